Context: an optimization exercise on an open-source flow, tuned for small area. The choices shown serve that exercise and are no tape-out recipe.
At most, simulation tests tie the RTL to the original design; equivalence was not proved.
Order is by start time. A run may have started before the one above it ended, and the first run may already hold edits.
Some runs may be left out. An edit can pass the tests and still lose a function that they never use.
Only the layout flow was run in run 2; the RTL was not checked for function there.

## design.v

```verilog
module frame_fifo_slot #(
    parameter int WORD_W = 16
) (
    input  logic              sample_clk,
    input  logic              reset_n,
    input  logic              hit,
    input  logic              clr,
    input  logic [WORD_W-1:0] data_in,
    output logic [WORD_W-1:0] merged
);
    logic [WORD_W-1:0] slot_q, slot_d;
    always_comb begin
        slot_d = slot_q;
        if (clr)
            slot_d = '0;
        else if (hit)
            slot_d = data_in;
    end
    always_ff @(posedge sample_clk or negedge reset_n) begin
        if (!reset_n)
            slot_q <= '0;
        else
            slot_q <= slot_d;
    end
    assign merged = hit ? data_in : slot_q;
endmodule
module frame_fifo_sync #(
    parameter int WORD_W = 16,
    parameter int NUM_CH = 8,
    parameter int DEPTH  = 16,
    parameter int SEL_W  = $clog2(NUM_CH),
    parameter int CNT_W  = $clog2(DEPTH) + 1
) (
    input  logic                     sample_clk,
    input  logic                     reset_n,
    input  logic [WORD_W-1:0]        data_in,
    input  logic                     done,
    input  logic [SEL_W-1:0]         atmchsel,
    input  logic                     last_word,
    input  logic [CNT_W-1:0]         threshold,
    input  logic                     ovf_mode,
    input  logic                     flush,
    input  logic                     frame_pop,
    input  logic                     clear_flags,
    output logic [NUM_CH*WORD_W-1:0] frame_data_out,
    output logic                     fifo_ready,
    output logic [CNT_W-1:0]         frame_count,
    output logic                     overflow,
    output logic                     underflow
);
    localparam int PTR_W = $clog2(DEPTH);
    localparam int FRAME_W = NUM_CH * WORD_W;
    localparam logic [CNT_W-1:0] DEPTH_C = CNT_W'(DEPTH);
    logic [NUM_CH-1:0][WORD_W-1:0] frame_merged;
    logic [NUM_CH-1:0]             slot_hit;
    logic                          commit;
    logic                          stage_clr;
    logic [PTR_W-1:0] wr_ptr_q, wr_ptr_d;
    logic [PTR_W-1:0] rd_ptr_q, rd_ptr_d;
    logic [CNT_W-1:0] count_q, count_d;
    logic             ovf_q, ovf_d;
    logic             udf_q, udf_d;
    logic             wr_en;
    logic [FRAME_W-1:0] mem_q [DEPTH];
    assign commit    = done && last_word;
    assign stage_clr = flush || commit;
    genvar k;
    generate
        for (k = 0; k < NUM_CH; k++) begin : g_slot
            assign slot_hit[k] = done && (atmchsel == SEL_W'(k));
            frame_fifo_slot #(.WORD_W(WORD_W)) u_slot (
                .sample_clk (sample_clk),
                .reset_n    (reset_n),
                .hit        (slot_hit[k]),
                .clr        (stage_clr),
                .data_in    (data_in),
                .merged     (frame_merged[k])
            );
        end
    endgenerate
    always_comb begin
        logic full;
        logic do_pop;
        logic cnt_inc;
        logic rd_inc;
        logic ovf_set;
        logic udf_set;
        full    = (count_q == DEPTH_C);
        do_pop  = frame_pop && (count_q != '0);
        wr_en   = 1'b0;
        cnt_inc = 1'b0;
        rd_inc  = 1'b0;
        ovf_set = 1'b0;
        udf_set = 1'b0;
        wr_ptr_d = wr_ptr_q;
        rd_ptr_d = rd_ptr_q;
        count_d  = count_q;
        if (flush) begin
            wr_ptr_d = '0;
            rd_ptr_d = '0;
            count_d  = '0;
        end else begin
            udf_set = frame_pop && (count_q == '0);
            if (commit) begin
                if (!full || do_pop) begin
                    wr_en   = 1'b1;
                    cnt_inc = 1'b1;
                end else if (ovf_mode) begin
                    wr_en   = 1'b1;
                    rd_inc  = 1'b1;
                    ovf_set = 1'b1;
                end else begin
                    ovf_set = 1'b1;
                end
            end
            if (do_pop)
                rd_inc = 1'b1;
            if (wr_en)
                wr_ptr_d = wr_ptr_q + PTR_W'(1);
            if (rd_inc)
                rd_ptr_d = rd_ptr_q + PTR_W'(1);
            count_d = count_q + CNT_W'(cnt_inc) - CNT_W'(do_pop);
        end
        ovf_d = ovf_q;
        if (ovf_set)
            ovf_d = 1'b1;
        else if (clear_flags)
            ovf_d = 1'b0;
        udf_d = udf_q;
        if (udf_set)
            udf_d = 1'b1;
        else if (clear_flags)
            udf_d = 1'b0;
    end
    always_ff @(posedge sample_clk or negedge reset_n) begin
        if (!reset_n) begin
            wr_ptr_q <= '0;
            rd_ptr_q <= '0;
            count_q  <= '0;
            ovf_q    <= 1'b0;
            udf_q    <= 1'b0;
        end else begin
            wr_ptr_q <= wr_ptr_d;
            rd_ptr_q <= rd_ptr_d;
            count_q  <= count_d;
            ovf_q    <= ovf_d;
            udf_q    <= udf_d;
        end
    end
    always_ff @(posedge sample_clk) begin
        if (wr_en)
            mem_q[wr_ptr_q] <= frame_merged;
    end
    assign frame_data_out = (count_q != '0) ? mem_q[rd_ptr_q] : '0;
    assign fifo_ready     = count_q >= ((threshold == '0) ? CNT_W'(1) : threshold);
    assign frame_count    = count_q;
    assign overflow       = ovf_q;
    assign underflow      = udf_q;
endmodule
```

## run.sh

```bash
#!/bin/bash
# synth_recipe.tcl (not shown) runs the flow's synth.tcl, then flattens the netlist and writes it again
# the make line also repeats each setting of config.mk as NAME=value (left out here)
make -C /OpenROAD-flow-scripts/flow DESIGN_CONFIG=/design/flow/config.mk WORK_HOME=/design/flow/orfs CLKGATE_MAP_FILE= SYNTH_SCRIPT=/design/flow/synth_recipe.tcl finish
```

## config.mk

```make
export PLATFORM = sky130hd
export DESIGN_NAME = frame_fifo_sync
export DESIGN_NICKNAME = frame_fifo_sync
export VERILOG_FILES = /design/flow/design.v
export SDC_FILE = /design/flow/constraint.sdc
export NUM_CORES = 4
export LEC_CHECK = 0
export CAP_MARGIN = 20
export CORE_MARGIN = 2
export CORE_UTILIZATION = 40
export SLEW_MARGIN = 20
```

## constraint.sdc

```tcl
create_clock -name core_clock -period 6.0 [get_ports {sample_clk}]
set_input_delay 1.2000 -clock core_clock [delete_from_list [all_inputs] [get_ports {sample_clk}]]
set_output_delay 1.2000 -clock core_clock [all_outputs]
set_load 0.01 [all_outputs]
```

==> summary.txt, run 1 <==
Status
  – Outcome: no timing/DRC/antenna violations

Clock network
  – Post-CTS Setup Repair Bufs: 0
  – Clock latency at the later pin of the worst-skew pair: 830 ps
  – PostCTS Resize Cnt: 0
  – Clock Tree Buf Depth: 3
  – CTS tree: built
  – Deepest level of the CTS H-tree: 4
  – Root Buffer: sky130_fd_sc_hd__clkbuf_16
  – Hold buffer count at CTS: 0
  – Number of buffers added by the clock tree synthesis step: between 200 and 250
  – Clock transition at path regs: around 60 ps
  – CTS sink count: 2191

Yosys
  – Simple-gate area share of the yosys netlist: 2.154%
  – Synthesized-area fraction occupied by xor and xnor cells: less than 1%
  – Top cell types by occurrence after synthesis: sky130_fd_sc_hd__edfxtp_1, sky130_fd_sc_hd__mux4_2, sky130_fd_sc_hd__a22oi_1, sky130_fd_sc_hd__dfrtp_1, sky130_fd_sc_hd__nand2_1
  – Number of unique standard cell types used by synthesis: 47
  – Multiplexer share of the synthesized area: between 10% and 20%
  – Per-instance average area after synthesis: roughly 23 sq um
  – Most area-hungry cell type in the Yosys netlist: sky130_fd_sc_hd__edfxtp_1
  – Main combinational cell family by area after synthesis: multiplexers
  – Async set-reset flop share out of synthesis: between 6 and 7%
  – Nets in the synthesized netlist: 3727
  – Area share of fa/ha/maj cells after synthesis: 0.2642%
  – Gate count of the mapped netlist: roughly 3700
  – Number of synthesized flops with an enable pin: between 2000 and 2500
  – Syn. warnings: 2
  – Area share of the leading cell type in the synthesized netlist: about three quarters
  – Compound-cell area share of the yosys netlist: between 2 and 2.5%
  – Most area-consuming cells after synthesis: sky130_fd_sc_hd__edfxtp_1, sky130_fd_sc_hd__mux4_2, sky130_fd_sc_hd__dfrtp_1
  – Yosys reg bits: roughly 2200
  – Synthesized area: approximately 83000 sq um
  – Most used DFF post-synth: sky130_fd_sc_hd__edfxtp_1
  – Leading cell type by number of instances after synthesis: sky130_fd_sc_hd__edfxtp_1
  – Share of synthesized area occupied by flip-flops and latches: 78.08%

Routing
  – Vias post-DR: roughly 39000
  – First-iteration detailed-routing DRC count: 4078
  – ANT nets after route: 0
  – Average detailed-routed wire length per instance: approximately 30 um
  – Via density per instance: roughly 5.6
  – DRC Markers: 0
  – WL final: between 200000 and 250000 um
  – Number of iterations in the first detailed-routing pass: 7

Critical path
  – Reg2Reg Launch Point: count_q[3]
  – Data arrival time of the critical path: about 4000 ps
  – Worst r2r path cells: 13
  – Critical path type: reg -> out
  – Type of element capturing the critical path: primary output
  – Critical path startpoint category: flip-flop
  – Critical path startpoint: rd_ptr_q[0]
  – Required time worst endpoint: 4800 ps
  – R2r setup slk: 2740 ps
  – Crit Path Max Fanout: 79
  – Capturing point of the worst reg2reg path: count_q[4]

STA
  – Headroom to the max-slew limit: 27.31%
  – Total negative setup slack: 0 ps
  – Skew final: just under 30 ps
  – Final worst setup slack: between 800 and 900 ps
  – Max Slew Vio Count: 0
  – Final Hold Slack: 368.3 ps
  – Peak clock frequency supported by timing: 192.6 MHz
  – Total count of hold-check failures in the final report: 0
  – Transition time at the pin with the least slew margin: 1090 ps
  – Final setup vio count: 0
  – Unrepaired setup endpoints after global routing: false
  – Share of the clock period used by the worst path after layout: roughly 87%
  – Clock period minus worst slack: roughly 5200 ps

Layout
  – Area taken by multi-input logic gates: approximately 17000 sq um
  – Filler cell count in the final layout: approximately 17000
  – FF+latch area: about 65000 sq um
  – Number of standard cells in the layout, taps in and fillers out: approximately 7000
  – Proportion of layout cells with a drive suffix above 1: a little over a quarter
  – Layout Nets: a little over 4000
  – Area added between synthesis and finish: 15.24%

Global route
  – Overall overflow remaining after global route: 0
  – Largest net degree at the start of global routing: ~120
  – Gr usage total: between 15 and 20%
  – Number of antenna violations at the first check in global routing: 23
  – Via count of the first global-routing pass: between 40000 and 50000
  – First-pass GRT wire length: 292700 um

Die
  – Die X-Extent: 460.5 um
  – Core Box Area: slightly above 200000 sq um
  – Vertical die dimension: ~460 um
  – Initial Utilization: roughly two fifths
  – Cell row count: roughly 170
  – Area of the die: about 210000 sq um
  – Boundary Pins: between 150 and 200

Placement
  – Number of placed instances, taps included: ~6500
  – Setup WS pre-CTS: between 1000 and 1500 ps
  – Count of input and output buffers: around 170
  – Final weighted congestion of routability-driven global placement: roughly 0.73
  – Detailed placement HPWL: roughly 100000 um

Job
  – Number of maximum-capacitance violations: 0

Min path
  – Type of the worst min-delay path: in -> async
per-layer routing:
| layer | vias to the layer above | routed length [um] | track usage, % |
|---|---|---|---|
| met4 | 4 | 3959 | 4.383 |
| met5 | - | 27 | 0 |
| met3 | 264 | 12530 | 2.849 |
| li1 | 16053 | - | - |
| met1 | 21233 | 82960 | 26.13 |
| met2 | 1359 | 103500 | 32.77 |
state kept, by name, indices dropped and copies added, names as in the netlist:
register              count
count_q                   5
ovf_q                     1
mem_q                  2048
udf_q                     1
rd_ptr_q                  4
wr_ptr_q                  4
g_slot.u_slot.slot_q    128
stage by stage:
step                      utilization, %  area (sq um)
after floorplan                        -         83370
final                              46.38         96050
after global placement             43.10         89250
after global routing               46.38         96030
after detailed placement           43.11         89270
after CTS                          46.38         96030
cell families after synthesis:
family | count (synthesis)
XOR/XNOR | 4
AND/OR/NAND/NOR | 324
flip-flops | 2191
buffers and inverters | 219
adder cells (fa/ha/maj) | 17
multiplexers | 643
AO/OA/AOI/OAI | 280
cell usage in the layout (no fill, tap or decap), drive strengths merged, types with 7 or more instances in the layout:
cell type	n
a22oi	256
dfrtp	143
nand2	136
and2b	19
ha	16
buf	123
a21oi	8
inv	26
nor3	10
nor2b	113
bufinv	8
diode	7
mux2	130
clkinv	65
o21ai	7
clkbuf	317
nor2	19
mux4	512
clkdlybuf4s50	157
edfxtp	2048
worst max-delay path, cell delays in order (launching register included):
cell,delay [ps]
sky130_fd_sc_hd__dfrtp_4,940
sky130_fd_sc_hd__nor3b_2,490
sky130_fd_sc_hd__buf_12,510
sky130_fd_sc_hd__a22oi_1,200
sky130_fd_sc_hd__nand2_1,320
sky130_fd_sc_hd__clkdlybuf4s50_1,610
final cells by class:
cell class / count / share of cell area (%)
clock buffer: 316 / 6.321
clock inverter: 86 / 0.7152
tap: 2788 / 3.632
multi-input combinational: 1268 / 18.04
timing repair buffer: 281 / 3.435
antenna: 7 / 0.01824
sequential: 2191 / 67.77
inverter: 18 / 0.07034
worst max-delay path by stage:
stage | to | slack, ps
after global routing | frame_data_out[47] | 540
after floorplan | mem_q[12][0] | -1920
final | frame_data_out[96] | 810
after global placement | mem_q[11][20] | 1300
after CTS | frame_data_out[36] | 630
after detailed placement | mem_q[6][109] | 1350
Power of run 1 is not shown: the default activity estimate is doubtful for this run.
==> inputs of run 2 (changes only) <==
--- a/design.v
+++ b/design.v
@@ -1,29 +1,3 @@
-module frame_fifo_slot #(
-    parameter int WORD_W = 16
-) (
-    input  logic              sample_clk,
-    input  logic              reset_n,
-    input  logic              hit,
-    input  logic              clr,
-    input  logic [WORD_W-1:0] data_in,
-    output logic [WORD_W-1:0] merged
-);
-    logic [WORD_W-1:0] slot_q, slot_d;
-    always_comb begin
-        slot_d = slot_q;
-        if (clr)
-            slot_d = '0;
-        else if (hit)
-            slot_d = data_in;
-    end
-    always_ff @(posedge sample_clk or negedge reset_n) begin
-        if (!reset_n)
-            slot_q <= '0;
-        else
-            slot_q <= slot_d;
-    end
-    assign merged = hit ? data_in : slot_q;
-endmodule
 module frame_fifo_sync #(
     parameter int WORD_W = 16,
     parameter int NUM_CH = 8,
@@ -51,10 +25,12 @@
     localparam int PTR_W = $clog2(DEPTH);
     localparam int FRAME_W = NUM_CH * WORD_W;
     localparam logic [CNT_W-1:0] DEPTH_C = CNT_W'(DEPTH);
-    logic [NUM_CH-1:0][WORD_W-1:0] frame_merged;
-    logic [NUM_CH-1:0]             slot_hit;
     logic                          commit;
     logic                          stage_clr;
+    logic [NUM_CH-1:0]             slot_hit;
+    logic [NUM_CH-1:0]             slot_vld_q;
+    logic [NUM_CH-1:0][WORD_W-1:0] slot_q;
+    logic [NUM_CH-1:0][WORD_W-1:0] frame_merged;
     logic [PTR_W-1:0] wr_ptr_q, wr_ptr_d;
     logic [PTR_W-1:0] rd_ptr_q, rd_ptr_d;
     logic [CNT_W-1:0] count_q, count_d;
@@ -68,14 +44,20 @@
     generate
         for (k = 0; k < NUM_CH; k++) begin : g_slot
             assign slot_hit[k] = done && (atmchsel == SEL_W'(k));
-            frame_fifo_slot #(.WORD_W(WORD_W)) u_slot (
-                .sample_clk (sample_clk),
-                .reset_n    (reset_n),
-                .hit        (slot_hit[k]),
-                .clr        (stage_clr),
-                .data_in    (data_in),
-                .merged     (frame_merged[k])
-            );
+            always_ff @(posedge sample_clk) begin
+                if (slot_hit[k])
+                    slot_q[k] <= data_in;
+            end
+            always_ff @(posedge sample_clk or negedge reset_n) begin
+                if (!reset_n)
+                    slot_vld_q[k] <= 1'b0;
+                else if (stage_clr)
+                    slot_vld_q[k] <= 1'b0;
+                else if (slot_hit[k])
+                    slot_vld_q[k] <= 1'b1;
+            end
+            assign frame_merged[k] = slot_hit[k] ? data_in
+                                   : (slot_q[k] & {WORD_W{slot_vld_q[k]}});
         end
     endgenerate
     always_comb begin
@@ -147,11 +129,45 @@
             udf_q    <= udf_d;
         end
     end
+    logic [DEPTH-1:0] wsel_q, wsel_n_q, wsel_d;
+    always_comb begin
+        wsel_d = '0;
+        wsel_d[wr_ptr_d] = 1'b1;
+    end
+    always_ff @(posedge sample_clk or negedge reset_n) begin
+        if (!reset_n) begin
+            wsel_q   <= DEPTH'(1);
+            wsel_n_q <= ~DEPTH'(1);
+        end else begin
+            wsel_q   <= wsel_d;
+            wsel_n_q <= ~wsel_d;
+        end
+    end
+    logic [DEPTH-1:0] mem_we, mem_hold;
+    assign mem_we   = wsel_q & {DEPTH{wr_en}};
+    assign mem_hold = wsel_n_q | {DEPTH{!wr_en}};
     always_ff @(posedge sample_clk) begin
-        if (wr_en)
-            mem_q[wr_ptr_q] <= frame_merged;
+        for (int e = 0; e < DEPTH; e++)
+            mem_q[e] <= (mem_q[e] & {FRAME_W{mem_hold[e]}}) | (frame_merged & {FRAME_W{mem_we[e]}});
     end
-    assign frame_data_out = (count_q != '0) ? mem_q[rd_ptr_q] : '0;
+    logic [DEPTH-1:0] rd_sel_q, rd_sel_d;
+    always_comb begin
+        rd_sel_d = '0;
+        if (count_d != '0)
+            rd_sel_d[rd_ptr_d] = 1'b1;
+    end
+    always_ff @(posedge sample_clk or negedge reset_n) begin
+        if (!reset_n)
+            rd_sel_q <= '0;
+        else
+            rd_sel_q <= rd_sel_d;
+    end
+    wire [DEPTH-1:0] rd_sel = rd_sel_q;
+    always_comb begin
+        frame_data_out = '0;
+        for (int e = 0; e < DEPTH; e++)
+            frame_data_out = frame_data_out | (mem_q[e] & {FRAME_W{rd_sel[e]}});
+    end
     assign fifo_ready     = count_q >= ((threshold == '0) ? CNT_W'(1) : threshold);
     assign frame_count    = count_q;
     assign overflow       = ovf_q;
==> run 2 against run 1 <==
  * Via count grew 87%
  * Wire length is 69% higher
  * Die area is 2.7% lower
  * Synthesized cell count rose by 140%
  * Synthesized area decreased by 2.7%
  * Cell area down 3.2%
  * Register-to-register slack got worse by 580 ps
  * Clock-buffer cell count is 32 higher
  * Clock skew down 2.8 ps
  * Non-clock buffer count rose by 96
  * Worst hold slack better by 13 ps
  * Worst setup slack improved by 55 ps
  * Critical path type unchanged
  * Critical endpoint is now frame_data_out[18]
  * Largest cell class unchanged
==> summary.txt, run 2 <==
Clock network
  – PostCTS Resize Cnt: 0 (unchanged)
  – Clock Tree Buf Depth: 3 (unchanged)
  – Number of buffers added by the clock tree synthesis step: 221 (was 213)
  – Hold buffer count at CTS: 0 (unchanged)
  – CTS tree: built (unchanged)
  – CTS sink count: 2247 (was 2191)
  – Post-CTS Setup Repair Bufs: 0 (unchanged)
  – Root Buffer: sky130_fd_sc_hd__clkbuf_16 (unchanged)
  – Clock transition at path regs: 60 ps (about the same)
  – Deepest level of the CTS H-tree: 4 (unchanged)
  – Clock latency at the later pin of the worst-skew pair: 880 ps (was 830 ps)

Die
  – Core Box Area: 201900 sq um (was 207100 sq um)
  – Boundary Pins: 168 (unchanged)
  – Area of the die: 206400 sq um (was 212000 sq um)
  – Cell row count: 165 (was 167)
  – Die X-Extent: 454.3 um (was 460.5 um)
  – Initial Utilization: 40.18% (was 40.25%)
  – Vertical die dimension: 454.3 um (was 460.5 um)

Critical path
  – Data arrival time of the critical path: 3940 ps (was 3990 ps)
  – Kind of cell adding the most delay to the critical path: buffers and inverters (unchanged)
  – List of cells traversed by the critical path: buf_4, a22o_1, a221oi_1, nand4_1, clkdlybuf4s50_1 (was nor3b_2, buf_12, a22oi_1, nand2_1, clkdlybuf4s50_1)
  – Crit Path Max Fanout: 43 (was 79)
  – Required time worst endpoint: 4800 ps (about the same)
  – Critical path type: reg -> out (unchanged)
  – Worst r2r path cells: 16 (was 13)
  – Delay of the slowest cell on the worst path: 1100 ps (was 940 ps)
  – Buffers and inverters on the worst path: 2 (unchanged)
  – Number of gates on the worst path with buffers counted: 5 (unchanged)
  – Type of element capturing the critical path: primary output (unchanged)
  – Worst path slowest cell: sky130_fd_sc_hd__dfrtp_4 (unchanged)
  – Critical path startpoint category: flip-flop (unchanged)
  – R2r setup slk: 2160 ps (was 2740 ps)

Status
  – Outcome: no timing/DRC/antenna violations (unchanged)

Yosys
  – Number of unique standard cell types used by synthesis: 72 (was 47)
  – Async set-reset flop share out of synthesis: 3.160% (was 6.527%)
  – Area share of the leading cell type in the synthesized netlist: 50.54% (was 73.78%)
  – Nets in the synthesized netlist: 8938 (was 3727)
  – Share of synthesized area occupied by flip-flops and latches: 57.47% (was 78.08%)
  – Synthesized area: 81120 sq um (was 83350 sq um)
  – Leading cell type by number of instances after synthesis: sky130_fd_sc_hd__nand2_1 (was sky130_fd_sc_hd__edfxtp_1)
  – Syn. warnings: 2 (unchanged)
  – Number of synthesized flops with an enable pin: 128 (was 2048)
  – Top cell types by occurrence after synthesis: sky130_fd_sc_hd__nand2_1, sky130_fd_sc_hd__o21ai_0, sky130_fd_sc_hd__dfxtp_1, sky130_fd_sc_hd__clkbuf_1, sky130_fd_sc_hd__a22o_1 (was sky130_fd_sc_hd__edfxtp_1, sky130_fd_sc_hd__mux4_2, sky130_fd_sc_hd__a22oi_1, sky130_fd_sc_hd__dfrtp_1, sky130_fd_sc_hd__nand2_1)
  – Yosys reg bits: 2247 (was 2191)
  – Gate count of the mapped netlist: 8887 (was 3678)
  – Per-instance average area after synthesis: 9.128 sq um (was 22.66 sq um)
  – Most area-consuming cells after synthesis: sky130_fd_sc_hd__dfxtp_1, sky130_fd_sc_hd__o21ai_0, sky130_fd_sc_hd__nand2_1 (was sky130_fd_sc_hd__edfxtp_1, sky130_fd_sc_hd__mux4_2, sky130_fd_sc_hd__dfrtp_1)
  – Most area-hungry cell type in the Yosys netlist: sky130_fd_sc_hd__dfxtp_1 (was sky130_fd_sc_hd__edfxtp_1)
  – Most used DFF post-synth: sky130_fd_sc_hd__dfxtp_1 (was sky130_fd_sc_hd__edfxtp_1)

Routing
  – Average detailed-routed wire length per instance: 29.77 um (was 29.18 um)
  – First-iteration detailed-routing DRC count: 9609 (was 4078)
  – DRC Markers: 0 (unchanged)
  – Number of iterations in the first detailed-routing pass: 6 (was 7)
  – Via density per instance: 6.341 (was 5.595)
  – WL final: 342500 um (was 203000 um)
  – ANT nets after route: 0 (unchanged)
  – Vias post-DR: 72955 (was 38913)

Placement
  – Area after DPL: 85400 sq um (was 89270 sq um)
  – Setup WS pre-CTS: 998.2 ps (was 1353 ps)
  – Detailed placement HPWL: 173600 um (was 103200 um)
  – Count of input and output buffers: 167 (unchanged)
  – Final weighted congestion of routability-driven global placement: 0.8101 (was 0.7337)

STA
  – Peak clock frequency supported by timing: 194.7 MHz (was 192.6 MHz)
  – Final worst setup slack: 864.2 ps (was 808.7 ps)
  – Unrepaired setup endpoints after global routing: false (unchanged)
  – Total count of hold-check failures in the final report: 0 (unchanged)
  – Headroom to the max-slew limit: 16.52% (was 27.31%)
  – Transition time at the pin with the least slew margin: 1252 ps (was 1090 ps)
  – Clock period minus worst slack: 5136 ps (was 5191 ps)
  – Total negative setup slack: 0 ps (unchanged)
  – Share of the clock period used by the worst path after layout: 85.60% (was 86.52%)
  – Skew final: 26.90 ps (was 29.74 ps)
  – Max Slew Vio Count: 0 (unchanged)
  – Final setup vio count: 0 (unchanged)

Global route
  – Overall overflow remaining after global route: 0 (unchanged)
  – Via count of the first global-routing pass: 68931 (was 40385)
  – First-pass GRT wire length: 488400 um (was 292700 um)
  – Number of antenna violations at the first check in global routing: 16 (was 23)
  – Largest net degree at the start of global routing: 88 (was 118)
  – Gr usage total: 32.10% (was 19.22%)

Layout
  – Filler cell count in the final layout: 19051 (was 16997)
  – Largest register FFs: 2048 (unchanged)
  – Proportion of layout cells with a drive suffix above 1: 7.593% (was 26.61%)
  – Final instance area: 93020 sq um (was 96050 sq um)
  – FF+latch area: 46680 sq um (was 65090 sq um)
  – Biggest register: mem_q (unchanged)
  – Area added between synthesis and finish: 14.67% (was 15.24%)
  – Area taken by multi-input logic gates: 31240 sq um (was 17330 sq um)
  – Top library cells by usage in the layout, fill and taps aside: sky130_fd_sc_hd__nand2_1, sky130_fd_sc_hd__o21ai_0, sky130_fd_sc_hd__dfxtp_1 (was sky130_fd_sc_hd__edfxtp_1, sky130_fd_sc_hd__mux4_2, sky130_fd_sc_hd__a22oi_1)
  – Most common library cell in the layout ignoring fill and taps: sky130_fd_sc_hd__nand2_1 (was sky130_fd_sc_hd__edfxtp_1)
  – Final core area utilization: 46.07% (was 46.38%)
  – Largest registers: mem_q x2048, slot_q x128 (was mem_q x2048, g_slot.u_slot.slot_q x128, count_q x5)
  – Layout Nets: 8686 (was 4022)

Job
  – Number of maximum-capacitance violations: 0 (unchanged)

Min path
  – Type of the worst min-delay path: in -> async (unchanged)
==> run 2: changes by cell type after synthesis, moves of 127 or more <==
cell / change
sky130_fd_sc_hd__and3_1: +129
sky130_fd_sc_hd__a22o_1: +514
sky130_fd_sc_hd__edfxtp_1: -1920
sky130_fd_sc_hd__nand2_1: +1941
sky130_fd_sc_hd__nand4_1: +131
sky130_fd_sc_hd__a22oi_1: -255
sky130_fd_sc_hd__mux4_2: -512
sky130_fd_sc_hd__a221oi_1: +512
sky130_fd_sc_hd__o21ai_0: +2043
sky130_fd_sc_hd__dfxtp_1: +2048
sky130_fd_sc_hd__clkbuf_1: +574
sky130_fd_sc_hd__a21oi_1: +127
==> run 2: final cells by class <==
type / instances / share of cell area (%)
antenna: 9 / 0.02421
multi-input combinational: 5752 / 33.59
timing repair buffer: 377 / 4.468
inverter: 36 / 0.1453
clock inverter: 64 / 0.7963
tap: 2672 / 3.594
sequential: 2247 / 50.19
clock buffer: 348 / 7.198
==> run 2: kinds of logic after synthesis <==
| family | after synthesis | share of synthesized area, % |
|---|---|---|
| AO/OA/AOI/OAI | 3263 | 25.12 |
| AND/OR/NAND/NOR | 2458 | 12.52 |
| flip-flops | 2247 | 57.47 |
| buffers and inverters | 888 | 4.396 |
| adder cells (fa/ha/maj) | 19 | 0.3023 |
| XOR/XNOR | 6 | 0.09719 |
| multiplexers | 6 | 0.09408 |
==> run 2: metrics by stage <==
stage | instances | hold slack [ps]
after floorplan | 8887 | 425.4
after global placement | 11076 | 432.8
after detailed placement | 11077 | 442.1
after CTS | 11489 | 351.1
after global routing | 11500 | 401.3
final | 11505 | 381.0
==> run 2: path summary, 6_finish.rpt <==
path / from / to
max reg2reg: count_q[3] / rd_sel_q[0]
max: rd_sel_q[0] / frame_data_out[18]
min: reset_n / udf_q
min in group core_clock: mem_q[0][122] / mem_q[0][122]
max in group asynchronous: reset_n / slot_vld_q[2]
min reg2reg: mem_q[0][122] / mem_q[0][122]
==> run 2: metal layers <==
metal,up-vias,part of all wire (%),global-route usage (%)
li1,31128,-,-
met1,35733,39,42.95
met2,4978,43,49.09
met3,1106,12,6.206
met4,10,5.8,16.72
met5,-,0.019,0
Power of run 2 is not shown: the default activity estimate is doubtful for this run.
==> inputs of run 3 (changes only) <==
--- a/design.v
+++ b/design.v
@@ -137,7 +137,7 @@
     always_ff @(posedge sample_clk or negedge reset_n) begin
         if (!reset_n) begin
             wsel_q   <= DEPTH'(1);
-            wsel_n_q <= ~DEPTH'(1);
+            wsel_n_q <= {{(DEPTH-1){1'b1}}, 1'b0};
         end else begin
             wsel_q   <= wsel_d;
             wsel_n_q <= ~wsel_d;
--- a/config.mk
+++ b/config.mk
@@ -5,7 +5,9 @@
 export SDC_FILE = /design/flow/constraint.sdc
 export NUM_CORES = 4
 export LEC_CHECK = 0
-export CAP_MARGIN = 20
+export CAP_MARGIN = 10
 export CORE_MARGIN = 2
-export CORE_UTILIZATION = 40
-export SLEW_MARGIN = 20
+export CORE_UTILIZATION = 60
+export CTS_BUF_LIST = sky130_fd_sc_hd__clkbuf_8
+export CTS_CLUSTER_SIZE = 30
+export SLEW_MARGIN = 10
==> run 3 against run 2 <==
  * Clock skew up 13 ps
  * Non-clock buffer count down 31
  * Cell area is 2.3% lower
  * Flip-flop and latch count did not move
  * Sequential share of layout area increased by 1.2 points
==> summary.txt, run 3 <==
STA
  – Skew final: 40.21 ps (was 26.90 ps)
  – Clock period minus worst slack: 5362 ps (was 5136 ps)
  – Headroom to the max-slew limit: 8.262% (was 16.52%)
  – Share of the clock period used by the worst path after layout: 89.37% (was 85.60%)
  – Unrepaired setup endpoints after global routing: false (unchanged)
  – Total count of hold-check failures in the final report: 0 (unchanged)
  – Final setup vio count: 0 (unchanged)
  – Max Slew Vio Count: 0 (unchanged)
  – Total negative setup slack: 0 ps (unchanged)
  – Transition time at the pin with the least slew margin: 1372 ps (was 1252 ps)
  – Peak clock frequency supported by timing: 186.5 MHz (was 194.7 MHz)

Global route
  – Number of antenna violations at the first check in global routing: 14 (was 16)
  – First-pass GRT wire length: 458400 um (was 488400 um)
  – Gr usage total: 44.69% (was 32.10%)
  – Via count of the first global-routing pass: 69021 (was 68931)
  – Overall overflow remaining after global route: 0 (unchanged)
  – Largest net degree at the start of global routing: 129 (was 88)

Placement
  – Area after DPL: 83800 sq um (was 85400 sq um)
  – Number of placed instances, taps included: 10148 (was 11077)
  – Count of input and output buffers: 167 (unchanged)
  – Final weighted congestion of routability-driven global placement: 0.8217 (was 0.8101)
  – Detailed placement HPWL: 158600 um (was 173600 um)

Routing
  – Via density per instance: 6.818 (was 6.341)
  – Vias post-DR: 73488 (was 72955)
  – ANT nets after route: 0 (unchanged)
  – Number of iterations in the first detailed-routing pass: 6 (unchanged)
  – First-iteration detailed-routing DRC count: 10253 (was 9609)
  – WL final: 318200 um (was 342500 um)
  – Average detailed-routed wire length per instance: 29.52 um (was 29.77 um)
  – DRC Markers: 0 (unchanged)

Die
  – Cell row count: 134 (was 165)
  – Vertical die dimension: 371.7 um (was 454.3 um)
  – Initial Utilization: 60.64% (was 40.18%)
  – Die X-Extent: 371.7 um (was 454.3 um)
  – Boundary Pins: 168 (unchanged)
  – Core Box Area: 133800 sq um (was 201900 sq um)
  – Area of the die: 138200 sq um (was 206400 sq um)

Yosys
  – Most area-consuming cells after synthesis: sky130_fd_sc_hd__dfxtp_1, sky130_fd_sc_hd__o21ai_0, sky130_fd_sc_hd__nand2_1 (unchanged)
  – Most used DFF post-synth: sky130_fd_sc_hd__dfxtp_1 (unchanged)
  – Leading cell type by number of instances after synthesis: sky130_fd_sc_hd__nand2_1 (unchanged)
  – Yosys reg bits: 2247 (unchanged)
  – Area share of the leading cell type in the synthesized netlist: 50.53% (was 50.54%)
  – Syn. warnings: 2 (unchanged)
  – Number of unique standard cell types used by synthesis: 72 (unchanged)
  – Top cell types by occurrence after synthesis: sky130_fd_sc_hd__nand2_1, sky130_fd_sc_hd__o21ai_0, sky130_fd_sc_hd__dfxtp_1, sky130_fd_sc_hd__clkbuf_1, sky130_fd_sc_hd__a22o_1 (unchanged)
  – Gate count of the mapped netlist: 8887 (unchanged)
  – Share of synthesized area occupied by flip-flops and latches: 57.48% (was 57.47%)
  – Nets in the synthesized netlist: 8938 (unchanged)
  – Async set-reset flop share out of synthesis: 3.160% (unchanged)
  – Number of synthesized flops with an enable pin: 128 (unchanged)
  – Synthesized area: 81140 sq um (was 81120 sq um)
  – Most area-hungry cell type in the Yosys netlist: sky130_fd_sc_hd__dfxtp_1 (unchanged)
  – Per-instance average area after synthesis: 9.130 sq um (was 9.128 sq um)

Critical path
  – Crit Path Max Fanout: 45 (was 43)
  – Type of element capturing the critical path: primary output (unchanged)
  – Worst r2r path cells: 16 (unchanged)
  – Termination of the worst setup path: frame_data_out[42] (was frame_data_out[18])
  – Required time worst endpoint: 4800 ps (about the same)
  – Critical path startpoint: rd_sel_q[15] (was rd_sel_q[0])
  – Capturing point of the worst reg2reg path: rd_sel_q[1] (was rd_sel_q[0])
  – Data arrival time of the critical path: 4160 ps (was 3940 ps)
  – Reg2Reg Launch Point: count_q[3] (unchanged)
  – Critical path startpoint category: flip-flop (unchanged)
  – Critical path type: reg -> out (unchanged)
  – R2r setup slk: 2040 ps (was 2160 ps)

Clock network
  – PostCTS Resize Cnt: 0 (unchanged)
  – Number of buffers added by the clock tree synthesis step: 365 (was 221)
  – Root Buffer: sky130_fd_sc_hd__clkbuf_8 (was sky130_fd_sc_hd__clkbuf_16)
  – CTS tree: built (unchanged)
  – Clock Tree Buf Depth: 4 (was 3)
  – Post-CTS Setup Repair Bufs: 0 (unchanged)
  – CTS sink count: 2247 (unchanged)
  – Hold buffer count at CTS: 0 (unchanged)
  – Clock latency at the later pin of the worst-skew pair: 1040 ps (was 880 ps)
  – Deepest level of the CTS H-tree: 5 (was 4)
  – Clock transition at path regs: 60 ps (about the same)

Layout
  – Biggest register: mem_q (unchanged)
  – FF+latch area: 46700 sq um (was 46680 sq um)
  – Area added between synthesis and finish: 11.99% (was 14.67%)
  – Final instance area: 90860 sq um (was 93020 sq um)
  – Number of standard cells in the layout, taps in and fillers out: 10778 (was 11505)
  – Layout Nets: 8799 (was 8686)
  – Area taken by multi-input logic gates: 31140 sq um (was 31240 sq um)
  – Largest register FFs: 2048 (unchanged)
  – Filler cell count in the final layout: 10932 (was 19051)
  – Most common library cell in the layout ignoring fill and taps: sky130_fd_sc_hd__nand2_1 (unchanged)
  – Largest registers: mem_q x2048, slot_q x128 (unchanged)
  – Proportion of layout cells with a drive suffix above 1: 8.685% (was 7.593%)
  – Top library cells by usage in the layout, fill and taps aside: sky130_fd_sc_hd__nand2_1, sky130_fd_sc_hd__o21ai_0, sky130_fd_sc_hd__dfxtp_1 (unchanged)

Job
  – Number of maximum-capacitance violations: 0 (unchanged)

Status
  – Outcome: no timing/DRC/antenna violations (unchanged)

Min path
  – Type of the worst min-delay path: in -> async (unchanged)
-- run 3: cell types whose count changed after synthesis, sizes merged --
cell,change
dfrtp,-14
dfstp,+14
-- run 3: final cells by class --
cell class | count | share of cell area (%)
clock buffers | 454 | 6.877
flip-flops and latches | 2247 | 51.40
inverters | 36 | 0.1487
repair buffers | 346 | 3.991
clock inverters | 169 | 0.8606
multi-input cells | 5752 | 34.28
well taps | 1768 | 2.435
diodes | 6 | 0.01652
-- run 3: cell families (layout without fill, tap and decap cells) --
kind of cell | count (synthesis) | in the layout | share of synthesized area (%)
buf+inv | 888 | 1005 | 4.395
mux | 6 | 6 | 0.09406
other cells | 0 | 6 | 0
compound gates | 3263 | 3263 | 25.11
simple gates | 2458 | 2458 | 12.52
flops | 2247 | 2247 | 57.48
fa+ha+maj | 19 | 19 | 0.3023
xor+xnor | 6 | 6 | 0.09717
-- run 3: through the flow --
stage	hold slack [ps]	setup WS (ps)	util, %
after floorplan	425.4	2358	-
after global placement	432.6	1219	62.64
after global routing	135.4	714.2	67.90
after CTS	80.22	788.5	67.89
after detailed placement	442.1	1320	62.64
final	125.2	637.8	67.91
-- run 3: critical path, stage by stage, from the launching register on --
cell                              delay, ps
sky130_fd_sc_hd__dfrtp_4               1170
sky130_fd_sc_hd__buf_4                  620
sky130_fd_sc_hd__a22o_1                 230
sky130_fd_sc_hd__a221oi_1                60
sky130_fd_sc_hd__nand4_1                320
sky130_fd_sc_hd__clkdlybuf4s50_1        600
-- run 3: worst min path at each step --
stage                   endpoint  slack, ps  cells after the start
floorplan           mem_q[0][23]        430                      2
global placement    mem_q[3][60]        430                      2
detailed placement  mem_q[3][54]        440                      2
CTS                   count_q[2]         80                      1
global route          count_q[0]        140                      1
finish                count_q[2]        130                      1
-- run 3: metal layers --
metal	global-route usage, %	part of all wire, %	wire length (um)
met4	23.08	5.9	18730
met1	59.41	38	120500
met2	68.22	43	137100
met5	0	0.023	74
met3	10.17	13	41750
Power of run 3 is not shown: the default activity estimate is doubtful for this run.
==> inputs of run 4 (changes only) <==
==> config.mk (replaced) <==
export PLATFORM = sky130hd
export DESIGN_NAME = frame_fifo_sync
export DESIGN_NICKNAME = frame_fifo_sync
export VERILOG_FILES = /design/flow/design.v
export SDC_FILE = /design/flow/constraint.sdc
export NUM_CORES = 4
export LEC_CHECK = 0
export CAP_MARGIN = 20
export CORE_MARGIN = 2
export CORE_UTILIZATION = 55
export CTS_BUF_LIST = sky130_fd_sc_hd__clkbuf_16
export CTS_CLUSTER_DIAMETER = 80
export CTS_CLUSTER_SIZE = 25
export SLEW_MARGIN = 20
==> run 4 against run 3 <==
  * Wire length is 2.8% higher
  * Utilization decreased by 7.4 points
  * Cell area shrank 2.7%
  * Synthesized cell count did not move
  * Worst hold slack improved by 180 ps
  * Via count fell by 2.5%
  * Register-to-register slack better by 20 ps
  * Critical path depth fell by 1
  * Clock skew fell by 7.8 ps
  * Largest cell class unchanged
==> summary.txt, run 4 <==
Placement
  – Detailed placement HPWL: 169200 um (was 158600 um)
  – Final weighted congestion of routability-driven global placement: 0.8180 (was 0.8217)
  – Setup WS pre-CTS: 1124 ps (was 1320 ps)
  – Count of input and output buffers: 167 (unchanged)

Die
  – Boundary Pins: 168 (unchanged)
  – Initial Utilization: 55.54% (was 60.64%)
  – Vertical die dimension: 388.1 um (was 371.7 um)
  – Core Box Area: 146100 sq um (was 133800 sq um)
  – Die X-Extent: 388.1 um (was 371.7 um)
  – Area of the die: 150600 sq um (was 138200 sq um)
  – Cell row count: 140 (was 134)

Clock network
  – Hold buffer count at CTS: 0 (unchanged)
  – Number of buffers added by the clock tree synthesis step: 115 (was 365)
  – Clock Tree Buf Depth: 3 (was 4)
  – Root Buffer: sky130_fd_sc_hd__clkbuf_16 (was sky130_fd_sc_hd__clkbuf_8)
  – Clock transition at path regs: 100 ps (was 60 ps)
  – Deepest level of the CTS H-tree: 3 (was 5)
  – CTS tree: built (unchanged)
  – PostCTS Resize Cnt: 0 (unchanged)
  – Post-CTS Setup Repair Bufs: 0 (unchanged)
  – Clock latency at the later pin of the worst-skew pair: 790 ps (was 1040 ps)
  – CTS sink count: 2247 (unchanged)

Critical path
  – List of cells traversed by the critical path: buf_4, a221oi_1, nand4_1, clkdlybuf4s50_1 (was buf_4, a22o_1, a221oi_1, nand4_1, clkdlybuf4s50_1)
  – Critical path type: reg -> out (unchanged)
  – Required time worst endpoint: 4800 ps (about the same)
  – Data arrival time of the critical path: 3890 ps (was 4160 ps)
  – Worst path slowest cell: sky130_fd_sc_hd__dfrtp_4 (unchanged)
  – Type of element capturing the critical path: primary output (unchanged)
  – Critical path startpoint category: flip-flop (unchanged)
  – Crit Path Max Fanout: 47 (was 45)
  – Delay of the slowest cell on the worst path: 1160 ps (was 1170 ps)

STA
  – Transition time at the pin with the least slew margin: 1301 ps (was 1372 ps)
  – Final worst setup slack: 910.1 ps (was 637.8 ps)
  – Final setup vio count: 0 (unchanged)
  – Skew final: 32.45 ps (was 40.21 ps)
  – Total count of hold-check failures in the final report: 0 (unchanged)
  – Unrepaired setup endpoints after global routing: false (unchanged)
  – Share of the clock period used by the worst path after layout: 84.83% (was 89.37%)
  – Total negative setup slack: 0 ps (unchanged)
  – Clock period minus worst slack: 5090 ps (was 5362 ps)
  – Peak clock frequency supported by timing: 196.5 MHz (was 186.5 MHz)
  – Headroom to the max-slew limit: 12.99% (was 8.262%)
  – Max Slew Vio Count: 0 (unchanged)

Yosys
  – Leading cell type by number of instances after synthesis: sky130_fd_sc_hd__nand2_1 (unchanged)
  – Nets in the synthesized netlist: 8938 (unchanged)
  – Number of synthesized flops with an enable pin: 128 (unchanged)
  – Top cell types by occurrence after synthesis: sky130_fd_sc_hd__nand2_1, sky130_fd_sc_hd__o21ai_0, sky130_fd_sc_hd__dfxtp_1, sky130_fd_sc_hd__clkbuf_1, sky130_fd_sc_hd__a22o_1 (unchanged)
  – Gate count of the mapped netlist: 8887 (unchanged)
  – Async set-reset flop share out of synthesis: 3.160% (unchanged)
  – Synthesized area: 81140 sq um (unchanged)
  – Area share of the leading cell type in the synthesized netlist: 50.53% (unchanged)
  – Number of unique standard cell types used by synthesis: 72 (unchanged)
  – Yosys reg bits: 2247 (unchanged)
  – Syn. warnings: 2 (unchanged)
  – Most area-consuming cells after synthesis: sky130_fd_sc_hd__dfxtp_1, sky130_fd_sc_hd__o21ai_0, sky130_fd_sc_hd__nand2_1 (unchanged)
  – Most area-hungry cell type in the Yosys netlist: sky130_fd_sc_hd__dfxtp_1 (unchanged)
  – Most used DFF post-synth: sky130_fd_sc_hd__dfxtp_1 (unchanged)
  – Per-instance average area after synthesis: 9.130 sq um (unchanged)
  – Share of synthesized area occupied by flip-flops and latches: 57.48% (unchanged)

Min path
  – Type of the worst min-delay path: in -> async (unchanged)

Routing
  – Number of iterations in the first detailed-routing pass: 6 (unchanged)
  – Average detailed-routed wire length per instance: 31.07 um (was 29.52 um)
  – Via density per instance: 6.805 (was 6.818)
  – DRC Markers: 0 (unchanged)
  – ANT nets after route: 0 (unchanged)
  – WL final: 327200 um (was 318200 um)
  – First-iteration detailed-routing DRC count: 9318 (was 10253)
  – Vias post-DR: 71661 (was 73488)

Layout
  – Most common library cell in the layout ignoring fill and taps: sky130_fd_sc_hd__nand2_1 (unchanged)
  – Area added between synthesis and finish: 9.015% (was 11.99%)
  – Layout Nets: 8574 (was 8799)
  – Largest register FFs: 2048 (unchanged)
  – Largest registers: mem_q x2048, slot_q x128 (unchanged)
  – Top library cells by usage in the layout, fill and taps aside: sky130_fd_sc_hd__nand2_1, sky130_fd_sc_hd__o21ai_0, sky130_fd_sc_hd__dfxtp_1 (unchanged)
  – Proportion of layout cells with a drive suffix above 1: 6.365% (was 8.685%)
  – Biggest register: mem_q (unchanged)

Global route
  – Number of antenna violations at the first check in global routing: 13 (was 14)
  – Via count of the first global-routing pass: 66832 (was 69021)
  – Gr usage total: 41.97% (was 44.69%)
  – Largest net degree at the start of global routing: 129 (unchanged)
  – First-pass GRT wire length: 469100 um (was 458400 um)
  – Overall overflow remaining after global route: 0 (unchanged)

Job
  – Number of maximum-capacitance violations: 0 (unchanged)

Status
  – Outcome: no timing/DRC/antenna violations (unchanged)
-- run 4: cell counts after synthesis --
Identical to the previous run, type by type.
-- run 4: final timing paths --
path / slack [ps] / endpoint / depth (start not counted) / from
worst max-delay path: 910 / frame_data_out[84] / 4 / rd_sel_q[3]
worst min-delay path: 300 / udf_q / 1 / reset_n
worst max register to register: 2060 / mem_q[6][54] / 8 / count_q[2]
worst min register to register: 460 / mem_q[11][59] / 2 / mem_q[11][59]
max in group asynchronous: 4480 / rd_sel_q[3] / 2 / reset_n
min in group core_clock: 460 / mem_q[11][59] / 2 / mem_q[11][59]
-- run 4: logic make-up after synthesis --
family | count (synthesis) | synth area share, %
AOI/OAI and AO/OA | 3263 | 25.11
and+or+nand+nor | 2458 | 12.52
buffers and inverters | 888 | 4.395
adders and majority gates | 19 | 0.3023
xor gates and xnor gates | 6 | 0.09717
muxes | 6 | 0.09406
DFF | 2247 | 57.48
-- run 4: per-stage QoR --
stage          hold WS (ps)  instance area [sq um]  utilization, %  instances
6_report              300.2                  88450           60.55      10531
3_5_place_dp          442.0                  84320           57.72      10316
5_1_grt               297.6                  88440           60.54      10527
2_1_floorplan         425.4                  81140               -       8887
3_3_place_gp          433.0                  84250           57.67      10314
4_1_cts               279.6                  88220           60.39      10520
-- run 4: layout make-up --
cell class                      instances  area (sq um)
Antenna cell                            4         10.01
Clock inverter                         77         720.7
Fill cell                           12866         57640
Inverter                               36         135.1
Multi-Input combinational cell       5752         31340
Timing Repair Buffer                  371          3974
Clock buffer                          127          3178
Sequential cell                      2247         46700
Tap cell                             1917          2399
-- run 4: worst max-delay path: cells and delay by family (launching register included) --
kind / cells / cell delay [ps]
DFF: 1 / 1160
buffers and inverters: 2 / 1310
AOI/OAI and AO/OA: 1 / 220
and+or+nand+nor: 1 / 350
-- run 4: layer usage --
metal | global-route usage [%] | share of wire, % | routed length [um] | up-vias
met5 | 0 | 0.016 | 53 | -
met4 | 16.47 | 4.6 | 14940 | 10
met3 | 8.252 | 12 | 40630 | 925
met2 | 65.13 | 44 | 143600 | 4657
met1 | 57.68 | 39 | 128000 | 35278
li1 | - | - | - | 30791
Power of run 4 is not shown: the default activity estimate is doubtful for this run.
==> inputs of run 5 (changes only) <==
--- a/design.v
+++ b/design.v
@@ -146,9 +146,12 @@
     logic [DEPTH-1:0] mem_we, mem_hold;
     assign mem_we   = wsel_q & {DEPTH{wr_en}};
     assign mem_hold = wsel_n_q | {DEPTH{!wr_en}};
+    logic [DEPTH-1:0] mem_tag_q;
     always_ff @(posedge sample_clk) begin
-        for (int e = 0; e < DEPTH; e++)
-            mem_q[e] <= (mem_q[e] & {FRAME_W{mem_hold[e]}}) | (frame_merged & {FRAME_W{mem_we[e]}});
+        for (int e = 0; e < DEPTH; e++) begin
+            mem_q[e]     <= ~((mem_q[e] | {FRAME_W{mem_we[e]}}) & (frame_merged | {FRAME_W{mem_hold[e]}}));
+            mem_tag_q[e] <= ~((mem_tag_q[e] | mem_we[e]) & mem_hold[e]);
+        end
     end
     logic [DEPTH-1:0] rd_sel_q, rd_sel_d;
     always_comb begin
@@ -163,11 +166,17 @@
             rd_sel_q <= rd_sel_d;
     end
     wire [DEPTH-1:0] rd_sel = rd_sel_q;
+    logic [FRAME_W-1:0] rd_raw;
+    logic               rd_tag;
     always_comb begin
-        frame_data_out = '0;
-        for (int e = 0; e < DEPTH; e++)
-            frame_data_out = frame_data_out | (mem_q[e] & {FRAME_W{rd_sel[e]}});
+        rd_raw = '0;
+        rd_tag = 1'b0;
+        for (int e = 0; e < DEPTH; e++) begin
+            rd_raw = rd_raw | (mem_q[e] & {FRAME_W{rd_sel[e]}});
+            rd_tag = rd_tag | (mem_tag_q[e] & rd_sel[e]);
+        end
     end
+    assign frame_data_out = rd_raw ^ {FRAME_W{rd_tag}};
     assign fifo_ready     = count_q >= ((threshold == '0) ? CNT_W'(1) : threshold);
     assign frame_count    = count_q;
     assign overflow       = ovf_q;
==> run 5 against run 4 <==
  * Wire length shrank 2.0%
  * Worst setup slack worse by 580 ps
  * Utilization down 0.12 points
  * Worst hold slack worse by 30 ps
  * Clock skew is 6.0 ps lower
  * Fmax is 10% lower
  * Flip-flop and latch count rose by 16
  * Global-route usage is 0.61 points higher
  * Via count decreased by 5.2%
  * Highest routed layer unchanged
  * Final cell count is 17% lower
  * Still clean on timing, DRC and antenna
==> summary.txt, run 5 <==
STA
  – Headroom to the max-slew limit: 21.48% (was 12.99%)
  – Peak clock frequency supported by timing: 176.5 MHz (was 196.5 MHz)
  – Final setup vio count: 0 (unchanged)
  – Total negative setup slack: 0 ps (unchanged)
  – Clock period minus worst slack: 5666 ps (was 5090 ps)
  – Unrepaired setup endpoints after global routing: false (unchanged)
  – Transition time at the pin with the least slew margin: 1170 ps (was 1301 ps)
  – Max Slew Vio Count: 0 (unchanged)
  – Total count of hold-check failures in the final report: 0 (unchanged)
  – Skew final: 26.50 ps (was 32.45 ps)
  – Share of the clock period used by the worst path after layout: 94.43% (was 84.83%)

Yosys
  – Top cell types by occurrence after synthesis: sky130_fd_sc_hd__dfxtp_1, sky130_fd_sc_hd__o22ai_1, sky130_fd_sc_hd__clkbuf_1, sky130_fd_sc_hd__a22o_1, sky130_fd_sc_hd__a221oi_1 (was sky130_fd_sc_hd__nand2_1, sky130_fd_sc_hd__o21ai_0, sky130_fd_sc_hd__dfxtp_1, sky130_fd_sc_hd__clkbuf_1, sky130_fd_sc_hd__a22o_1)
  – Yosys reg bits: 2263 (was 2247)
  – Most used DFF post-synth: sky130_fd_sc_hd__dfxtp_1 (unchanged)
  – Number of unique standard cell types used by synthesis: 61 (was 72)
  – Synthesized area: 77750 sq um (was 81140 sq um)
  – Number of synthesized flops with an enable pin: 128 (unchanged)
  – Most area-consuming cells after synthesis: sky130_fd_sc_hd__dfxtp_1, sky130_fd_sc_hd__o22ai_1, sky130_fd_sc_hd__a22o_1 (was sky130_fd_sc_hd__dfxtp_1, sky130_fd_sc_hd__o21ai_0, sky130_fd_sc_hd__nand2_1)
  – Async set-reset flop share out of synthesis: 3.137% (was 3.160%)
  – Area share of the leading cell type in the synthesized netlist: 53.14% (was 50.53%)
  – Gate count of the mapped netlist: 7149 (was 8887)
  – Share of synthesized area occupied by flip-flops and latches: 60.40% (was 57.48%)
  – Most area-hungry cell type in the Yosys netlist: sky130_fd_sc_hd__dfxtp_1 (unchanged)
  – Leading cell type by number of instances after synthesis: sky130_fd_sc_hd__dfxtp_1 (was sky130_fd_sc_hd__nand2_1)
  – Syn. warnings: 2 (unchanged)
  – Nets in the synthesized netlist: 7200 (was 8938)
  – Per-instance average area after synthesis: 10.88 sq um (was 9.130 sq um)

Clock network
  – Root Buffer: sky130_fd_sc_hd__clkbuf_16 (unchanged)
  – CTS tree: built (unchanged)
  – Clock transition at path regs: 100 ps (about the same)
  – Clock latency at the later pin of the worst-skew pair: 780 ps (was 790 ps)
  – Deepest level of the CTS H-tree: 3 (unchanged)
  – Post-CTS Setup Repair Bufs: 0 (unchanged)
  – CTS sink count: 2263 (was 2247)
  – PostCTS Resize Cnt: 0 (unchanged)
  – Clock Tree Buf Depth: 3 (unchanged)
  – Hold buffer count at CTS: 0 (unchanged)
  – Number of buffers added by the clock tree synthesis step: 107 (was 115)

Die
  – Area of the die: 144400 sq um (was 150600 sq um)
  – Core Box Area: 139900 sq um (was 146100 sq um)
  – Initial Utilization: 55.59% (was 55.54%)
  – Vertical die dimension: 380.0 um (was 388.1 um)
  – Die X-Extent: 380.0 um (was 388.1 um)
  – Cell row count: 137 (was 140)
  – Boundary Pins: 168 (unchanged)

Routing
  – DRC Markers: 0 (unchanged)
  – Average detailed-routed wire length per instance: 36.86 um (was 31.07 um)
  – Number of iterations in the first detailed-routing pass: 6 (unchanged)
  – Vias post-DR: 67964 (was 71661)
  – ANT nets after route: 0 (unchanged)
  – WL final: 320700 um (was 327200 um)
  – First-iteration detailed-routing DRC count: 9271 (was 9318)
  – Via density per instance: 7.810 (was 6.805)

Layout
  – Proportion of layout cells with a drive suffix above 1: 7.680% (was 6.365%)
  – Final core area utilization: 60.42% (was 60.55%)
  – Filler cell count in the final layout: 11707 (was 12866)
  – Most common library cell in the layout ignoring fill and taps: sky130_fd_sc_hd__dfxtp_1 (was sky130_fd_sc_hd__nand2_1)
  – Largest registers: mem_q x2048, slot_q x128 (unchanged)
  – Layout Nets: 6803 (was 8574)
  – FF+latch area: 47020 sq um (was 46700 sq um)
  – Area taken by multi-input logic gates: 27580 sq um (was 31340 sq um)
  – Area added between synthesis and finish: 8.704% (was 9.015%)
  – Final instance area: 84520 sq um (was 88450 sq um)
  – Number of standard cells in the layout, taps in and fillers out: 8702 (was 10531)
  – Top library cells by usage in the layout, fill and taps aside: sky130_fd_sc_hd__dfxtp_1, sky130_fd_sc_hd__o22ai_1, sky130_fd_sc_hd__a22o_1 (was sky130_fd_sc_hd__nand2_1, sky130_fd_sc_hd__o21ai_0, sky130_fd_sc_hd__dfxtp_1)
  – Largest register FFs: 2048 (unchanged)
  – Biggest register: mem_q (unchanged)

Critical path
  – Critical path startpoint: rd_sel_q[5] (was rd_sel_q[3])
  – Critical path type: reg -> out (unchanged)
  – Type of element capturing the critical path: primary output (unchanged)
  – Critical path startpoint category: flip-flop (unchanged)
  – Crit Path Max Fanout: 24 (was 47)
  – Worst path slowest cell: sky130_fd_sc_hd__nor2_4 (was sky130_fd_sc_hd__dfrtp_4)
  – Reg2Reg Launch Point: count_q[3] (was count_q[2])
  – Required time worst endpoint: 4800 ps (about the same)
  – Delay of the slowest cell on the worst path: 880 ps (was 1160 ps)
  – List of cells traversed by the critical path: a22o_1, a221oi_1, nand3_1, nor2_4, buf_4, xnor2_1, clkdlybuf4s50_1 (was buf_4, a221oi_1, nand4_1, clkdlybuf4s50_1)
  – Data arrival time of the critical path: 4470 ps (was 3890 ps)

Status
  – Outcome: no timing/DRC/antenna violations (unchanged)

Min path
  – Type of the worst min-delay path: in -> async (unchanged)

Global route
  – Overall overflow remaining after global route: 0 (unchanged)
  – Via count of the first global-routing pass: 64105 (was 66832)
  – Largest net degree at the start of global routing: 107 (was 129)
  – Number of antenna violations at the first check in global routing: 11 (was 13)
  – Gr usage total: 42.58% (was 41.97%)
  – First-pass GRT wire length: 458900 um (was 469100 um)

Placement
  – Detailed placement HPWL: 160600 um (was 169200 um)
  – Number of placed instances, taps included: 8508 (was 10316)
  – Area after DPL: 80970 sq um (was 84320 sq um)
  – Final weighted congestion of routability-driven global placement: 0.8273 (was 0.8180)
  – Count of input and output buffers: 167 (unchanged)

Job
  – Number of maximum-capacitance violations: 0 (unchanged)
==> run 5: cell types whose count changed after synthesis, sizes merged, moves of 7 or more <==
| cell | before | now |
|---|---|---|
| a21oi | 137 | 23 |
| a32o | 8 | 0 |
| a32oi | 8 | 0 |
| and2 | 3 | 20 |
| and3 | 129 | 1 |
| buf | 217 | 303 |
| clkbuf | 635 | 576 |
| dfxtp | 2048 | 2064 |
| inv | 34 | 25 |
| nand2 | 2076 | 272 |
| nor2b | 13 | 6 |
| o21ai | 2052 | 149 |
| o22ai | 0 | 2048 |
| xnor2 | 4 | 135 |
==> run 5: worst max-delay path, delay by kind of cell (launching register included) <==
kind | cells | cell delay [ps]
simple gates | 2 | 1160
buf+inv | 2 | 1130
flops | 1 | 640
xor+xnor | 1 | 200
compound gates | 2 | 500
==> run 5: per-layer routing <==
layer / vias to the layer above / share of wire (%) / GRT usage [%]
met5: - / 0.030 / 0
met4: 16 / 5.1 / 18.54
met3: 1127 / 13 / 9.881
met2: 5186 / 43 / 64.12
met1: 34043 / 39 / 58.62
li1: 27592 / - / -
==> run 5: cell families (layout without fill, tap and decap cells) <==
kind of cell / count (synthesis) / after routing / share of synthesized area (%)
AO/OA/AOI/OAI: 3288 / 3288 / 29.60
flip-flops: 2263 / 2263 / 60.40
buffers and inverters: 904 / 578 / 4.736
AND/OR/NAND/NOR: 534 / 534 / 3.350
XOR/XNOR: 136 / 136 / 1.532
adder cells (fa/ha/maj): 19 / 19 / 0.3154
multiplexers: 5 / 5 / 0.06598
other: 0 / 3 / 0
==> run 5: per-stage QoR <==
stage | hold slack, ps | worst slack [ps]
6_report | 270.5 | 334.1
5_1_grt | 265.0 | 362.7
4_1_cts | 247.7 | 411.2
3_5_place_dp | 427.7 | 1256
3_3_place_gp | 417.5 | 1254
2_1_floorplan | 411.6 | 2390
==> run 5: path summary, 6_finish.rpt <==
kind / endpoint / slack, ps / cells after the start
max: frame_data_out[17] / 330 / 7
min: wsel_q[6] / 270 / 1
max reg2reg: rd_sel_q[10] / 2010 / 15
min reg2reg: mem_q[1][41] / 440 / 1
max in group asynchronous: rd_sel_q[7] / 4470 / 2
min in group core_clock: mem_q[1][41] / 440 / 1
==> run 5: area by class of cell <==
type / instances / area share (%)
clock inverters: 68 / 0.4589
repair buffers: 373 / 5.064
multi-input cells: 3982 / 32.63
well taps: 1876 / 2.777
flip-flops and latches: 2263 / 55.63
inverters: 25 / 0.1110
clock buffers: 112 / 3.316
diodes: 3 / 0.008882
Power of run 5 is not shown: the default activity estimate is doubtful for this run.
==> inputs of run 6 (changes only) <==
--- a/design.v
+++ b/design.v
@@ -129,23 +129,24 @@
             udf_q    <= udf_d;
         end
     end
-    logic [DEPTH-1:0] wsel_q, wsel_n_q, wsel_d;
+    logic [DEPTH-1:0] wsel_q, wsel_d;
     always_comb begin
         wsel_d = '0;
         wsel_d[wr_ptr_d] = 1'b1;
     end
     always_ff @(posedge sample_clk or negedge reset_n) begin
-        if (!reset_n) begin
-            wsel_q   <= DEPTH'(1);
-            wsel_n_q <= {{(DEPTH-1){1'b1}}, 1'b0};
-        end else begin
-            wsel_q   <= wsel_d;
-            wsel_n_q <= ~wsel_d;
+        if (!reset_n)
+            wsel_q <= DEPTH'(1);
+        else
+            wsel_q <= wsel_d;
+    end
+    logic [DEPTH-1:0] mem_we, mem_hold;
+    always_comb begin
+        for (int e = 0; e < DEPTH; e++) begin
+            mem_we[e]   = wsel_q[e] && wr_en;
+            mem_hold[e] = (wr_ptr_q != PTR_W'(e)) || !wr_en;
         end
     end
-    logic [DEPTH-1:0] mem_we, mem_hold;
-    assign mem_we   = wsel_q & {DEPTH{wr_en}};
-    assign mem_hold = wsel_n_q | {DEPTH{!wr_en}};
     logic [DEPTH-1:0] mem_tag_q;
     always_ff @(posedge sample_clk) begin
         for (int e = 0; e < DEPTH; e++) begin
==> flow/run.sh (new file) <==
#!/bin/bash
# Standard layout with a leaner clock tree (no dummy balancing loads, larger sink
# clusters on clkbuf_16) and minimum-size port buffers. Every other step is the standard flow's own.
set -euo pipefail
bash standard.sh \
  "CTS_ARGS=-sink_clustering_enable -repair_clock_nets -dont_use_dummy_load -buf_list sky130_fd_sc_hd__clkbuf_16 -sink_clustering_size 25 -sink_clustering_max_diameter 80" \
  "BUFFER_PORTS_ARGS=-buffer_cell sky130_fd_sc_hd__buf_1" \
  finish > run_flow.log 2>&1
==> standard.sh (new file) <==
#!/bin/bash
# synth_recipe.tcl (not shown) runs the flow's synth.tcl, then flattens the netlist and writes it again
# the make line also repeats each setting of config.mk as NAME=value (left out here)
make -C /OpenROAD-flow-scripts/flow DESIGN_CONFIG=/design/flow/config.mk WORK_HOME=/design/flow/orfs CLKGATE_MAP_FILE= SYNTH_SCRIPT=/design/flow/synth_recipe.tcl "${@:-finish}"
--- a/config.mk
+++ b/config.mk
@@ -8,7 +8,4 @@
 export CAP_MARGIN = 20
 export CORE_MARGIN = 2
 export CORE_UTILIZATION = 55
-export CTS_BUF_LIST = sky130_fd_sc_hd__clkbuf_16
-export CTS_CLUSTER_DIAMETER = 80
-export CTS_CLUSTER_SIZE = 25
 export SLEW_MARGIN = 20
removed: run.sh
==> run 6 against run 5 <==
  * Final cell count down 1.0%
  * Via count down 0.81%
  * Utilization down 1.4 points
  * Synthesized area down 0.60%
  * Die area down 0.60%
  * Global-route usage up 0.35 points
  * Clock-buffer cell count down 6
  * Critical path type unchanged
  * Largest cell class unchanged
==> summary.txt, run 6 <==
Status
  – Outcome: no timing/DRC/antenna violations (unchanged)

Layout
  – Layout Nets: 6793 (was 6803)
  – Filler cell count in the final layout: 11860 (was 11707)
  – Area added between synthesis and finish: 6.638% (was 8.704%)
  – Proportion of layout cells with a drive suffix above 1: 7.143% (was 7.680%)
  – Final instance area: 82410 sq um (was 84520 sq um)
  – Largest register FFs: 2048 (unchanged)
  – Largest registers: mem_q x2048, slot_q x128 (unchanged)
  – Top library cells by usage in the layout, fill and taps aside: sky130_fd_sc_hd__dfxtp_1, sky130_fd_sc_hd__o22ai_1, sky130_fd_sc_hd__a221oi_1 (was sky130_fd_sc_hd__dfxtp_1, sky130_fd_sc_hd__o22ai_1, sky130_fd_sc_hd__a22o_1)
  – Number of standard cells in the layout, taps in and fillers out: 8611 (was 8702)
  – Biggest register: mem_q (unchanged)
  – Most common library cell in the layout ignoring fill and taps: sky130_fd_sc_hd__dfxtp_1 (unchanged)

Die
  – Initial Utilization: 55.39% (was 55.59%)
  – Vertical die dimension: 378.9 um (was 380.0 um)
  – Cell row count: 137 (unchanged)
  – Area of the die: 143500 sq um (was 144400 sq um)
  – Boundary Pins: 168 (unchanged)
  – Core Box Area: 139500 sq um (was 139900 sq um)
  – Die X-Extent: 378.9 um (was 380.0 um)

Yosys
  – Gate count of the mapped netlist: 7125 (was 7149)
  – Leading cell type by number of instances after synthesis: sky130_fd_sc_hd__dfxtp_1 (unchanged)
  – Most used DFF post-synth: sky130_fd_sc_hd__dfxtp_1 (unchanged)
  – Syn. warnings: 2 (unchanged)
  – Async set-reset flop share out of synthesis: 2.448% (was 3.137%)
  – Share of synthesized area occupied by flip-flops and latches: 60.22% (was 60.40%)
  – Area share of the leading cell type in the synthesized netlist: 53.47% (was 53.14%)
  – Synthesized area: 77280 sq um (was 77750 sq um)
  – Nets in the synthesized netlist: 7182 (was 7200)
  – Top cell types by occurrence after synthesis: sky130_fd_sc_hd__dfxtp_1, sky130_fd_sc_hd__o22ai_1, sky130_fd_sc_hd__clkbuf_1, sky130_fd_sc_hd__a221oi_1, sky130_fd_sc_hd__a22o_1 (was sky130_fd_sc_hd__dfxtp_1, sky130_fd_sc_hd__o22ai_1, sky130_fd_sc_hd__clkbuf_1, sky130_fd_sc_hd__a22o_1, sky130_fd_sc_hd__a221oi_1)
  – Number of unique standard cell types used by synthesis: 61 (unchanged)
  – Most area-consuming cells after synthesis: sky130_fd_sc_hd__dfxtp_1, sky130_fd_sc_hd__o22ai_1, sky130_fd_sc_hd__a221oi_1 (was sky130_fd_sc_hd__dfxtp_1, sky130_fd_sc_hd__o22ai_1, sky130_fd_sc_hd__a22o_1)
  – Number of synthesized flops with an enable pin: 128 (unchanged)
  – Yosys reg bits: 2247 (was 2263)
  – Per-instance average area after synthesis: 10.85 sq um (was 10.88 sq um)
  – Most area-hungry cell type in the Yosys netlist: sky130_fd_sc_hd__dfxtp_1 (unchanged)

Job
  – Number of maximum-capacitance violations: 0 (unchanged)

Global route
  – Via count of the first global-routing pass: 63167 (was 64105)
  – Number of antenna violations at the first check in global routing: 9 (was 11)
  – Largest net degree at the start of global routing: 130 (was 107)
  – Gr usage total: 42.92% (was 42.58%)
  – First-pass GRT wire length: 453900 um (was 458900 um)
  – Overall overflow remaining after global route: 0 (unchanged)

Critical path
  – Worst path slowest cell: sky130_fd_sc_hd__dfrtp_4 (was sky130_fd_sc_hd__nor2_4)
  – Delay of the slowest cell on the worst path: 840 ps (was 880 ps)
  – Crit Path Max Fanout: 33 (was 24)
  – Data arrival time of the critical path: 3940 ps (was 4470 ps)
  – Kind of cell adding the most delay to the critical path: buffers and inverters (was simple AND/OR/NAND/NOR gates)
  – Required time worst endpoint: 4800 ps (about the same)
  – R2r setup slk: 1920 ps (was 2010 ps)
  – List of cells traversed by the critical path: buf_4, buf_4, a22o_1, a221oi_1, nand4_1, xnor2_1, buf_1 (was a22o_1, a221oi_1, nand3_1, nor2_4, buf_4, xnor2_1, clkdlybuf4s50_1)
  – Critical path startpoint: rd_sel_q[1] (was rd_sel_q[5])
  – Reg2Reg Launch Point: count_q[3] (unchanged)
  – Type of element capturing the critical path: primary output (unchanged)
  – Critical path startpoint category: flip-flop (unchanged)
  – Buffers and inverters on the worst path: 3 (was 2)
  – Critical path type: reg -> out (unchanged)
  – Most common cell type on the critical path: sky130_fd_sc_hd__buf_4

Routing
  – Number of iterations in the first detailed-routing pass: 5 (was 6)
  – DRC Markers: 0 (unchanged)
  – First-iteration detailed-routing DRC count: 9797 (was 9271)
  – Average detailed-routed wire length per instance: 37.03 um (was 36.86 um)
  – Vias post-DR: 67413 (was 67964)
  – Via density per instance: 7.829 (was 7.810)
  – WL final: 318800 um (was 320700 um)
  – ANT nets after route: 0 (unchanged)

Placement
  – Detailed placement HPWL: 160700 um (was 160600 um)
  – Number of placed instances, taps included: 8500 (was 8508)
  – Area after DPL: 79440 sq um (was 80970 sq um)
  – Count of input and output buffers: 167 (unchanged)
  – Final weighted congestion of routability-driven global placement: 0.8062 (was 0.8273)

STA
  – Final Hold Slack: 438.1 ps (was 270.5 ps)
  – Max Slew Vio Count: 0 (unchanged)
  – Total count of hold-check failures in the final report: 0 (unchanged)
  – Transition time at the pin with the least slew margin: 1259 ps (was 1170 ps)
  – Skew final: 76.41 ps (was 26.50 ps)
  – Final setup vio count: 0 (unchanged)
  – Clock period minus worst slack: 5144 ps (was 5666 ps)
  – Total negative setup slack: 0 ps (unchanged)
  – Share of the clock period used by the worst path after layout: 85.73% (was 94.43%)
  – Peak clock frequency supported by timing: 194.4 MHz (was 176.5 MHz)
  – Unrepaired setup endpoints after global routing: false (unchanged)
  – Headroom to the max-slew limit: 16.05% (was 21.48%)

Clock network
  – CTS tree: built (unchanged)
  – Hold buffer count at CTS: 0 (unchanged)
  – Clock transition at path regs: 100 ps (about the same)
  – Number of buffers added by the clock tree synthesis step: 106 (was 107)
  – Deepest level of the CTS H-tree: 3 (unchanged)
  – Clock Tree Buf Depth: 3 (unchanged)
  – Root Buffer: sky130_fd_sc_hd__clkbuf_16 (unchanged)
  – Post-CTS Setup Repair Bufs: 0 (unchanged)
  – Clock latency at the later pin of the worst-skew pair: 780 ps (about the same)
  – CTS sink count: 2247 (was 2263)
  – PostCTS Resize Cnt: 0 (unchanged)

Min path
  – Type of the worst min-delay path: reg -> reg (was in -> async)
  – Worst hold start: mem_q[11][33]
[run 6: changes by cell type after synthesis, moves of 6 or more]
cell                       delta
sky130_fd_sc_hd__buf_2       -22
sky130_fd_sc_hd__xor2_1       +6
sky130_fd_sc_hd__nand3_1      +6
sky130_fd_sc_hd__nor2_1       +7
sky130_fd_sc_hd__or3_1       -16
sky130_fd_sc_hd__clkbuf_1    +46
sky130_fd_sc_hd__dfstp_2     -15
sky130_fd_sc_hd__buf_1       -24
sky130_fd_sc_hd__nand2_1      +6
sky130_fd_sc_hd__ha_1         +6
sky130_fd_sc_hd__a21oi_1     -13
[run 6: cells by family (layout without fill, tap and decap cells)]
family / after synthesis / count (layout) / synth area share (%)
fa+ha+maj: 25 / 25 / 0.4145
xor+xnor: 139 / 139 / 1.575
mux: 8 / 8 / 0.1117
buf+inv: 904 / 513 / 4.729
simple gates: 532 / 532 / 3.277
compound gates: 3270 / 3270 / 29.67
flops: 2247 / 2247 / 60.22
other cells: 0 / 1 / 0
[run 6: metal layers]
layer | global-route usage [%] | share of wire (%) | vias to the layer above
li1 | - | - | 27421
met5 | 0 | 0.0094 | -
met4 | 17.02 | 4.6 | 6
met3 | 10.60 | 13 | 982
met1 | 59.40 | 39 | 33950
met2 | 64.46 | 43 | 5054
[run 6: layout make-up]
cell class              instances  area, sq um  area share, %
inverters                      25        93.84         0.1139
clock buffers                 106         2653          3.219
well taps                    1876         2347          2.848
diodes                          1        2.502       0.003036
repair buffers                382         3027          3.673
flip-flops and latches       2247        46600          56.55
multi-input cells            3974        27690          33.60
[run 6: final timing paths]
check                                           to  cells past startpoint
max in group asynchronous              rd_sel_q[8]                      2
worst min register to register       mem_q[11][33]                      1
worst max-delay path            frame_data_out[23]                      7
worst min-delay path                 mem_q[11][33]                      1
worst max register to register         rd_sel_q[0]                     15
min in group asynchronous             rd_sel_q[13]                      2
[run 6: stage by stage]
stage / util [%] / setup WS [ps]
2_1_floorplan: - / 2355
3_3_place_gp: 56.89 / 1493
3_5_place_dp: 56.93 / 1429
4_1_cts: 58.83 / 955.2
5_1_grt: 59.06 / 875.1
6_report: 59.06 / 856.0
Power of run 6 is not shown: the default activity estimate is doubtful for this run.
==> inputs of run 7 (changes only) <==
==> run.sh (new file) <==
#!/bin/bash
# synth_recipe.tcl (not shown) runs the flow's synth.tcl, then flattens the netlist and writes it again
# the make line also repeats each setting of config.mk as NAME=value (left out here)
make -C /OpenROAD-flow-scripts/flow DESIGN_CONFIG=/design/flow/config.mk WORK_HOME=/design/flow/orfs CLKGATE_MAP_FILE= SYNTH_SCRIPT=/design/flow/synth_recipe.tcl finish
--- a/config.mk
+++ b/config.mk
@@ -5,7 +5,10 @@
 export SDC_FILE = /design/flow/constraint.sdc
 export NUM_CORES = 4
 export LEC_CHECK = 0
-export CAP_MARGIN = 20
+export CAP_MARGIN = 5
 export CORE_MARGIN = 2
 export CORE_UTILIZATION = 55
-export SLEW_MARGIN = 20
+export CTS_BUF_LIST = sky130_fd_sc_hd__clkbuf_16
+export CTS_CLUSTER_DIAMETER = 80
+export CTS_CLUSTER_SIZE = 25
+export SLEW_MARGIN = 5
removed: flow/run.sh
removed: standard.sh
==> run 7 against run 6 <==
  * Clock-buffer cell count grew 9
  * Utilization grew 0.95 points
  * Worst hold slack improved by 0.79 ps
==> summary.txt, run 7 <==
Routing
  – Average detailed-routed wire length per instance: 37.01 um (was 37.03 um)
  – Via density per instance: 7.826 (was 7.829)
  – Number of iterations in the first detailed-routing pass: 8 (was 5)
  – First-iteration detailed-routing DRC count: 9501 (was 9797)
  – WL final: 321300 um (was 318800 um)
  – DRC Markers: 0 (unchanged)
  – ANT nets after route: 0 (unchanged)
  – Vias post-DR: 67952 (was 67413)

Die
  – Core Box Area: 139500 sq um (unchanged)
  – Initial Utilization: 55.39% (unchanged)
  – Die X-Extent: 378.9 um (unchanged)
  – Cell row count: 137 (unchanged)
  – Area of the die: 143500 sq um (unchanged)
  – Boundary Pins: 168 (unchanged)
  – Vertical die dimension: 378.9 um (unchanged)

Min path
  – Number of cells on the worst hold path: 1 (unchanged)
  – Type of the worst min-delay path: reg -> reg (unchanged)
  – Worst hold start: mem_q[1][95] (was mem_q[11][33])
  – Worst hold path endpoint: mem_q[1][95] (was mem_q[11][33])

Layout
  – Layout Nets: 6780 (was 6793)
  – Proportion of layout cells with a drive suffix above 1: 6.278% (was 7.143%)
  – Largest register FFs: 2048 (unchanged)
  – Biggest register: mem_q (unchanged)
  – Filler cell count in the final layout: 11710 (was 11860)
  – Top library cells by usage in the layout, fill and taps aside: sky130_fd_sc_hd__dfxtp_1, sky130_fd_sc_hd__o22ai_1, sky130_fd_sc_hd__a221oi_1 (unchanged)
  – Area added between synthesis and finish: 8.348% (was 6.638%)
  – Most common library cell in the layout ignoring fill and taps: sky130_fd_sc_hd__dfxtp_1 (unchanged)
  – Largest registers: mem_q x2048, slot_q x128 (unchanged)

Job
  – Number of maximum-capacitance violations: 0 (unchanged)

Critical path
  – Critical path startpoint category: flip-flop (unchanged)
  – Critical path type: reg -> out (unchanged)
  – Data arrival time of the critical path: 4240 ps (was 3940 ps)
  – Worst r2r path cells: 15 (unchanged)
  – R2r setup slk: 1840 ps (was 1920 ps)
  – Reg2Reg Launch Point: count_q[3] (unchanged)
  – Required time worst endpoint: 4800 ps (about the same)
  – Type of element capturing the critical path: primary output (unchanged)
  – Crit Path Max Fanout: 39 (was 33)
  – Capturing point of the worst reg2reg path: rd_sel_q[0] (unchanged)

Placement
  – Count of input and output buffers: 167 (unchanged)
  – Detailed placement HPWL: 161900 um (was 160700 um)
  – Final weighted congestion of routability-driven global placement: 0.8281 (was 0.8062)

Yosys
  – Synthesized area: 77280 sq um (unchanged)
  – Most used DFF post-synth: sky130_fd_sc_hd__dfxtp_1 (unchanged)
  – Top cell types by occurrence after synthesis: sky130_fd_sc_hd__dfxtp_1, sky130_fd_sc_hd__o22ai_1, sky130_fd_sc_hd__clkbuf_1, sky130_fd_sc_hd__a221oi_1, sky130_fd_sc_hd__a22o_1 (unchanged)
  – Yosys reg bits: 2247 (unchanged)
  – Most area-consuming cells after synthesis: sky130_fd_sc_hd__dfxtp_1, sky130_fd_sc_hd__o22ai_1, sky130_fd_sc_hd__a221oi_1 (unchanged)
  – Share of synthesized area occupied by flip-flops and latches: 60.22% (unchanged)
  – Synthesized-area fraction occupied by xor and xnor cells: 1.575% (unchanged)
  – Area share of the leading cell type in the synthesized netlist: 53.47% (unchanged)
  – Most area-hungry cell type in the Yosys netlist: sky130_fd_sc_hd__dfxtp_1 (unchanged)
  – Compound-cell area share of the yosys netlist: 29.67% (unchanged)
  – Syn. warnings: 2 (unchanged)
  – Per-instance average area after synthesis: 10.85 sq um (unchanged)
  – Nets in the synthesized netlist: 7182 (unchanged)
  – Simple-gate area share of the yosys netlist: 3.277% (unchanged)
  – Gate count of the mapped netlist: 7125 (unchanged)
  – Area share of fa/ha/maj cells after synthesis: 0.4145% (unchanged)
  – Number of unique standard cell types used by synthesis: 61 (unchanged)
  – Multiplexer share of the synthesized area: 0.1117% (unchanged)
  – Number of synthesized flops with an enable pin: 128 (unchanged)
  – Main combinational cell family by area after synthesis: compound AO/OA/AOI/OAI gates (unchanged)
  – Async set-reset flop share out of synthesis: 2.448% (unchanged)
  – Leading cell type by number of instances after synthesis: sky130_fd_sc_hd__dfxtp_1 (unchanged)

Clock network
  – PostCTS Resize Cnt: 0 (unchanged)
  – Clock latency at the later pin of the worst-skew pair: 780 ps (about the same)
  – Hold buffer count at CTS: 0 (unchanged)
  – Clock Tree Buf Depth: 3 (unchanged)
  – Deepest level of the CTS H-tree: 3 (unchanged)
  – Post-CTS Setup Repair Bufs: 0 (unchanged)
  – Root Buffer: sky130_fd_sc_hd__clkbuf_16 (unchanged)
  – Number of buffers added by the clock tree synthesis step: 107 (was 106)
  – CTS tree: built (unchanged)
  – Clock transition at path regs: 100 ps (about the same)
  – CTS sink count: 2247 (unchanged)

STA
  – Peak clock frequency supported by timing: 183.8 MHz (was 194.4 MHz)
  – Total count of hold-check failures in the final report: 0 (unchanged)
  – Clock period minus worst slack: 5440 ps (was 5144 ps)
  – Transition time at the pin with the least slew margin: 1350 ps (was 1259 ps)
  – Total negative setup slack: 0 ps (unchanged)
  – Max Slew Vio Count: 0 (unchanged)
  – Headroom to the max-slew limit: 9.734% (was 16.05%)
  – Unrepaired setup endpoints after global routing: false (unchanged)
  – Share of the clock period used by the worst path after layout: 90.66% (was 85.73%)
  – Final setup vio count: 0 (unchanged)
  – Skew final: 30.28 ps (was 76.41 ps)

Status
  – Outcome: no timing/DRC/antenna violations (unchanged)

Global route
  – Largest net degree at the start of global routing: 104 (was 130)
  – Number of antenna violations at the first check in global routing: 7 (was 9)
  – Gr usage total: 43.28% (was 42.92%)
  – Via count of the first global-routing pass: 63321 (was 63167)
  – First-pass GRT wire length: 456500 um (was 453900 um)
  – Overall overflow remaining after global route: 0 (unchanged)
==> run 7: changes by cell type in the layout (fill, tap and decap cells not counted), sizes merged, moves of 4 or more <==
cell | before | now
buf | 380 | 212
clkdlybuf4s50 | 0 | 156
clkinv | 0 | 13
diode | 1 | 5
clkbuf | 108 | 115
inv | 25 | 81
==> run 7: through the flow <==
step	utilization [%]	setup WS (ps)	area (sq um)	std cells	hold WS (ps)
global placement	57.60	1115	80380	8489	417.4
global route	60.00	558.7	83720	8678	447.1
finish	60.01	560.5	83730	8683	438.9
detailed placement	57.60	1079	80370	8489	427.1
floorplan	-	2355	77280	7125	411.6
CTS	60.00	710.0	83710	8677	440.7
==> run 7: layout make-up <==
class	instances	area (sq um)	area share, %
flip-flops and latches	2247	46600	55.65
multi-input cells	3974	27390	32.70
clock inverters	73	465.4	0.5559
inverters	25	93.84	0.1121
well taps	1876	2347	2.803
repair buffers	368	3951	4.719
diodes	5	12.51	0.01494
clock buffers	115	2878	3.437
==> run 7: cells by family (layout without fill, tap and decap cells) <==
| logic type | after synthesis | in the layout |
|---|---|---|
| fa+ha+maj | 25 | 25 |
| compound gates | 3270 | 3270 |
| other cells | 0 | 5 |
| mux | 8 | 8 |
| flops | 2247 | 2247 |
| xor+xnor | 139 | 139 |
| simple gates | 532 | 532 |
| buf+inv | 904 | 581 |
==> run 7: layer usage <==
| metal | global-route usage (%) | share of wire [%] | vias up |
|---|---|---|---|
| li1 | - | - | 27488 |
| met1 | 61.14 | 39 | 34212 |
| met2 | 64.22 | 42 | 5197 |
| met3 | 8.908 | 13 | 1047 |
| met4 | 18.67 | 5.3 | 8 |
| met5 | 0 | 0.015 | - |
==> run 7: how the worst max path moves through the flow <==
stage | from | to | slack (ps) | cells past startpoint
2_1_floorplan | frame_pop | rd_sel_q[0] | 2360 | 14
3_3_place_gp | atmchsel[2] | mem_q[5][99] | 1110 | 6
3_5_place_dp | frame_pop | rd_sel_q[0] | 1080 | 15
4_1_cts | rd_sel_q[0] | frame_data_out[24] | 710 | 7
5_1_grt | rd_sel_q[0] | frame_data_out[24] | 560 | 7
6_report | rd_sel_q[0] | frame_data_out[24] | 560 | 7
==> run 7: critical path, stage by stage (launching register included) <==
cell and delay, ps:
sky130_fd_sc_hd__dfrtp_4 500, sky130_fd_sc_hd__buf_4 760, sky130_fd_sc_hd__buf_4 720, sky130_fd_sc_hd__a22o_1 250
sky130_fd_sc_hd__a221oi_1 50, sky130_fd_sc_hd__nand4_1 350, sky130_fd_sc_hd__xnor2_1 170, sky130_fd_sc_hd__clkdlybuf4s50_1 570
Power of run 7 is not shown: the default activity estimate is doubtful for this run.
==> inputs of run 8 (changes only) <==
==> flow/run.sh (new file) <==
#!/bin/bash
# Standard layout with a leaner clock tree (no dummy balancing loads, clkbuf_8 sink
# clusters) and minimum-size port buffers. Every other step is the standard flow's own.
set -euo pipefail
bash standard.sh \
  "CTS_ARGS=-sink_clustering_enable -repair_clock_nets -dont_use_dummy_load -buf_list sky130_fd_sc_hd__clkbuf_8 -sink_clustering_size 16 -sink_clustering_max_diameter 60" \
  "BUFFER_PORTS_ARGS=-buffer_cell sky130_fd_sc_hd__buf_1" \
  finish > run_flow.log 2>&1
==> standard.sh (new file) <==
#!/bin/bash
# synth_recipe.tcl (not shown) runs the flow's synth.tcl, then flattens the netlist and writes it again
# the make line also repeats each setting of config.mk as NAME=value (left out here)
make -C /OpenROAD-flow-scripts/flow DESIGN_CONFIG=/design/flow/config.mk WORK_HOME=/design/flow/orfs CLKGATE_MAP_FILE= SYNTH_SCRIPT=/design/flow/synth_recipe.tcl "${@:-finish}"
--- a/config.mk
+++ b/config.mk
@@ -8,7 +8,4 @@
 export CAP_MARGIN = 5
 export CORE_MARGIN = 2
 export CORE_UTILIZATION = 55
-export CTS_BUF_LIST = sky130_fd_sc_hd__clkbuf_16
-export CTS_CLUSTER_DIAMETER = 80
-export CTS_CLUSTER_SIZE = 25
 export SLEW_MARGIN = 5
removed: run.sh
==> run 8 against run 7 <==
  * Cell area shrank 2.4%
  * Clock skew grew 38 ps
  * Critical path depth is the same
  * Final cell count is essentially flat
  * Critical endpoint is now frame_data_out[23]
==> summary.txt, run 8 <==
Status
  – Outcome: no timing/DRC/antenna violations (unchanged)

STA
  – Headroom to the max-slew limit: 1.741% (was 9.734%)
  – Transition time at the pin with the least slew margin: 1474 ps (was 1350 ps)
  – Clock period minus worst slack: 5317 ps (was 5440 ps)
  – Total negative setup slack: 0 ps (unchanged)
  – Final setup vio count: 0 (unchanged)
  – Peak clock frequency supported by timing: 188.1 MHz (was 183.8 MHz)
  – Total count of hold-check failures in the final report: 0 (unchanged)
  – Final worst setup slack: 683.1 ps (was 560.5 ps)
  – Share of the clock period used by the worst path after layout: 88.61% (was 90.66%)
  – Skew final: 68.23 ps (was 30.28 ps)
  – Final Hold Slack: 438.2 ps (was 438.9 ps)
  – Max Slew Vio Count: 0 (unchanged)
  – Unrepaired setup endpoints after global routing: false (unchanged)

Clock network
  – Root Buffer: sky130_fd_sc_hd__clkbuf_8 (was sky130_fd_sc_hd__clkbuf_16)
  – Hold buffer count at CTS: 0 (unchanged)
  – Clock latency at the later pin of the worst-skew pair: 940 ps (was 780 ps)
  – Clock Tree Buf Depth: 3 (unchanged)
  – Post-CTS Setup Repair Bufs: 0 (unchanged)
  – Number of buffers added by the clock tree synthesis step: 165 (was 107)
  – PostCTS Resize Cnt: 0 (unchanged)
  – Clock transition at path regs: 90 ps (was 100 ps)
  – CTS sink count: 2247 (unchanged)
  – Deepest level of the CTS H-tree: 4 (was 3)
  – CTS tree: built (unchanged)

Placement
  – Detailed placement HPWL: 160600 um (was 161900 um)
  – Count of input and output buffers: 167 (unchanged)
  – Setup WS pre-CTS: 1400 ps (was 1079 ps)
  – Final weighted congestion of routability-driven global placement: 0.8062 (was 0.8281)

Routing
  – Number of iterations in the first detailed-routing pass: 5 (was 8)
  – First-iteration detailed-routing DRC count: 8990 (was 9501)
  – Vias post-DR: 67617 (was 67952)
  – DRC Markers: 0 (unchanged)
  – Average detailed-routed wire length per instance: 36.84 um (was 37.01 um)
  – ANT nets after route: 0 (unchanged)
  – Via density per instance: 7.790 (was 7.826)
  – WL final: 319800 um (was 321300 um)

Critical path
  – Required time worst endpoint: 4800 ps (about the same)
  – Delay of the slowest cell on the worst path: 830 ps (was 760 ps)
  – Crit Path Max Fanout: 33 (was 39)
  – Buffers and inverters on the worst path: 3 (unchanged)
  – Worst path slowest cell: sky130_fd_sc_hd__dfrtp_4 (was sky130_fd_sc_hd__buf_4)
  – Critical path startpoint category: flip-flop (unchanged)
  – Type of element capturing the critical path: primary output (unchanged)
  – Reg2Reg Launch Point: count_q[3] (unchanged)
  – Data arrival time of the critical path: 4120 ps (was 4240 ps)
  – Number of gates on the worst path with buffers counted: 7 (unchanged)
  – Most common cell type on the critical path: sky130_fd_sc_hd__buf_4 (unchanged)
  – Critical path type: reg -> out (unchanged)
  – Kind of cell adding the most delay to the critical path: buffers and inverters (unchanged)
  – List of cells traversed by the critical path: buf_4, buf_4, a22o_1, a221oi_1, nand4_1, xnor2_1, buf_1 (was buf_4, buf_4, a22o_1, a221oi_1, nand4_1, xnor2_1, clkdlybuf4s50_1)
  – Worst r2r path cells: 15 (unchanged)
  – Capturing point of the worst reg2reg path: rd_sel_q[0] (unchanged)
  – R2r setup slk: 1930 ps (was 1840 ps)

Yosys
  – Gate count of the mapped netlist: 7125 (unchanged)
  – Per-instance average area after synthesis: 10.85 sq um (unchanged)
  – Most area-consuming cells after synthesis: sky130_fd_sc_hd__dfxtp_1, sky130_fd_sc_hd__o22ai_1, sky130_fd_sc_hd__a221oi_1 (unchanged)
  – Leading cell type by number of instances after synthesis: sky130_fd_sc_hd__dfxtp_1 (unchanged)
  – Number of synthesized flops with an enable pin: 128 (unchanged)
  – Yosys reg bits: 2247 (unchanged)
  – Area share of the leading cell type in the synthesized netlist: 53.47% (unchanged)
  – Syn. warnings: 2 (unchanged)
  – Async set-reset flop share out of synthesis: 2.448% (unchanged)
  – Synthesized area: 77280 sq um (unchanged)
  – Nets in the synthesized netlist: 7182 (unchanged)
  – Most used DFF post-synth: sky130_fd_sc_hd__dfxtp_1 (unchanged)
  – Top cell types by occurrence after synthesis: sky130_fd_sc_hd__dfxtp_1, sky130_fd_sc_hd__o22ai_1, sky130_fd_sc_hd__clkbuf_1, sky130_fd_sc_hd__a221oi_1, sky130_fd_sc_hd__a22o_1 (unchanged)
  – Share of synthesized area occupied by flip-flops and latches: 60.22% (unchanged)
  – Number of unique standard cell types used by synthesis: 61 (unchanged)
  – Most area-hungry cell type in the Yosys netlist: sky130_fd_sc_hd__dfxtp_1 (unchanged)

Die
  – Boundary Pins: 168 (unchanged)
  – Die X-Extent: 378.9 um (unchanged)
  – Area of the die: 143500 sq um (unchanged)
  – Core Box Area: 139500 sq um (unchanged)
  – Vertical die dimension: 378.9 um (unchanged)
  – Cell row count: 137 (unchanged)
  – Initial Utilization: 55.39% (unchanged)

Min path
  – Type of the worst min-delay path: reg -> reg (unchanged)
  – Number of cells on the worst hold path: 1 (unchanged)
  – Worst hold start: mem_q[8][124] (was mem_q[1][95])
  – Worst hold path endpoint: mem_q[8][124] (was mem_q[1][95])

Global route
  – Via count of the first global-routing pass: 63936 (was 63321)
  – First-pass GRT wire length: 455800 um (was 456500 um)
  – Overall overflow remaining after global route: 0 (unchanged)
  – Largest net degree at the start of global routing: 130 (was 104)
  – Number of antenna violations at the first check in global routing: 7 (unchanged)
  – Gr usage total: 43.20% (was 43.28%)

Layout
  – Largest register FFs: 2048 (unchanged)
  – Final core area utilization: 58.57% (was 60.01%)
  – Proportion of layout cells with a drive suffix above 1: 6.658% (was 6.278%)
  – Layout Nets: 6848 (was 6780)
  – Area added between synthesis and finish: 5.744% (was 8.348%)
  – Largest registers: mem_q x2048, slot_q x128 (unchanged)
  – Most common library cell in the layout ignoring fill and taps: sky130_fd_sc_hd__dfxtp_1 (unchanged)
  – Biggest register: mem_q (unchanged)
  – Top library cells by usage in the layout, fill and taps aside: sky130_fd_sc_hd__dfxtp_1, sky130_fd_sc_hd__o22ai_1, sky130_fd_sc_hd__a221oi_1 (unchanged)

Job
  – Number of maximum-capacitance violations: 0 (unchanged)
run 8: cell count changes in the layout (fill, tap and decap cells not counted), sizes merged:
cell and change:
buf +166, clkdlybuf4s50 -156, inv -56, clkbuf +50, clkinv -13, diode +10, bufinv -2, clkinvlp -2
run 8: how the worst max path moves through the flow:
| stage | slack [ps] | end | from |
|---|---|---|---|
| final | 680 | frame_data_out[23] | rd_sel_q[1] |
| after global routing | 680 | frame_data_out[23] | rd_sel_q[1] |
| after CTS | 730 | frame_data_out[39] | rd_sel_q[11] |
| after detailed placement | 1400 | mem_q[8][85] | frame_pop |
| after global placement | 1490 | mem_q[8][84] | frame_pop |
| after floorplan | 2360 | rd_sel_q[0] | frame_pop |
run 8: cell families after synthesis:
| logic type | synth area share, % |
|---|---|
| fa+ha+maj | 0.4145 |
| mux | 0.1117 |
| xor+xnor | 1.575 |
| buf+inv | 4.729 |
| compound gates | 29.67 |
| simple gates | 3.277 |
| flops | 60.22 |
run 8: metal layers:
metal / GRT usage (%) / wire length [um] / vias up
met5: 0 / 163 / -
met4: 17.74 / 14480 / 4
met3: 11.04 / 42250 / 1038
met2: 64.45 / 136800 / 5065
met1: 59.67 / 126100 / 34012
li1: - / - / 27498
run 8: final cells by class:
type	instances	area, sq um
antenna	15	37.54
clock buffer	165	2271
fill	12006	57810
inverter	25	93.84
multi-input combinational	3974	27390
sequential	2247	46600
tap	1876	2347
timing repair buffer	378	2983
run 8: stage by stage:
| stage | cells | instance area [sq um] |
|---|---|---|
| 6_report | 8680 | 81720 |
| 5_1_grt | 8667 | 81690 |
| 4_1_cts | 8661 | 81640 |
| 3_5_place_dp | 8496 | 79370 |
| 3_3_place_gp | 8496 | 79370 |
| 2_1_floorplan | 7125 | 77280 |
Power of run 8 is not shown: the default activity estimate is doubtful for this run.
==> inputs of run 9 (changes only) <==
--- a/config.mk
+++ b/config.mk
@@ -7,5 +7,6 @@
 export LEC_CHECK = 0
 export CAP_MARGIN = 5
 export CORE_MARGIN = 2
-export CORE_UTILIZATION = 55
+export CORE_UTILIZATION = 62
+export PLACE_DENSITY = 0.7
 export SLEW_MARGIN = 5
==> run 9 against run 8 <==
  * Still clean on timing, DRC and antenna
  * Global-route usage rose by 2.9 points
  * Utilization rose by 6.9 points
  * Via count rose by 0.45%
  * Critical path depth did not move
  * Cell area fell by 0.91%
  * Sequential share of layout area rose by 0.52 points
  * Wire length fell by 4.7%
  * Critical path type unchanged
  * Critical endpoint is now frame_data_out[69]
==> summary.txt, run 9 <==
STA
  – Headroom to the max-slew limit: 4.945% (was 1.741%)
  – Clock period minus worst slack: 5051 ps (was 5317 ps)
  – Transition time at the pin with the least slew margin: 1426 ps (was 1474 ps)
  – Skew final: 96.25 ps (was 68.23 ps)
  – Total count of hold-check failures in the final report: 0 (unchanged)
  – Max Slew Vio Count: 0 (unchanged)
  – Peak clock frequency supported by timing: 198.0 MHz (was 188.1 MHz)
  – Share of the clock period used by the worst path after layout: 84.19% (was 88.61%)
  – Total negative setup slack: 0 ps (unchanged)
  – Final setup vio count: 0 (unchanged)
  – Unrepaired setup endpoints after global routing: false (unchanged)

Clock network
  – Post-CTS Setup Repair Bufs: 0 (unchanged)
  – Number of buffers added by the clock tree synthesis step: 163 (was 165)
  – Clock transition at path regs: 100 ps (was 90 ps)
  – Hold buffer count at CTS: 0 (unchanged)
  – Root Buffer: sky130_fd_sc_hd__clkbuf_8 (unchanged)
  – CTS tree: built (unchanged)
  – CTS sink count: 2247 (unchanged)
  – Clock latency at the later pin of the worst-skew pair: 950 ps (was 940 ps)
  – Deepest level of the CTS H-tree: 4 (unchanged)
  – PostCTS Resize Cnt: 0 (unchanged)
  – Clock Tree Buf Depth: 3 (unchanged)

Yosys
  – Most used DFF post-synth: sky130_fd_sc_hd__dfxtp_1 (unchanged)
  – Most area-hungry cell type in the Yosys netlist: sky130_fd_sc_hd__dfxtp_1 (unchanged)
  – Number of unique standard cell types used by synthesis: 61 (unchanged)
  – Number of synthesized flops with an enable pin: 128 (unchanged)
  – Yosys reg bits: 2247 (unchanged)
  – Synthesized area: 77280 sq um (unchanged)
  – Top cell types by occurrence after synthesis: sky130_fd_sc_hd__dfxtp_1, sky130_fd_sc_hd__o22ai_1, sky130_fd_sc_hd__clkbuf_1, sky130_fd_sc_hd__a221oi_1, sky130_fd_sc_hd__a22o_1 (unchanged)
  – Syn. warnings: 2 (unchanged)
  – Async set-reset flop share out of synthesis: 2.448% (unchanged)
  – Most area-consuming cells after synthesis: sky130_fd_sc_hd__dfxtp_1, sky130_fd_sc_hd__o22ai_1, sky130_fd_sc_hd__a221oi_1 (unchanged)
  – Share of synthesized area occupied by flip-flops and latches: 60.22% (unchanged)
  – Area share of the leading cell type in the synthesized netlist: 53.47% (unchanged)
  – Leading cell type by number of instances after synthesis: sky130_fd_sc_hd__dfxtp_1 (unchanged)
  – Per-instance average area after synthesis: 10.85 sq um (unchanged)
  – Gate count of the mapped netlist: 7125 (unchanged)
  – Nets in the synthesized netlist: 7182 (unchanged)

Layout
  – Filler cell count in the final layout: 9773 (was 12006)
  – Proportion of layout cells with a drive suffix above 1: 6.076% (was 6.658%)
  – Largest register FFs: 2048 (unchanged)
  – FF+latch area: 46600 sq um (unchanged)
  – Area added between synthesis and finish: 4.782% (was 5.744%)
  – Top library cells by usage in the layout, fill and taps aside: sky130_fd_sc_hd__dfxtp_1, sky130_fd_sc_hd__o22ai_1, sky130_fd_sc_hd__a221oi_1 (unchanged)
  – Number of standard cells in the layout, taps in and fillers out: 8390 (was 8680)
  – Most common library cell in the layout ignoring fill and taps: sky130_fd_sc_hd__dfxtp_1 (unchanged)
  – Largest registers: mem_q x2048, slot_q x128 (unchanged)
  – Biggest register: mem_q (unchanged)
  – Layout Nets: 6807 (was 6848)
  – Area taken by multi-input logic gates: 27390 sq um (about the same)

Placement
  – Detailed placement HPWL: 148000 um (was 160600 um)
  – Number of placed instances, taps included: 8221 (was 8496)
  – Final weighted congestion of routability-driven global placement: 0.8217 (was 0.8062)
  – Count of input and output buffers: 167 (unchanged)

Min path
  – Worst hold path endpoint: mem_q[1][112] (was mem_q[8][124])
  – Number of cells on the worst hold path: 1 (unchanged)
  – Worst hold start: mem_q[1][112] (was mem_q[8][124])
  – Type of the worst min-delay path: reg -> reg (unchanged)

Routing
  – First-iteration detailed-routing DRC count: 10406 (was 8990)
  – Average detailed-routed wire length per instance: 36.31 um (was 36.84 um)
  – DRC Markers: 0 (unchanged)
  – Vias post-DR: 67920 (was 67617)
  – Via density per instance: 8.095 (was 7.790)
  – WL final: 304600 um (was 319800 um)
  – ANT nets after route: 0 (unchanged)
  – Number of iterations in the first detailed-routing pass: 8 (was 5)

Critical path
  – Delay of the slowest cell on the worst path: 680 ps (was 830 ps)
  – Critical path startpoint category: flip-flop (unchanged)
  – Buffers and inverters on the worst path: 3 (unchanged)
  – Kind of cell adding the most delay to the critical path: buffers and inverters (unchanged)
  – List of cells traversed by the critical path: buf_4, buf_4, a22o_1, a221oi_1, nand4_1, xnor2_1, buf_1 (unchanged)
  – R2r setup slk: 1970 ps (was 1930 ps)
  – Critical path type: reg -> out (unchanged)
  – Reg2Reg Launch Point: count_q[3] (unchanged)
  – Crit Path Max Fanout: 28 (was 33)
  – Type of element capturing the critical path: primary output (unchanged)
  – Capturing point of the worst reg2reg path: rd_sel_q[0] (unchanged)
  – Data arrival time of the critical path: 3850 ps (was 4120 ps)
  – Most common cell type on the critical path: sky130_fd_sc_hd__buf_4 (unchanged)
  – Required time worst endpoint: 4800 ps (about the same)
  – Worst r2r path cells: 15 (unchanged)
  – Worst path slowest cell: sky130_fd_sc_hd__dfrtp_4 (unchanged)

Die
  – Core Box Area: 123600 sq um (was 139500 sq um)
  – Die X-Extent: 357.1 um (was 378.9 um)
  – Area of the die: 127500 sq um (was 143500 sq um)
  – Initial Utilization: 62.51% (was 55.39%)
  – Vertical die dimension: 357.1 um (was 378.9 um)
  – Boundary Pins: 168 (unchanged)
  – Cell row count: 129 (was 137)

Global route
  – Gr usage total: 46.14% (was 43.20%)
  – First-pass GRT wire length: 437500 um (was 455800 um)
  – Largest net degree at the start of global routing: 130 (unchanged)
  – Overall overflow remaining after global route: 0 (unchanged)
  – Number of antenna violations at the first check in global routing: 10 (was 7)
  – Via count of the first global-routing pass: 64136 (was 63936)

Status
  – Outcome: no timing/DRC/antenna violations (unchanged)

Job
  – Number of maximum-capacitance violations: 0 (unchanged)
-- run 9: cell counts after synthesis --
No cell type changed its count.
-- run 9: worst max-delay path by stage --
stage / cells past startpoint / to / from
after global placement: 8 / mem_q[11][64] / frame_pop
final: 7 / frame_data_out[69] / rd_sel_q[13]
after CTS: 7 / frame_data_out[69] / rd_sel_q[13]
after global routing: 7 / frame_data_out[69] / rd_sel_q[13]
after floorplan: 14 / rd_sel_q[0] / frame_pop
after detailed placement: 8 / mem_q[11][62] / frame_pop
-- run 9: worst reg2reg max path, delay by kind of cell (launching register included) --
kind,cells,cell delay [ps]
compound gates,3,720
fa+ha+maj,4,1050
buf+inv,3,240
flops,1,420
simple gates,5,1510
-- run 9: area by class of cell --
cell class / count / share of cell area, %
multi-input cells: 3974 / 33.82
inverters: 25 / 0.1159
diodes: 5 / 0.01545
repair buffers: 339 / 3.205
well taps: 1637 / 2.529
clock buffers: 163 / 2.770
flip-flops and latches: 2247 / 57.55
-- run 9: metal layers --
metal  track usage, %  wire length (um)  vias up
met3            13.47             48780     1376
met1            62.66            111000    33029
met4            23.98             18970        4
met2            66.88            125900     6137
met5                0                22        -
li1                 -                 -    27374
-- run 9: cell families after synthesis --
family                   after synthesis  share of synthesized area [%]
multiplexers                           8                         0.1117
flip-flops                          2247                          60.22
XOR/XNOR                             139                          1.575
AO/OA/AOI/OAI                       3270                          29.67
buffers and inverters                904                          4.729
AND/OR/NAND/NOR                      532                          3.277
adder cells (fa/ha/maj)               25                         0.4145
-- run 9: metrics by stage --
stage               worst slack [ps]  area [sq um]  hold WS (ps)  utilization (%)
floorplan                       2355         77280         411.6                -
global placement                1403         78710         417.2            63.66
detailed placement              1350         78720         427.1            63.67
CTS                             1023         80960         437.6            65.48
global route                   916.0         80970         447.2            65.49
finish                         948.7         80980         438.9            65.50
Power of run 9 is not shown: the default activity estimate is doubtful for this run.
==> inputs of run 10 (changes only) <==
==> flow/run.sh (replaced) <==
#!/bin/bash
# Standard layout with a leaner clock tree (no dummy balancing loads, clkbuf_8 sink
# clusters) and minimum-size port buffers. Every other step is the standard flow's own.
set -euo pipefail
bash standard.sh \
  "CTS_ARGS=-sink_clustering_enable -repair_clock_nets -dont_use_dummy_load -buf_list sky130_fd_sc_hd__clkbuf_8 -sink_clustering_size 17 -sink_clustering_max_diameter 65" \
  "BUFFER_PORTS_ARGS=-buffer_cell sky130_fd_sc_hd__buf_1" \
  finish > run_flow.log 2>&1
--- a/config.mk
+++ b/config.mk
@@ -7,6 +7,6 @@
 export LEC_CHECK = 0
 export CAP_MARGIN = 5
 export CORE_MARGIN = 2
-export CORE_UTILIZATION = 62
-export PLACE_DENSITY = 0.7
+export CORE_UTILIZATION = 55
+export GPL_ROUTABILITY_DRIVEN = 0
 export SLEW_MARGIN = 5
==> run 10 against run 9 <==
  * Worst setup slack worse by 290 ps
  * Fmax decreased by 5.4%
  * Via count down 0.49%
  * Register-to-register slack got worse by 80 ps
  * Clock skew decreased by 43 ps
  * Global-route usage shrank 3.0 points
  * Clock-buffer cell count fell by 9
  * Wire length rose by 5.0%
  * Non-clock buffer count up 39
  * Critical path type unchanged
==> summary.txt, run 10 <==
Layout
  – Proportion of layout cells with a drive suffix above 1: 6.521% (was 6.076%)
  – Area added between synthesis and finish: 5.524% (was 4.782%)
  – Largest registers: mem_q x2048, slot_q x128 (unchanged)
  – Biggest register: mem_q (unchanged)
  – Most common library cell in the layout ignoring fill and taps: sky130_fd_sc_hd__dfxtp_1 (unchanged)
  – Top library cells by usage in the layout, fill and taps aside: sky130_fd_sc_hd__dfxtp_1, sky130_fd_sc_hd__o22ai_1, sky130_fd_sc_hd__a221oi_1 (unchanged)
  – Layout Nets: 6837 (was 6807)
  – Largest register FFs: 2048 (unchanged)

Die
  – Cell row count: 137 (was 129)
  – Area of the die: 143500 sq um (was 127500 sq um)
  – Boundary Pins: 168 (unchanged)
  – Core Box Area: 139500 sq um (was 123600 sq um)
  – Die X-Extent: 378.9 um (was 357.1 um)
  – Initial Utilization: 55.39% (was 62.51%)
  – Vertical die dimension: 378.9 um (was 357.1 um)

Yosys
  – Most area-consuming cells after synthesis: sky130_fd_sc_hd__dfxtp_1, sky130_fd_sc_hd__o22ai_1, sky130_fd_sc_hd__a221oi_1 (unchanged)
  – Area share of the leading cell type in the synthesized netlist: 53.47% (unchanged)
  – Most used DFF post-synth: sky130_fd_sc_hd__dfxtp_1 (unchanged)
  – Leading cell type by number of instances after synthesis: sky130_fd_sc_hd__dfxtp_1 (unchanged)
  – Synthesized-area fraction occupied by xor and xnor cells: 1.575% (unchanged)
  – Compound-cell area share of the yosys netlist: 29.67% (unchanged)
  – Yosys reg bits: 2247 (unchanged)
  – Top cell types by occurrence after synthesis: sky130_fd_sc_hd__dfxtp_1, sky130_fd_sc_hd__o22ai_1, sky130_fd_sc_hd__clkbuf_1, sky130_fd_sc_hd__a221oi_1, sky130_fd_sc_hd__a22o_1 (unchanged)
  – Per-instance average area after synthesis: 10.85 sq um (unchanged)
  – Area share of fa/ha/maj cells after synthesis: 0.4145% (unchanged)
  – Nets in the synthesized netlist: 7182 (unchanged)
  – Simple-gate area share of the yosys netlist: 3.277% (unchanged)
  – Main combinational cell family by area after synthesis: compound AO/OA/AOI/OAI gates (unchanged)
  – Most area-hungry cell type in the Yosys netlist: sky130_fd_sc_hd__dfxtp_1 (unchanged)
  – Synthesized area: 77280 sq um (unchanged)
  – Number of unique standard cell types used by synthesis: 61 (unchanged)
  – Async set-reset flop share out of synthesis: 2.448% (unchanged)
  – Share of synthesized area occupied by flip-flops and latches: 60.22% (unchanged)
  – Syn. warnings: 2 (unchanged)
  – Number of synthesized flops with an enable pin: 128 (unchanged)
  – Multiplexer share of the synthesized area: 0.1117% (unchanged)
  – Gate count of the mapped netlist: 7125 (unchanged)

Routing
  – Average detailed-routed wire length per instance: 36.94 um (was 36.31 um)
  – Via density per instance: 7.804 (was 8.095)
  – Number of iterations in the first detailed-routing pass: 8 (unchanged)
  – DRC Markers: 0 (unchanged)
  – ANT nets after route: 0 (unchanged)
  – Vias post-DR: 67589 (was 67920)
  – WL final: 320000 um (was 304600 um)
  – First-iteration detailed-routing DRC count: 9100 (was 10406)

STA
  – Headroom to the max-slew limit: 6.789% (was 4.945%)
  – Peak clock frequency supported by timing: 187.3 MHz (was 198.0 MHz)
  – Clock period minus worst slack: 5339 ps (was 5051 ps)
  – Total count of hold-check failures in the final report: 0 (unchanged)
  – Share of the clock period used by the worst path after layout: 88.98% (was 84.19%)
  – Transition time at the pin with the least slew margin: 1389 ps (was 1426 ps)
  – Max Slew Vio Count: 0 (unchanged)
  – Unrepaired setup endpoints after global routing: false (unchanged)
  – Skew final: 53.16 ps (was 96.25 ps)
  – Final setup vio count: 0 (unchanged)
  – Total negative setup slack: 0 ps (unchanged)

Critical path
  – Type of element capturing the critical path: primary output (unchanged)
  – Reg2Reg Launch Point: count_q[3] (unchanged)
  – Data arrival time of the critical path: 4140 ps (was 3850 ps)
  – Critical path startpoint category: flip-flop (unchanged)
  – Crit Path Max Fanout: 33 (was 28)
  – Required time worst endpoint: 4800 ps (about the same)
  – Critical path type: reg -> out (unchanged)
  – Critical path startpoint: rd_sel_q[1] (was rd_sel_q[13])

Placement
  – Detailed placement HPWL: 160600 um (was 148000 um)
  – Count of input and output buffers: 167 (unchanged)

Global route
  – Overall overflow remaining after global route: 0 (unchanged)
  – First-pass GRT wire length: 455500 um (was 437500 um)
  – Number of antenna violations at the first check in global routing: 11 (was 10)
  – Largest net degree at the start of global routing: 130 (unchanged)
  – Via count of the first global-routing pass: 63991 (was 64136)
  – Gr usage total: 43.16% (was 46.14%)

Clock network
  – Root Buffer: sky130_fd_sc_hd__clkbuf_8 (unchanged)
  – Clock latency at the later pin of the worst-skew pair: 940 ps (was 950 ps)
  – Deepest level of the CTS H-tree: 4 (unchanged)
  – PostCTS Resize Cnt: 0 (unchanged)
  – CTS tree: built (unchanged)
  – CTS sink count: 2247 (unchanged)
  – Clock Tree Buf Depth: 3 (unchanged)
  – Hold buffer count at CTS: 0 (unchanged)
  – Clock transition at path regs: 100 ps (about the same)
  – Post-CTS Setup Repair Bufs: 0 (unchanged)
  – Number of buffers added by the clock tree synthesis step: 154 (was 163)

Job
  – Number of maximum-capacitance violations: 0 (unchanged)

Min path
  – Type of the worst min-delay path: reg -> reg (unchanged)
  – Worst hold start: mem_q[12][35] (was mem_q[1][112])

Status
  – Outcome: no timing/DRC/antenna violations (unchanged)
run 10: worst max-delay path: stages (launching register included):
cell,delay (ps)
sky130_fd_sc_hd__dfrtp_4,850
sky130_fd_sc_hd__buf_4,670
sky130_fd_sc_hd__buf_4,590
sky130_fd_sc_hd__a22o_1,250
sky130_fd_sc_hd__a221oi_1,60
sky130_fd_sc_hd__nand4_1,350
sky130_fd_sc_hd__xnor2_1,170
sky130_fd_sc_hd__buf_1,180
run 10: cell type report:
type / count / area, sq um
fill: 12011 / 57980
sequential: 2247 / 46600
multi-input combinational: 3974 / 27390
timing repair buffer: 378 / 2984
tap: 1876 / 2347
clock buffer: 154 / 2120
inverter: 25 / 93.84
antenna: 7 / 17.52
run 10: cell families (layout without fill, tap and decap cells):
logic type                 count (synthesis)  count (layout)
adders and majority gates                 25              25
and+or+nand+nor                          532             532
buffers and inverters                    904             557
xor gates and xnor gates                 139             139
DFF                                     2247            2247
AOI/OAI and AO/OA                       3270            3270
muxes                                      8               8
other                                      0               7
run 10: metal layers:
| metal | track usage [%] | wire length, um | vias to the layer above |
|---|---|---|---|
| met4 | 18.43 | 15370 | 14 |
| met1 | 59.33 | 125100 | 33929 |
| met2 | 64.21 | 136400 | 5061 |
| met3 | 11.25 | 42880 | 1088 |
| li1 | - | - | 27497 |
| met5 | 0 | 120 | - |
run 10: path summary, 6_finish.rpt:
path                                      end  depth (start not counted)  slack [ps]
hold / removal                  mem_q[12][35]                          1         440
setup / recovery           frame_data_out[23]                          7         660
hold reg to reg                 mem_q[12][35]                          1         440
setup reg to reg                  rd_sel_q[0]                         15        1890
max in group asynchronous         rd_sel_q[8]                          2        4770
min in group asynchronous         rd_sel_q[7]                          2         470
run 10: through the flow:
stage | instance area (sq um) | utilization, % | hold slack, ps | worst slack [ps] | cells
after detailed placement | 79370 | 56.89 | 427.1 | 1400 | 8496
after global placement | 79370 | 56.89 | 417.0 | 1493 | 8496
after CTS | 81490 | 58.40 | 439.6 | 694.6 | 8650
final | 81550 | 58.45 | 439.7 | 661.3 | 8661
after global routing | 81540 | 58.44 | 448.1 | 669.0 | 8655
after floorplan | 77280 | - | 411.6 | 2355 | 7125
Power of run 10 is not shown: the default activity estimate is doubtful for this run.
==> inputs of run 11 (changes only) <==
==> flow/run.sh (replaced) <==
#!/bin/bash
# Standard layout with a leaner clock tree (no dummy balancing loads, clkbuf_8 sink
# clusters) and minimum-size port buffers. Every other step is the standard flow's own.
set -euo pipefail
bash standard.sh \
  "CTS_ARGS=-sink_clustering_enable -repair_clock_nets -dont_use_dummy_load -buf_list sky130_fd_sc_hd__clkbuf_8 -sink_clustering_size 16 -sink_clustering_max_diameter 60" \
  "BUFFER_PORTS_ARGS=-buffer_cell sky130_fd_sc_hd__buf_1" \
  finish > run_flow.log 2>&1
--- a/config.mk
+++ b/config.mk
@@ -7,6 +7,6 @@
 export LEC_CHECK = 0
 export CAP_MARGIN = 5
 export CORE_MARGIN = 2
-export CORE_UTILIZATION = 55
-export GPL_ROUTABILITY_DRIVEN = 0
+export CORE_UTILIZATION = 65
+export PLACE_DENSITY = 0.74
 export SLEW_MARGIN = 5
==> run 11 against run 10 <==
  * Now fails the layout checks on capacitance limit, slew limit
  * Clock-buffer cell count is 6 higher
  * Die area is 15% lower
  * Global-route usage is 4.5 points higher
  * First-iteration DRC count is 21% higher
  * Clock skew is 32 ps higher
  * Register-to-register slack better by 40 ps
  * Worst setup slack better by 160 ps
  * Utilization is 10 points higher
  * Critical path depth is 1 lower
  * Worst hold slack worse by 2.6 ps
  * Synthesized cell count stayed put
  * Critical endpoint is now frame_data_out[49]
  * Largest cell class unchanged
  * Highest routed layer unchanged
==> summary.txt, run 11 <==
Die
  – Die X-Extent: 348.8 um (was 378.9 um)
  – Boundary Pins: 168 (unchanged)
  – Vertical die dimension: 348.8 um (was 378.9 um)
  – Cell row count: 126 (was 137)
  – Core Box Area: 117900 sq um (was 139500 sq um)
  – Initial Utilization: 65.54% (was 55.39%)
  – Area of the die: 121700 sq um (was 143500 sq um)

Global route
  – Gr usage total: 47.61% (was 43.16%)
  – Overall overflow remaining after global route: 0 (unchanged)
  – Via count of the first global-routing pass: 64744 (was 63991)
  – Number of antenna violations at the first check in global routing: 9 (was 11)
  – Largest net degree at the start of global routing: 121 (was 130)
  – First-pass GRT wire length: 434400 um (was 455500 um)

Clock network
  – Number of buffers added by the clock tree synthesis step: 160 (was 154)
  – Root Buffer: sky130_fd_sc_hd__clkbuf_8 (unchanged)
  – CTS tree: built (unchanged)
  – CTS sink count: 2247 (unchanged)
  – Deepest level of the CTS H-tree: 4 (unchanged)
  – Clock transition at path regs: 90 ps (was 100 ps)
  – Post-CTS Setup Repair Bufs: 0 (unchanged)
  – PostCTS Resize Cnt: 0 (unchanged)
  – Clock Tree Buf Depth: 3 (unchanged)
  – Hold buffer count at CTS: 0 (unchanged)
  – Clock latency at the later pin of the worst-skew pair: 940 ps (about the same)

STA
  – Total negative setup slack: 0 ps (unchanged)
  – Transition time at the pin with the least slew margin: 1560 ps (was 1389 ps)
  – Clock period minus worst slack: 5175 ps (was 5339 ps)
  – Total count of hold-check failures in the final report: 0 (unchanged)
  – Unrepaired setup endpoints after global routing: false (unchanged)
  – Share of the clock period used by the worst path after layout: 86.25% (was 88.98%)
  – Skew final: 85.26 ps (was 53.16 ps)
  – Final setup vio count: 0 (unchanged)
  – Max Slew Vio Count: 10 (was 0)
  – Headroom to the max-slew limit: -4.009% (was 6.789%)
  – Peak clock frequency supported by timing: 193.2 MHz (was 187.3 MHz)

Placement
  – Count of input and output buffers: 167 (unchanged)
  – Detailed placement HPWL: 147700 um (was 160600 um)
  – Final weighted congestion of routability-driven global placement: about 0.84

Layout
  – Largest register FFs: 2048 (unchanged)
  – Proportion of layout cells with a drive suffix above 1: 6.091% (was 6.521%)
  – Biggest register: mem_q (unchanged)
  – Area added between synthesis and finish: 4.638% (was 5.524%)
  – Area taken by multi-input logic gates: 27390 sq um (unchanged)
  – Most common library cell in the layout ignoring fill and taps: sky130_fd_sc_hd__dfxtp_1 (unchanged)
  – Layout Nets: 6807 (was 6837)
  – Top library cells by usage in the layout, fill and taps aside: sky130_fd_sc_hd__dfxtp_1, sky130_fd_sc_hd__o22ai_1, sky130_fd_sc_hd__a221oi_1 (unchanged)
  – FF+latch area: 46600 sq um (unchanged)
  – Largest registers: mem_q x2048, slot_q x128 (unchanged)
  – Filler cell count in the final layout: 8960 (was 12011)

Min path
  – Number of cells on the worst hold path: 1 (unchanged)
  – Type of the worst min-delay path: reg -> reg (unchanged)

Routing
  – First-iteration detailed-routing DRC count: 11019 (was 9100)
  – WL final: 300500 um (was 320000 um)
  – Average detailed-routed wire length per instance: 36.24 um (was 36.94 um)
  – DRC Markers: 0 (unchanged)
  – Number of iterations in the first detailed-routing pass: 10 (was 8)
  – Vias post-DR: 68671 (was 67589)
  – Via density per instance: 8.283 (was 7.804)
  – ANT nets after route: 0 (unchanged)

Critical path
  – Buffers and inverters on the worst path: 2 (was 3)
  – Required time worst endpoint: 4800 ps (about the same)
  – Type of element capturing the critical path: primary output (unchanged)
  – List of cells traversed by the critical path: buf_4, a22o_1, a221oi_1, nand4_1, xnor2_1, buf_1 (was buf_4, buf_4, a22o_1, a221oi_1, nand4_1, xnor2_1, buf_1)
  – Kind of cell adding the most delay to the critical path: flip-flops (was buffers and inverters)
  – Number of gates on the worst path with buffers counted: 6 (was 7)
  – Crit Path Max Fanout: 43 (was 33)
  – Critical path startpoint category: flip-flop (unchanged)
  – Critical path type: reg -> out (unchanged)
  – Delay of the slowest cell on the worst path: 1070 ps (was 850 ps)
  – Worst r2r path cells: 15 (unchanged)
  – Data arrival time of the critical path: 3980 ps (was 4140 ps)
  – Worst path slowest cell: sky130_fd_sc_hd__dfrtp_4 (unchanged)

Yosys
  – Most used DFF post-synth: sky130_fd_sc_hd__dfxtp_1 (unchanged)
  – Yosys reg bits: 2247 (unchanged)
  – Syn. warnings: 2 (unchanged)
  – Synthesized area: 77280 sq um (unchanged)
  – Gate count of the mapped netlist: 7125 (unchanged)
  – Most area-hungry cell type in the Yosys netlist: sky130_fd_sc_hd__dfxtp_1 (unchanged)
  – Area share of the leading cell type in the synthesized netlist: 53.47% (unchanged)
  – Leading cell type by number of instances after synthesis: sky130_fd_sc_hd__dfxtp_1 (unchanged)
  – Most area-consuming cells after synthesis: sky130_fd_sc_hd__dfxtp_1, sky130_fd_sc_hd__o22ai_1, sky130_fd_sc_hd__a221oi_1 (unchanged)
  – Number of synthesized flops with an enable pin: 128 (unchanged)
  – Top cell types by occurrence after synthesis: sky130_fd_sc_hd__dfxtp_1, sky130_fd_sc_hd__o22ai_1, sky130_fd_sc_hd__clkbuf_1, sky130_fd_sc_hd__a221oi_1, sky130_fd_sc_hd__a22o_1 (unchanged)
  – Share of synthesized area occupied by flip-flops and latches: 60.22% (unchanged)
  – Nets in the synthesized netlist: 7182 (unchanged)
  – Async set-reset flop share out of synthesis: 2.448% (unchanged)
  – Number of unique standard cell types used by synthesis: 61 (unchanged)
  – Per-instance average area after synthesis: 10.85 sq um (unchanged)

Job
  – Number of maximum-capacitance violations: 1 (was 0)

Status
  – Outcome: failed layout checks (was no timing/DRC/antenna violations)
  – Violated layout checks: capacitance limit, slew limit
## run 11: changes by cell type in the layout (fill, tap and decap cells not counted), sizes merged
cell,delta
buf,-35
clkbuf,+5
## run 11: worst paths after layout
kind	from	endpoint	slack, ps
max in group asynchronous	reset_n	rd_sel_q[0]	4760
worst min register to register	mem_q[8][106]	mem_q[8][106]	440
worst max register to register	count_q[3]	rd_sel_q[0]	1930
worst max-delay path	rd_sel_q[7]	frame_data_out[49]	820
worst min-delay path	mem_q[8][106]	mem_q[8][106]	440
min in group asynchronous	reset_n	wr_ptr_q[1]	510
## run 11: per-layer routing
metal | GRT usage, % | wire [um] | vias to the layer above
li1 | - | - | 27359
met2 | 69.26 | 123800 | 6478
met1 | 61.95 | 104000 | 33150
met4 | 28.11 | 21890 | 6
met3 | 15.61 | 50710 | 1678
met5 | 0 | 43 | -
## run 11: through the flow
step	hold WS [ps]	std cells	setup slack [ps]	area (sq um)	utilization, %
after global placement	416.6	8124	1267	78640	66.69
after global routing	446.4	8286	868.0	80860	68.57
after floorplan	411.6	7125	2355	77280	-
final	437.1	8291	824.9	80870	68.58
after detailed placement	427.7	8124	1149	78650	66.69
after CTS	440.3	8284	1061	80850	68.56
## run 11: cell families (layout without fill, tap and decap cells)
logic type      count (synthesis)  count (layout)  synth area share, %
compound gates               3270            3270                29.67
xor+xnor                      139             139                1.575
fa+ha+maj                      25              25               0.4145
buf+inv                       904             527                4.729
flops                        2247            2247                60.22
mux                             8               8               0.1117
other cells                     0               7                    0
simple gates                  532             532                3.277
## run 11: layout make-up
class	count	share of cell area, %
multi-input combinational	3974	33.87
timing repair buffer	342	3.268
tap	1536	2.377
inverter	25	0.1160
sequential	2247	57.63
clock buffer	160	2.723
antenna	7	0.02166
Power of run 11 is not shown: the default activity estimate is doubtful for this run.
==> inputs of run 12 (changes only) <==
==> flow/run.sh (replaced) <==
#!/bin/bash
# Standard layout with a leaner clock tree (no dummy balancing loads, clkbuf_8 sink
# clusters) and minimum-size port buffers. Every other step is the standard flow's own.
set -euo pipefail
bash standard.sh \
  "CTS_ARGS=-sink_clustering_enable -repair_clock_nets -dont_use_dummy_load -buf_list sky130_fd_sc_hd__clkbuf_8 -sink_clustering_size 17 -sink_clustering_max_diameter 65" \
  "BUFFER_PORTS_ARGS=-buffer_cell sky130_fd_sc_hd__buf_1" \
  finish > run_flow.log 2>&1
--- a/config.mk
+++ b/config.mk
@@ -7,6 +7,6 @@
 export LEC_CHECK = 0
 export CAP_MARGIN = 5
 export CORE_MARGIN = 2
-export CORE_UTILIZATION = 65
-export PLACE_DENSITY = 0.74
+export CORE_UTILIZATION = 62
+export PLACE_DENSITY = 0.7
 export SLEW_MARGIN = 5
==> run 12 against run 11 <==
  * Now clean on timing, DRC and antenna
  * Critical path depth is 1 higher
  * Clock-buffer cell count decreased by 8
  * Cell area barely moved
  * Synthesized area did not move
  * Via count shrank 0.90%
  * Sequential share of layout area about the same
  * Critical endpoint is now frame_data_out[69]
  * Non-clock buffer count fell by 3
  * Flip-flop and latch count unchanged
  * Clock skew is 17 ps higher
  * Fmax grew 2.4%
  * First-iteration DRC count is 2.9% lower
==> summary.txt, run 12 <==
Yosys
  – Top cell types by occurrence after synthesis: sky130_fd_sc_hd__dfxtp_1, sky130_fd_sc_hd__o22ai_1, sky130_fd_sc_hd__clkbuf_1, sky130_fd_sc_hd__a221oi_1, sky130_fd_sc_hd__a22o_1 (unchanged)
  – Most area-consuming cells after synthesis: sky130_fd_sc_hd__dfxtp_1, sky130_fd_sc_hd__o22ai_1, sky130_fd_sc_hd__a221oi_1 (unchanged)
  – Gate count of the mapped netlist: 7125 (unchanged)
  – Number of unique standard cell types used by synthesis: 61 (unchanged)
  – Nets in the synthesized netlist: 7182 (unchanged)
  – Syn. warnings: 2 (unchanged)
  – Share of synthesized area occupied by flip-flops and latches: 60.22% (unchanged)
  – Most area-hungry cell type in the Yosys netlist: sky130_fd_sc_hd__dfxtp_1 (unchanged)
  – Yosys reg bits: 2247 (unchanged)
  – Synthesized area: 77280 sq um (unchanged)
  – Async set-reset flop share out of synthesis: 2.448% (unchanged)
  – Area share of the leading cell type in the synthesized netlist: 53.47% (unchanged)
  – Per-instance average area after synthesis: 10.85 sq um (unchanged)
  – Number of synthesized flops with an enable pin: 128 (unchanged)
  – Leading cell type by number of instances after synthesis: sky130_fd_sc_hd__dfxtp_1 (unchanged)
  – Most used DFF post-synth: sky130_fd_sc_hd__dfxtp_1 (unchanged)

Layout
  – Biggest register: mem_q (unchanged)
  – Layout Nets: 6796 (was 6807)
  – Area added between synthesis and finish: 4.616% (was 4.638%)
  – Most common library cell in the layout ignoring fill and taps: sky130_fd_sc_hd__dfxtp_1 (unchanged)
  – Proportion of layout cells with a drive suffix above 1: 5.923% (was 6.091%)
  – Final instance area: 80850 sq um (was 80870 sq um)
  – Largest registers: mem_q x2048, slot_q x128 (unchanged)
  – Top library cells by usage in the layout, fill and taps aside: sky130_fd_sc_hd__dfxtp_1, sky130_fd_sc_hd__o22ai_1, sky130_fd_sc_hd__a221oi_1 (unchanged)
  – Largest register FFs: 2048 (unchanged)

Clock network
  – Hold buffer count at CTS: 0 (unchanged)
  – Post-CTS Setup Repair Bufs: 0 (unchanged)
  – PostCTS Resize Cnt: 0 (unchanged)
  – Clock latency at the later pin of the worst-skew pair: 960 ps (was 940 ps)
  – Clock Tree Buf Depth: 3 (unchanged)
  – Number of buffers added by the clock tree synthesis step: 152 (was 160)
  – Clock transition at path regs: 100 ps (was 90 ps)
  – CTS tree: built (unchanged)
  – CTS sink count: 2247 (unchanged)
  – Root Buffer: sky130_fd_sc_hd__clkbuf_8 (unchanged)
  – Deepest level of the CTS H-tree: 4 (unchanged)

Critical path
  – Crit Path Max Fanout: 28 (was 43)
  – Most common cell type on the critical path: sky130_fd_sc_hd__buf_4
  – List of cells traversed by the critical path: buf_4, buf_4, a22o_1, a221oi_1, nand4_1, xnor2_1, buf_1 (was buf_4, a22o_1, a221oi_1, nand4_1, xnor2_1, buf_1)
  – Critical path startpoint category: flip-flop (unchanged)
  – Critical path type: reg -> out (unchanged)
  – Buffers and inverters on the worst path: 3 (was 2)
  – Type of element capturing the critical path: primary output (unchanged)
  – Data arrival time of the critical path: 3850 ps (was 3980 ps)
  – Required time worst endpoint: 4800 ps (about the same)
  – Worst path slowest cell: sky130_fd_sc_hd__dfrtp_4 (unchanged)
  – Kind of cell adding the most delay to the critical path: buffers and inverters (was flip-flops)
  – Delay of the slowest cell on the worst path: 690 ps (was 1070 ps)

Routing
  – Average detailed-routed wire length per instance: 36.32 um (was 36.24 um)
  – Vias post-DR: 68054 (was 68671)
  – ANT nets after route: 0 (unchanged)
  – WL final: 304600 um (was 300500 um)
  – Via density per instance: 8.113 (was 8.283)
  – First-iteration detailed-routing DRC count: 10704 (was 11019)
  – DRC Markers: 0 (unchanged)
  – Number of iterations in the first detailed-routing pass: 7 (was 10)

Die
  – Initial Utilization: 62.51% (was 65.54%)
  – Die X-Extent: 357.1 um (was 348.8 um)
  – Core Box Area: 123600 sq um (was 117900 sq um)
  – Boundary Pins: 168 (unchanged)
  – Area of the die: 127500 sq um (was 121700 sq um)
  – Cell row count: 129 (was 126)
  – Vertical die dimension: 357.1 um (was 348.8 um)

STA
  – Headroom to the max-slew limit: 6.244% (was -4.009%)
  – Peak clock frequency supported by timing: 197.9 MHz (was 193.2 MHz)
  – Skew final: 102.5 ps (was 85.26 ps)
  – Final Hold Slack: 440.6 ps (was 437.1 ps)
  – Total count of hold-check failures in the final report: 0 (unchanged)
  – Unrepaired setup endpoints after global routing: false (unchanged)
  – Transition time at the pin with the least slew margin: 1406 ps (was 1560 ps)
  – Clock period minus worst slack: 5054 ps (was 5175 ps)
  – Share of the clock period used by the worst path after layout: 84.24% (was 86.25%)
  – Total negative setup slack: 0 ps (unchanged)
  – Max Slew Vio Count: 0 (was 10)
  – Final setup vio count: 0 (unchanged)

Min path
  – Type of the worst min-delay path: reg -> reg (unchanged)

Status
  – Outcome: no timing/DRC/antenna violations (was failed layout checks)

Global route
  – Met1 track demand over resource in global routing: 62.62% (was 61.95%)
  – Global routing usage on met3: 13.57% (was 15.61%)
  – Overall overflow remaining after global route: 0 (unchanged)
  – Via count of the first global-routing pass: 64030 (was 64744)
  – Most Crowded Layer GR: met2 (unchanged)
  – First-pass GRT wire length: 436900 um (was 434400 um)
  – Largest net degree at the start of global routing: 130 (was 121)
  – Gr usage total: 46.11% (was 47.61%)
  – Number of antenna violations at the first check in global routing: 10 (was 9)
  – Met2 demand-to-capacity share in global routing: 66.66% (was 69.26%)

Placement
  – Detailed placement HPWL: 148000 um (was 147700 um)
  – Final weighted congestion of routability-driven global placement: 0.8217 (was 0.8404)
  – Count of input and output buffers: 167 (unchanged)
  – Area after DPL: 78720 sq um (was 78650 sq um)

Job
  – Number of maximum-capacitance violations: 0 (was 1)
==> run 12: cell counts after synthesis <==
Identical to the previous run, type by type.
==> run 12: logic make-up (layout without fill, tap and decap cells) <==
kind of cell | count (synthesis) | after routing | share of synthesized area [%]
AOI/OAI and AO/OA | 3270 | 3270 | 29.67
and+or+nand+nor | 532 | 532 | 3.277
xor gates and xnor gates | 139 | 139 | 1.575
buffers and inverters | 904 | 516 | 4.729
muxes | 8 | 8 | 0.1117
other | 0 | 14 | 0
adders and majority gates | 25 | 25 | 0.4145
DFF | 2247 | 2247 | 60.22
==> run 12: metrics by stage <==
stage | cells | utilization (%) | setup WS (ps)
finish | 8388 | 65.39 | 945.7
global route | 8376 | 65.37 | 899.5
CTS | 8373 | 65.36 | 947.0
detailed placement | 8221 | 63.67 | 1350
global placement | 8220 | 63.66 | 1403
floorplan | 7125 | - | 2355
==> run 12: worst register-to-register path: stages, from the launching register on <==
cell and delay [ps]:
sky130_fd_sc_hd__dfrtp_1 430, sky130_fd_sc_hd__inv_1 110, sky130_fd_sc_hd__ha_1 200, sky130_fd_sc_hd__or4b_1 600, sky130_fd_sc_hd__and2_2 260, sky130_fd_sc_hd__ha_1 260
sky130_fd_sc_hd__inv_1 60, sky130_fd_sc_hd__ha_1 160, sky130_fd_sc_hd__inv_1 70, sky130_fd_sc_hd__fa_1 420, sky130_fd_sc_hd__nand2b_1 160, sky130_fd_sc_hd__a21oi_1 160
sky130_fd_sc_hd__o21ai_0 140, sky130_fd_sc_hd__a41oi_1 420, sky130_fd_sc_hd__nand3b_1 210, sky130_fd_sc_hd__nor4_1 270
==> run 12: area by class of cell <==
type | instances | area [sq um]
flip-flops and latches | 2247 | 46600
fillers | 9782 | 42790
multi-input cells | 3974 | 27390
repair buffers | 339 | 2595
clock buffers | 152 | 2092
well taps | 1637 | 2048
inverters | 25 | 93.84
diodes | 14 | 35.03
==> run 12: worst paths after layout <==
kind                            slack [ps]            endpoint  depth (start not counted)           from
worst min register to register         440       mem_q[11][38]                          1  mem_q[11][38]
worst min-delay path                   440       mem_q[11][38]                          1  mem_q[11][38]
max in group asynchronous             4870         rd_sel_q[9]                          2        reset_n
worst max register to register        1970         rd_sel_q[0]                         15     count_q[3]
min in group asynchronous              460          wsel_q[10]                          2        reset_n
worst max-delay path                   950  frame_data_out[69]                          7   rd_sel_q[13]
==> run 12: per-layer routing <==
| metal | part of all wire (%) | vias up |
|---|---|---|
| met4 | 6.2 | 10 |
| li1 | - | 27380 |
| met1 | 36 | 33190 |
| met2 | 41 | 6058 |
| met5 | 0.024 | - |
| met3 | 16 | 1416 |
Power of run 12 is not shown: the default activity estimate is doubtful for this run.

## port drivers added, routing unchanged
No port has a modelled driver above. Below, the same layouts with a new extraction and two added sets of constraints. Step 1: set_driving_cell puts a clkbuf_16 on sample_clk and a buf_2 on each other input, an assumption about the parent block. Step 2 times the ports against the registers' clock, not the clock port: input delays grow and output delays shrink by t, the midpoint of the rising clock arrivals with the driver on. a / b / c = ideal ports / drivers / drivers and shift; a / b = the first two.
run	shift t [ns]	setup slack, ns	worst slew at a driven data input, ns	pins driven straight from the clock port
run 1	0.905	0.809 / 0.724 / 1.210	0.27	1
run 2	0.958	0.864 / 0.774 / 0.840	0.17	1
run 3	1.097	0.638 / 0.558 / 1.209	0.17	1
run 4	0.865	0.910 / 0.822 / 0.990	0.22	1
run 5	0.863	0.334 / 0.235 / 1.099	0.18	1
run 6	0.828	0.856 / 0.772 / 1.321	0.22	1
run 7	0.855	0.560 / 0.472 / 0.791	0.20	1
run 8	0.991	0.683 / 0.602 / 1.292	0.21	1
run 9	0.992	0.949 / 0.860 / 1.292	0.19	1
run 10	1.004	0.661 / 0.575 / 1.299	0.21	1
run 11	0.984	0.825 / 0.743 / 0.972	0.19	1
run 12	0.990	0.946 / 0.866 / 1.308	0.20	1
The setup slack of run 2, which loses most, moves by -0.090 ns with the drivers and by -0.024 ns with both steps.
